This is an optimization exercise on Yosys and OpenROAD, whose aim is small area and a short achievable clock period, not a production implementation.
Where RTL was checked, it was by simulation tests only, not by an equivalence proof against the original.
The runs stand in the order in which they began. Some may have run side by side, so a run need not build on the results above it, and the first need not be the original design.
Some runs may be left out. An edit can pass the tests and still lose a function that they never use.
For run 2, only the layout was checked, not whether the RTL still works.
Power and IR drop assume default switching activity.

$ cat flow/config.mk
export PLATFORM = sky130hd
export DESIGN_NAME = mem_responder
export DESIGN_NICKNAME = mem_responder
export VERILOG_FILES = /design/flow/design.v
export SDC_FILE = /design/flow/constraint.sdc
export NUM_CORES = 4
export LEC_CHECK = 0
export CAP_MARGIN = 20
export CORE_MARGIN = 2
export CORE_UTILIZATION = 40
export SLEW_MARGIN = 20
$ cat flow/constraint.sdc
create_clock -name core_clock -period 4.8 [get_ports {clk_i}]
set_input_delay 0.9600 -clock core_clock [delete_from_list [all_inputs] [get_ports {clk_i}]]
set_output_delay 0.9600 -clock core_clock [all_outputs]
set_load 0.01 [all_outputs]
$ cat flow/run.sh
#!/bin/bash
# synth_recipe.tcl (not shown) runs the flow's synth.tcl, then flattens the netlist and writes it again
# the make line also repeats each setting of config.mk as NAME=value (left out here)
make -C /OpenROAD-flow-scripts/flow DESIGN_CONFIG=/design/flow/config.mk WORK_HOME=/design/flow/orfs CLKGATE_MAP_FILE= SYNTH_SCRIPT=/design/flow/synth_recipe.tcl finish
$ cat flow/design.v
module mem_responder #(
    parameter int ADDR_W      = 8,
    parameter int WAIT_CYCLES = 1
) (
    input  logic              clk_i,
    input  logic              reset_i,
    input  logic              req_valid_i,
    output logic              req_ready_o,
    input  logic              req_we_i,
    input  logic              req_pc_i,
    input  logic [15:0]       req_addr_i,
    input  logic [15:0]       req_wdata_i,
    output logic              resp_valid_o,
    output logic [15:0]       resp_rdata_o,
    output logic              resp_err_o,
    input  logic              ld_we_i,
    input  logic [ADDR_W-1:0] ld_addr_i,
    input  logic [15:0]       ld_data_i,
    output logic [15:0]       fetch_cnt_o,
    output logic [15:0]       load_cnt_o,
    output logic [15:0]       store_cnt_o
);
    localparam int DEPTH = 1 << ADDR_W;
    typedef enum logic [1:0] {S_IDLE, S_WAIT, S_RESP} state_t;
    state_t            state_q, state_d;
    logic [3:0]        wcnt_q, wcnt_d;
    logic              we_q, pc_q, err_q;
    logic [ADDR_W-1:0] addr_q;
    logic [15:0]       wdata_q;
    logic [15:0]       rdata_q, rdata_d;
    logic              rerr_q, rerr_d;
    logic [15:0]       fetch_q, fetch_d, load_q, load_d, store_q, store_d;
    logic [15:0]       mem [DEPTH];
    logic              idle, accept, req_err, enter_resp;
    logic              cur_we, cur_pc, cur_err;
    logic [ADDR_W-1:0] cur_addr;
    logic [15:0]       cur_wdata;
    logic              mem_we;
    logic [ADDR_W-1:0] mem_waddr;
    logic [15:0]       mem_wdata;
    assign idle          = (state_q == S_IDLE);
    assign req_ready_o   = idle && !ld_we_i;
    assign accept        = req_valid_i && req_ready_o;
    assign req_err       = ((req_addr_i >> ADDR_W) != 16'd0) || (req_pc_i && req_we_i);
    assign cur_we    = idle ? req_we_i                 : we_q;
    assign cur_pc    = idle ? req_pc_i               : pc_q;
    assign cur_err   = idle ? req_err                    : err_q;
    assign cur_addr  = idle ? req_addr_i[ADDR_W-1:0]   : addr_q;
    assign cur_wdata = idle ? req_wdata_i              : wdata_q;
    always_comb begin
        state_d    = state_q;
        wcnt_d     = wcnt_q;
        rdata_d    = rdata_q;
        rerr_d     = rerr_q;
        fetch_d    = fetch_q;
        load_d     = load_q;
        store_d    = store_q;
        enter_resp = 1'b0;
        mem_we     = 1'b0;
        mem_waddr  = ld_addr_i;
        mem_wdata  = ld_data_i;
        case (state_q)
            S_IDLE: begin
                if (ld_we_i) begin
                    mem_we = 1'b1;
                end else if (accept) begin
                    if (WAIT_CYCLES == 0) begin
                        state_d    = S_RESP;
                        enter_resp = 1'b1;
                    end else begin
                        state_d = S_WAIT;
                        wcnt_d  = 4'(WAIT_CYCLES - 1);
                    end
                end
            end
            S_WAIT: begin
                if (wcnt_q == 4'd0) begin
                    state_d    = S_RESP;
                    enter_resp = 1'b1;
                end else begin
                    wcnt_d = wcnt_q - 4'd1;
                end
            end
            S_RESP:  state_d = S_IDLE;
            default: state_d = S_IDLE;
        endcase
        if (enter_resp) begin
            rerr_d  = cur_err;
            rdata_d = (cur_err || cur_we) ? 16'd0 : mem[cur_addr];
            if (!cur_err) begin
                if (cur_pc) begin
                    fetch_d = fetch_q + 16'd1;
                end else if (cur_we) begin
                    store_d   = store_q + 16'd1;
                    mem_we    = 1'b1;
                    mem_waddr = cur_addr;
                    mem_wdata = cur_wdata;
                end else begin
                    load_d = load_q + 16'd1;
                end
            end
        end
    end
    always_ff @(posedge clk_i) begin
        if (reset_i) begin
            state_q <= S_IDLE;
            wcnt_q  <= 4'd0;
            rdata_q <= 16'd0;
            rerr_q  <= 1'b0;
            fetch_q <= 16'd0;
            load_q  <= 16'd0;
            store_q <= 16'd0;
        end else begin
            state_q <= state_d;
            wcnt_q  <= wcnt_d;
            rdata_q <= rdata_d;
            rerr_q  <= rerr_d;
            fetch_q <= fetch_d;
            load_q  <= load_d;
            store_q <= store_d;
        end
    end
    always_ff @(posedge clk_i) begin
        if (accept) begin
            we_q    <= req_we_i;
            pc_q    <= req_pc_i;
            err_q   <= req_err;
            addr_q  <= req_addr_i[ADDR_W-1:0];
            wdata_q <= req_wdata_i;
        end
    end
    always_ff @(posedge clk_i) begin
        if (mem_we && !reset_i) begin
            mem[mem_waddr] <= mem_wdata;
        end
    end
    assign resp_valid_o = (state_q == S_RESP);
    assign resp_rdata_o = rdata_q;
    assign resp_err_o   = rerr_q;
    assign fetch_cnt_o  = fetch_q;
    assign load_cnt_o   = load_q;
    assign store_cnt_o  = store_q;
endmodule
==> results of run 1 <==
==> per-stage QoR <==
stage	total power (uW)	std cells	setup TNS (ps)	hold slack, ps
finish	80600	18700	0	494
global route	82500	18700	0	542
CTS	80700	18700	0	486
detailed placement	48600	17900	-11490	486
global placement	48600	17900	-12660	485
floorplan	44900	11900	-119950	477
==> flip-flops by register name, indices dropped and copies added (netlist names) <==
signal	count
addr_q	8
err_q	1
fetch_q	16
load_q	16
mem	4096
pc_q	1
rdata_q	16
rerr_q	1
state_q	2
store_q	16
wcnt_q	4
wdata_q	16
we_q	1
==> cells in the mapped netlist (8+ instances only) <==
master,n
buf_6,11
a2111oi_0,10
a211oi_1,119
nand2b_1,12
o211ai_1,11
mux4_2,63
inv_1,16
or3_1,9
a221o_1,10
a21oi_1,60
dfxtp_1,71
a311oi_1,263
o2111ai_1,66
nand4_1,108
and3_1,276
nand2_1,3202
nor4_1,8
o22ai_1,36
xor2_1,34
mux2i_1,228
nor3_1,61
o21a_1,11
clkbuf_1,224
xnor2_1,8
buf_1,49
o21ai_1,9
a22oi_1,15
buf_4,98
o31ai_1,14
edfxtp_1,4123
a31oi_1,375
a32oi_1,147
nor2_1,372
buf_2,426
a221oi_1,16
o221ai_1,25
or2_2,20
o21ai_0,106
nand3_1,1058
==> logic make-up after synthesis <==
kind of cell    after synthesis  synth area share, %
simple gates               5166                 13.3
compound gates             1353                 6.04
fa+ha+maj                     4               0.0302
flops                      4194                 75.6
xor+xnor                     42                0.222
buf+inv                     826                 2.48
mux                         295                 2.26
==> final cells by class <==
| type | instances | area, sq um |
|---|---|---|
| Timing Repair Buffer | 1331 | 14400 |
| Multi-Input combinational cell | 6860 | 37200 |
| Tap cell | 5474 | 6850 |
| Clock buffer | 531 | 11300 |
| Clock inverter | 269 | 2300 |
| Fill cell | 35400 | 216000 |
| Inverter | 16 | 60.1 |
| Sequential cell | 4194 | 125000 |
| Antenna cell | 11 | 27.5 |
==> placed cells by master (no fill, tap or decap), types with 15 or more instances in the layout <==
cell type	synthesis	final
inv_1	16	16
nand2_1	3202	3186
clkbuf_16	0	434
a211oi_1	119	119
a31oi_1	375	358
o21ai_0	106	103
buf_4	98	879
clkdlybuf4s50_1	0	127
clkinv_1	0	114
o2111ai_1	66	66
o221ai_1	25	25
nor2_2	3	133
mux4_2	63	63
clkbuf_1	224	94
a22oi_1	15	15
nor2_1	372	233
dfxtp_1	71	71
buf_12	1	324
and3_1	276	276
a32oi_1	147	147
nand2_2	0	16
clkinv_2	0	88
nand4_1	108	108
a21oi_1	60	60
o22ai_1	36	35
xor2_1	34	34
nand3_1	1058	1058
edfxtp_1	4123	4123
nor3_1	61	59
a31oi_4	0	16
a221oi_1	16	16
mux2i_1	228	227
a311oi_1	263	263
or2_2	20	20
bufinv_16	0	30
==> worst max-delay path: cells and delay by family, from the launching register on <==
kind                   cells  cell delay [ps]
AOI/OAI and AO/OA          5             1510
buffers and inverters      6             1420
DFF                        1              390
and+or+nand+nor            4             1220
==> power groups by stage <==
stage,Combinational [uW],Clock (uW),Sequential [uW]
3_3_place_gp,7540,0,41100
4_1_cts,7600,32800,40300
3_5_place_dp,7580,0,41100
6_report,7750,32600,40300
2_1_floorplan,3710,0,41200
5_1_grt,8040,34200,40300
==> worst min-delay path by stage <==
| stage | start | endpoint | slack (ps) | cells after the start |
|---|---|---|---|---|
| after global placement | fetch_q[5]$_SDFFE_PP0P_ | fetch_q[5]$_SDFFE_PP0P_ | 480 | 2 |
| final | rerr_q$_SDFFE_PP0N_ | rerr_q$_SDFFE_PP0N_ | 490 | 2 |
| after CTS | req_wdata_i[2] | wdata_q[2]$_DFFE_PP_ | 490 | 1 |
| after floorplan | wcnt_q[1]$_SDFFE_PP0P_ | wcnt_q[1]$_SDFFE_PP0P_ | 480 | 2 |
| after global routing | req_wdata_i[14] | wdata_q[14]$_DFFE_PP_ | 540 | 1 |
| after detailed placement | rerr_q$_SDFFE_PP0N_ | rerr_q$_SDFFE_PP0N_ | 490 | 2 |
==> metal layers <==
metal	vias to the layer above	part of all wire [%]	global-route usage [%]
li1	46800	-	-
met1	56100	39	35.7
met2	6356	45	39.6
met3	1114	11	5.00
met4	14	5.3	11.8
met5	-	0.015	0
==> impl_metrics.env, run 1 <==
export IMPL_syn_area_sq_um=166000
export IMPL_die_y_um=647
export IMPL_period_share_pct=97.6
export IMPL_hold_path_class="reg2reg"
export IMPL_synth_edf_count=4123
export IMPL_grt_max_degree=121
export IMPL_clock_skew_ps=42.1
export IMPL_synthFlopType="edfxtp_1"
export IMPL_slowest_stage="o21ai_0"
export IMPL_dieWidth_um=647
export IMPL_required_ps=5740
export IMPL_startpoint="state_q[0]$_SDFFE_PP0P_"
export IMPL_syn_to_final_growth_pct=19.1
export IMPL_timing_fmax_ghz=0.214
export IMPL_synth_warnings=1
export IMPL_power_frac_seq_pct=50.0
export IMPL_place_gp_congestion=0.916
export IMPL_post_drt_wl_per_cell_um=29.7
export IMPL_finalWorstSetupSlack_ps=117
export IMPL_r2r_end="rdata_q[6]$_SDFFE_PP0N_"
export IMPL_finalHoldViolCount=0
export IMPL_cp_start_kind="register"
export IMPL_async_flop_share_pct=0
export IMPL_drv_slew=0
export IMPL_cts_buffer_depth=4
export IMPL_cts_hold_buffers=0
export IMPL_clk_pin_slew_ps=60
export IMPL_viasPerCell=5.90
export IMPL_cts_repair_resized=0
export IMPL_grt_overflow=0
export IMPL_core_sq_um=413000
export IMPL_cts_buffers=431
export IMPL_synthTopCellsByArea="edfxtp_1, nand2_1, nand3_1"
export IMPL_yosysTopAreaCell="edfxtp_1"
export IMPL_p_leak_uw=0.0664
export IMPL_io_buffer_count=128
export IMPL_yosysTopAreaCellShare_pct=74.8
export IMPL_tightest_slew_ps=1130
export IMPL_first_iter_violations=15700
export IMPL_syn_inst=11900
export IMPL_layout_nets=12900
export IMPL_drtAntennaViolNets=0
export IMPL_design_area_sq_um=197000
export IMPL_place_area_sq_um=184000
export IMPL_max_slew_margin_pct=24.9
export IMPL_dieArea_sq_um=419000
export IMPL_cp_end_kind="register"
export IMPL_swShare_pct=24.5
export IMPL_cts_tree="done"
export IMPL_cts_sinks=4194
export IMPL_worstSetupEndpoint="rdata_q[6]$_SDFFE_PP0N_"
export IMPL_antenna_found_initial=35
export IMPL_dp_hpwl_um=354000
export IMPL_avgSynthCellArea_sq_um=13.9
export IMPL_grt_first_pass_wirelength_um=779000
export IMPL_setup_viol=0
export IMPL_p_switching_uw=19700
export IMPL_clkLatencyLatePin_ps=1010
export IMPL_pwr_share_comb_pct=9.6
export IMPL_synth_distinct_cells=89
export IMPL_final_util_pct=47.8
export IMPL_drive_above_1_share_pct=16.0
export IMPL_layout_min_cycle_time_ps=4680
export IMPL_post_cts_setup_buffers=0
export IMPL_path_common_cell="buf_4"
export IMPL_power_frac_clock_pct=40.4
export IMPL_grt_pass1_vias=102000
export IMPL_max_stage_delay_ps=670
export IMPL_worst_setup_path_type="reg2reg"
export IMPL_cap_violations=0
export IMPL_r2r_slack_ps=120
export IMPL_syn_nets=11900
export IMPL_drc_errors=0
export IMPL_rsz0062_at_grt="false"
export IMPL_worst_endpoint_arrival_ps=5630
export IMPL_start_util_pct=40.1
export IMPL_ioPinCount=129
export IMPL_r2r_cells=15
export IMPL_grtUsageTotal_pct=25.8
export IMPL_htreeDepth=5
export IMPL_clock_root_buffer="clkbuf_16"
export IMPL_internal_power_uw=60900
export IMPL_ys_seq_elements=4194
export IMPL_irDropWorstVdd_mv=0.350
export IMPL_cp_max_fo=22
export IMPL_rows=236
export IMPL_yosysSeqAreaShare_pct=75.6
export IMPL_pre_cts_ws_ps=-733
export IMPL_pwr_density_cell_nw_per_um2=409
export IMPL_path_cells="buf_4, or3b_1, nand2_8, buf_12, buf_12, buf_4, a211oi_1, a311oi_1, a31oi_1, o21ai_0, buf_4, nand4_1, buf_4, o2bb2a_1, nand2_1"
export IMPL_status="complete, no violations"
export IMPL_num_vias=110000
export IMPL_rr_startpoint="state_q[0]$_SDFFE_PP0P_"
export IMPL_postRouteWirelength_um=555000
export IMPL_firstDrtPassIters=6
==> run 2, diff against run 1 <==
==> flow/design.v (replaced) <==
module mem_responder #(
    parameter int ADDR_W      = 8,
    parameter int WAIT_CYCLES = 1
) (
    input  logic              clk_i,
    input  logic              reset_i,
    input  logic              req_valid_i,
    output logic              req_ready_o,
    input  logic              req_we_i,
    input  logic              req_pc_i,
    input  logic [15:0]       req_addr_i,
    input  logic [15:0]       req_wdata_i,
    output logic              resp_valid_o,
    output logic [15:0]       resp_rdata_o,
    output logic              resp_err_o,
    input  logic              ld_we_i,
    input  logic [ADDR_W-1:0] ld_addr_i,
    input  logic [15:0]       ld_data_i,
    output logic [15:0]       fetch_cnt_o,
    output logic [15:0]       load_cnt_o,
    output logic [15:0]       store_cnt_o
);
    localparam int DEPTH = 1 << ADDR_W;
    logic              wait_q, resp_q, ldw_q;
    logic              we_q, pc_q, err_q;
    logic [ADDR_W-1:0] addr_q;
    logic [15:0]       wdata_q;
    logic [15:0]       rdata_q;
    logic [15:0]       fetch_q, load_q, store_q;
    logic [15:0]       mem_q [DEPTH];
    logic idle, accept, req_err;
    assign idle        = !wait_q && !resp_q;
    assign req_ready_o = idle && !ld_we_i;
    assign accept      = req_valid_i && req_ready_o;
    assign req_err     = (req_addr_i[15:ADDR_W] != '0) || (req_pc_i && req_we_i);
    always_ff @(posedge clk_i) begin
        wait_q <= !reset_i && accept;
        resp_q <= !reset_i && wait_q;
        ldw_q  <= !reset_i && idle && ld_we_i;
    end
    always_ff @(posedge clk_i) begin
        if (idle) begin
            we_q    <= req_we_i;
            pc_q    <= req_pc_i;
            err_q   <= req_err;
            addr_q  <= ld_we_i ? ld_addr_i : req_addr_i[ADDR_W-1:0];
            wdata_q <= ld_we_i ? ld_data_i : req_wdata_i;
        end
    end
    always_ff @(posedge clk_i) begin
        if (reset_i) begin
            fetch_q <= 16'd0;
            load_q  <= 16'd0;
            store_q <= 16'd0;
        end else if (wait_q && !err_q) begin
            if (pc_q)      fetch_q <= fetch_q + 16'd1;
            else if (we_q) store_q <= store_q + 16'd1;
            else           load_q  <= load_q + 16'd1;
        end
    end
    logic mem_we;
    assign mem_we = ldw_q || (resp_q && we_q && !err_q);
    logic rd_en;
    assign rd_en = !we_q && !err_q;
    logic [DEPTH-1:0] wsel, rsel;
    logic [15:0]      rd_terms [DEPTH];
    genvar r;
    generate
        for (r = 0; r < DEPTH; r++) begin : g_word
            logic wr, wrn;
            assign wr  = mem_we && (addr_q == ADDR_W'(r));
            assign wrn = !wr;
            assign rsel[r] = rd_en && (addr_q == ADDR_W'(r));
            always_ff @(posedge clk_i) begin
                mem_q[r] <= ({16{wr}} & wdata_q) | ({16{wrn}} & mem_q[r]);
            end
            assign rd_terms[r] = {16{rsel[r]}} & mem_q[r];
        end
    endgenerate
    logic [15:0] rd_data;
    always_comb begin
        rd_data = 16'd0;
        for (int i = 0; i < DEPTH; i++) rd_data = rd_data | rd_terms[i];
    end
    always_ff @(posedge clk_i) rdata_q <= rd_data;
    assign resp_valid_o = resp_q;
    assign resp_rdata_o = rdata_q;
    assign resp_err_o   = err_q;
    assign fetch_cnt_o  = fetch_q;
    assign load_cnt_o   = load_q;
    assign store_cnt_o  = store_q;
endmodule
--- a/flow/config.mk
+++ b/flow/config.mk
@@ -5,7 +5,9 @@
 export SDC_FILE = /design/flow/constraint.sdc
 export NUM_CORES = 4
 export LEC_CHECK = 0
+export ABC_CLOCK_PERIOD_IN_PS = 2500
 export CAP_MARGIN = 20
 export CORE_MARGIN = 2
 export CORE_UTILIZATION = 40
+export SETUP_SLACK_MARGIN = 2.0
 export SLEW_MARGIN = 20
==> run 2 against run 1 <==
Against the previous run:
- now fails the layout checks on slew limit
- wire length is 100% higher
- power is 0.45% lower
- fmax is 1.5% lower
- non-clock buffer count is 791 higher
- first-iteration DRC count is 110% higher
- clock power is 6.7% higher
- flip-flop and latch count is 4 lower
- die area is 6.4% lower
- synthesized cell count is 26% lower
- combinational power is 41% lower
- critical path type unchanged
==> impl_metrics.env, run 2 <==
export IMPL_grtUsageTotal_pct=55.6
export IMPL_async_flop_share_pct=0
export IMPL_grt_pass1_vias=108000
export IMPL_num_vias=126000
export IMPL_rsz0062_at_grt="true"
export IMPL_cts_hold_buffers=0
export IMPL_layout_min_cycle_time_ps=4750
export IMPL_clkLatencyLatePin_ps=1100
export IMPL_power_frac_clock_pct=43.4
export IMPL_first_iter_violations=32700
export IMPL_ioPinCount=129
export IMPL_pwr_density_cell_nw_per_um2=397
export IMPL_yosysTopAreaCellShare_pct=79.9
export IMPL_swShare_pct=24.0
export IMPL_worst_endpoint_arrival_ps=5650
export IMPL_internal_power_uw=61000
export IMPL_dieWidth_um=626
export IMPL_cp_end_kind="register"
export IMPL_syn_area_sq_um=155000
export IMPL_synthFlopType="edfxtp_1"
export IMPL_start_util_pct=40.2
export IMPL_cts_sinks=4190
export IMPL_irDropWorstVdd_mv=0.367
export IMPL_io_buffer_count=128
export IMPL_yosysSeqAreaShare_pct=80.8
export IMPL_hold_path_class="in2reg"
export IMPL_final_common_cell="edfxtp_1"
export IMPL_tightest_slew_ps=1580
export IMPL_synth_distinct_cells=74
export IMPL_syn_nets=8910
export IMPL_syn_inst=8845
export IMPL_cts_buffers=450
export IMPL_layout_nets=10900
export IMPL_wl_met1_um=365000
export IMPL_p_leak_uw=0.0653
export IMPL_grt_max_degree=144
export IMPL_status="failed layout checks"
export IMPL_ys_seq_elements=4190
export IMPL_stdcell_count=16500
export IMPL_dr_wl_met3_um=197000
export IMPL_drc_errors=0
export IMPL_yosysTopAreaCell="edfxtp_1"
export IMPL_ys_top_cells_by_count="edfxtp_1, a22oi_1, clkbuf_1"
export IMPL_postRouteWirelength_um=1110000
export IMPL_pwr_share_comb_pct=5.7
export IMPL_p_switching_uw=19200
export IMPL_power_frac_seq_pct=50.9
export IMPL_setup_viol=0
export IMPL_cap_violations=0
export IMPL_post_drt_wl_per_cell_um=67.2
export IMPL_top_layer="met5"
export IMPL_htreeDepth=5
export IMPL_yosysMostFrequentCell="edfxtp_1"
export IMPL_synth_warnings=3
export IMPL_drtAntennaViolNets=0
export IMPL_period_share_pct=99.0
export IMPL_hold_ws_ps=495
export IMPL_violatedChecks="slew limit"
export IMPL_cp_max_fo=4
export IMPL_firstDrtPassIters=7
export IMPL_syn_to_final_growth_pct=30.5
export IMPL_power_total_uw=80300
export IMPL_cts_buffer_depth=4
export IMPL_fin_setup_tns_ps=0
export IMPL_dpl_cell_count=15200
export IMPL_place_gp_congestion=1.09
export IMPL_dp_hpwl_um=756000
export IMPL_synthTopCellsByArea="edfxtp_1, a22oi_1, a22o_1"
export IMPL_final_cell_mix="edfxtp_1, buf_4, a22oi_1, clkbuf_16, buf_12"
export IMPL_drive_above_1_share_pct=30.7
export IMPL_wl_met2_um=424000
export IMPL_finalWorstSetupSlack_ps=46.9
export IMPL_grt_overflow=0
export IMPL_cts_tree="done"
export IMPL_core_sq_um=386000
export IMPL_die_y_um=626
export IMPL_grt_first_pass_wirelength_um=1340000
export IMPL_pre_cts_ws_ps=-602
export IMPL_antenna_found_initial=220
export IMPL_finalHoldViolCount=0
export IMPL_r2r_slack_ps=50
export IMPL_clk_pin_slew_ps=60
export IMPL_synth_edf_count=4123
export IMPL_clock_root_buffer="clkbuf_16"
export IMPL_viasPerCell=7.64
export IMPL_timing_fmax_ghz=0.210
export IMPL_drv_slew=44
export IMPL_rows=228
export IMPL_avgSynthCellArea_sq_um=17.5
export IMPL_cp_start_kind="register"
export IMPL_max_slew_margin_pct=-5.32
export IMPL_clock_skew_ps=94.3
export IMPL_dieArea_sq_um=392000
export IMPL_worst_setup_path_type="reg2reg"
export IMPL_required_ps=5690
==> run 2: changes by cell type after synthesis, moves of 142 or more <==
cell      previous run  this run
a21oi_1             60       224
a22o_1               6       310
a22oi_1             15      1233
a311oi_1           263         1
a31oi_1            375        22
and3_1             276        25
buf_2              426        90
clkbuf_1           224       427
mux2i_1            228        26
nand2_1           3202       209
nand3_1           1058       187
nand4_1            108       320
nor3_1              61       203
==> run 2: power groups by stage <==
stage / combinational [uW] / sequential (uW) / clock, uW
finish: 4600 / 40900 / 34800
global route: 4350 / 40800 / 35800
global placement: 3820 / 41600 / 0
detailed placement: 3890 / 41600 / 0
CTS: 4180 / 40800 / 34400
floorplan: 842 / 42200 / 0
==> run 2: stage by stage <==
stage	cell area, sq um	util [%]
CTS	200000	52.0
global placement	181000	47.0
finish	202000	52.4
detailed placement	182000	47.1
floorplan	158000	-
global route	202000	52.3
==> run 2: worst max-delay path, cell delays in order (launching register included) <==
cell	delay, ps
edfxtp_1	400
buf_8	140
buf_12	140
buf_16	140
buf_6	120
nand4bb_4	90
buf_12	170
buf_4	130
buf_8	150
buf_4	120
buf_6	90
buf_6	90
nor3_2	40
buf_6	150
buf_12	130
a22oi_2	920
nand4_1	510
nor4_4	350
and4_4	460
nand4_1	200
==> run 2: layout make-up <==
class	instances	area, sq um
Clock buffer	562	11800
Timing Repair Buffer	2122	22700
Tap cell	5175	6470
Antenna cell	166	415
Fill cell	31300	184000
Inverter	2	7.51
Multi-Input combinational cell	4063	33200
Clock inverter	260	2370
Sequential cell	4190	125000
==> run 2: worst paths after layout <==
path | cells after the start | endpoint | start
worst max-delay path | 19 | rdata_q[13]$_DFF_P_ | addr_q[7]$_DFFE_PP_
worst min register to register | 2 | load_q[15]$_SDFFE_PP0P_ | load_q[15]$_SDFFE_PP0P_
worst max register to register | 19 | rdata_q[13]$_DFF_P_ | addr_q[7]$_DFFE_PP_
worst min-delay path | 2 | wait_q$_DFF_P_ | req_valid_i
==> run 2: kinds of logic after synthesis <==
logic type / share of synthesized area, %
multiplexers: 0.417
flip-flops: 80.8
adder cells (fa/ha/maj): 0.0242
XOR/XNOR: 0.220
AND/OR/NAND/NOR: 5.57
buffers and inverters: 1.52
AO/OA/AOI/OAI: 11.5
==> run 2: timing repair <==
item                                     CTS  global route
pin swaps                                119            57
setup buffers                            213            87
gates resized for setup                  420            96
gates cloned                              15             4
endpoints found under the setup margin  4029          4166
hold endpoints to repair                   0             0
==> run 2: routing by layer <==
metal | GRT usage, % | up-vias
li1 | - | 41500
met1 | 66.0 | 65000
met2 | 72.2 | 15600
met3 | 30.0 | 4146
met4 | 48.7 | 104
met5 | 0.444 | -
==> run 3, diff against run 2 <==
--- a/flow/design.v
+++ b/flow/design.v
@@ -21,7 +21,7 @@
     output logic [15:0]       store_cnt_o
 );
     localparam int DEPTH = 1 << ADDR_W;
-    logic              wait_q, resp_q, ldw_q;
+    logic              wait_q, resp_q;
     logic              we_q, pc_q, err_q;
     logic [ADDR_W-1:0] addr_q;
     logic [15:0]       wdata_q;
@@ -36,15 +36,14 @@
     always_ff @(posedge clk_i) begin
         wait_q <= !reset_i && accept;
         resp_q <= !reset_i && wait_q;
-        ldw_q  <= !reset_i && idle && ld_we_i;
     end
     always_ff @(posedge clk_i) begin
         if (idle) begin
             we_q    <= req_we_i;
             pc_q    <= req_pc_i;
             err_q   <= req_err;
-            addr_q  <= ld_we_i ? ld_addr_i : req_addr_i[ADDR_W-1:0];
-            wdata_q <= ld_we_i ? ld_data_i : req_wdata_i;
+            addr_q  <= req_addr_i[ADDR_W-1:0];
+            wdata_q <= req_wdata_i;
         end
     end
     always_ff @(posedge clk_i) begin
@@ -58,31 +57,41 @@
             else           load_q  <= load_q + 16'd1;
         end
     end
-    logic mem_we;
-    assign mem_we = ldw_q || (resp_q && we_q && !err_q);
+    logic              mem_we;
+    logic [ADDR_W-1:0] mem_waddr;
+    logic [15:0]       mem_wdata;
+    assign mem_we    = !reset_i && (wait_q ? (we_q && !err_q) : (idle && ld_we_i));
+    assign mem_waddr = wait_q ? addr_q  : ld_addr_i;
+    assign mem_wdata = wait_q ? wdata_q : ld_data_i;
     logic rd_en;
-    assign rd_en = !we_q && !err_q;
-    logic [DEPTH-1:0] wsel, rsel;
-    logic [15:0]      rd_terms [DEPTH];
+    assign rd_en = !req_we_i && !req_err;
+    localparam int NGRP = DEPTH / 4;
+    logic [NGRP-1:0] gsel;
+    logic [15:0]     cand_d [4];
+    logic [15:0]     cand_q [4];
     genvar r;
     generate
         for (r = 0; r < DEPTH; r++) begin : g_word
-            logic wr, wrn;
-            assign wr  = mem_we && (addr_q == ADDR_W'(r));
-            assign wrn = !wr;
-            assign rsel[r] = rd_en && (addr_q == ADDR_W'(r));
             always_ff @(posedge clk_i) begin
-                mem_q[r] <= ({16{wr}} & wdata_q) | ({16{wrn}} & mem_q[r]);
+                if (mem_we && mem_waddr == ADDR_W'(r)) mem_q[r] <= mem_wdata;
             end
-            assign rd_terms[r] = {16{rsel[r]}} & mem_q[r];
+        end
+        for (r = 0; r < NGRP; r++) begin : g_grp
+            assign gsel[r] = rd_en && (req_addr_i[ADDR_W-1:2] == (ADDR_W-2)'(r));
         end
     endgenerate
-    logic [15:0] rd_data;
     always_comb begin
-        rd_data = 16'd0;
-        for (int i = 0; i < DEPTH; i++) rd_data = rd_data | rd_terms[i];
+        for (int k = 0; k < 4; k++) begin
+            cand_d[k] = 16'd0;
+            for (int g = 0; g < NGRP; g++) cand_d[k] = cand_d[k] | ({16{gsel[g]}} & mem_q[4*g + k]);
+        end
     end
-    always_ff @(posedge clk_i) rdata_q <= rd_data;
+    always_ff @(posedge clk_i) begin
+        if (idle) begin
+            for (int k = 0; k < 4; k++) cand_q[k] <= cand_d[k];
+        end
+    end
+    always_ff @(posedge clk_i) rdata_q <= cand_q[addr_q[1:0]];
     assign resp_valid_o = resp_q;
     assign resp_rdata_o = rdata_q;
     assign resp_err_o   = err_q;
==> flow/config.mk (replaced) <==
export PLATFORM = sky130hd
export DESIGN_NAME = mem_responder
export DESIGN_NICKNAME = mem_responder
export VERILOG_FILES = /design/flow/design.v
export SDC_FILE = /design/flow/constraint.sdc
export NUM_CORES = 4
export LEC_CHECK = 0
export CAP_MARGIN = 20
export CORE_MARGIN = 2
export CORE_UTILIZATION = 65
export SETUP_SLACK_MARGIN = 2.0
export SLEW_MARGIN = 30
==> run 3 against run 2 <==
Against the previous run:
- the run now finishes clean
- critical path depth shrank 10
- sequential share of layout area grew 5.6 points
- global-route usage shrank 11 points
- clock-buffer cell count shrank 45
- core utilization grew 27 points
- clock skew shrank 42 ps
- hold slack lost 220 ps
- clock power shrank 8.9%
- power shrank 5.0%
- design area shrank 6.8%
==> impl_metrics.env, run 3 <==
export IMPL_syn_to_final_growth_pct=20.7
export IMPL_syn_nets=8526
export IMPL_pwr_share_comb_pct=4.4
export IMPL_tightest_slew_ps=1110
export IMPL_cts_buffer_depth=4
export IMPL_synthTopCellsByArea="edfxtp_1, a22oi_1, a221oi_1"
export IMPL_yosysTopAreaCell="edfxtp_1"
export IMPL_cap_violations=0
export IMPL_dieArea_sq_um=244000
export IMPL_required_ps=5640
export IMPL_synth_edf_count=4187
export IMPL_timing_fmax_ghz=0.320
export IMPL_cts_sinks=4253
export IMPL_cts_hold_buffers=0
export IMPL_async_flop_share_pct=0
export IMPL_power_total_uw=76300
export IMPL_synthFlopType="edfxtp_1"
export IMPL_dp_hpwl_um=319000
export IMPL_clock_root_buffer="clkbuf_16"
export IMPL_grt_first_pass_wirelength_um=739000
export IMPL_worst_setup_path_type="in2reg"
export IMPL_drive_above_1_share_pct=23.4
export IMPL_final_common_cell="edfxtp_1"
export IMPL_final_cell_mix="edfxtp_1, a22oi_1, buf_4, clkbuf_16, a22o_1"
export IMPL_period_share_pct=65.2
export IMPL_num_vias=99800
export IMPL_synth_warnings=4
export IMPL_antenna_found_initial=52
export IMPL_power_frac_seq_pct=54.0
export IMPL_drv_slew=0
export IMPL_reg_largest_list="mem_q x4096, cand_q x64"
export IMPL_rsz0062_at_grt="true"
export IMPL_irDropWorstVdd_mv=0.417
export IMPL_final_util_pct=79.1
export IMPL_post_drt_wl_per_cell_um=42.8
export IMPL_regMostFlops="mem_q"
export IMPL_yosysTopAreaCellShare_pct=80.5
export IMPL_cts_tree="done"
export IMPL_hold_depth=1
export IMPL_fin_setup_tns_ps=0
export IMPL_pwr_density_cell_nw_per_um2=405
export IMPL_p_leak_uw=0.0600
export IMPL_dpl_cell_count=11800
export IMPL_stdcell_count=13100
export IMPL_cp_end_kind="register"
export IMPL_postRouteWirelength_um=559000
export IMPL_firstDrtPassIters=8
export IMPL_finalHoldViolCount=0
export IMPL_syn_inst=8461
export IMPL_p_switching_uw=16300
export IMPL_power_frac_clock_pct=41.6
export IMPL_yosysSeqAreaShare_pct=81.4
export IMPL_hold_ws_ps=272
export IMPL_internal_power_uw=60000
export IMPL_ys_seq_elements=4253
export IMPL_layout_min_cycle_time_ps=3130
export IMPL_grt_pass1_vias=90900
export IMPL_io_buffer_count=128
export IMPL_r2r_cells=8
export IMPL_synth_distinct_cells=84
export IMPL_syn_area_sq_um=156000
export IMPL_place_gp_congestion=0.961
export IMPL_start_util_pct=65.5
export IMPL_worst_endpoint_arrival_ps=3970
export IMPL_ys_top_cells_by_count="edfxtp_1, a22oi_1, nor2_1"
export IMPL_grtUsageTotal_pct=44.4
export IMPL_clkLatencyLatePin_ps=1000
export IMPL_grt_max_degree=122
export IMPL_htreeDepth=5
export IMPL_die_y_um=494
export IMPL_drtAntennaViolNets=0
export IMPL_hold_path_class="in2reg"
export IMPL_largest_reg_flops=4096
export IMPL_swShare_pct=21.3
export IMPL_rows=179
export IMPL_yosysMostFrequentCell="edfxtp_1"
export IMPL_core_sq_um=238000
export IMPL_dieWidth_um=494
export IMPL_cp_max_fo=37
export IMPL_layout_nets=9593
export IMPL_status="complete, no violations"
export IMPL_clock_skew_ps=52.0
export IMPL_clk_pin_slew_ps=60
export IMPL_cp_start_kind="primary input"
export IMPL_drc_errors=0
export IMPL_first_iter_violations=19500
export IMPL_max_slew_margin_pct=25.8
export IMPL_ioPinCount=129
export IMPL_grt_overflow=0
export IMPL_avgSynthCellArea_sq_um=18.4
export IMPL_cts_buffers=417
export IMPL_setup_viol=0
export IMPL_viasPerCell=7.64
==> run 3: timing repair <==
item	in CTS	in global routing
pin swaps	115	121
setup buffers	226	148
gates cloned	31	22
setup endpoints to repair	4028	1251
gates resized for setup	375	203
endpoints found under the hold margin	0	0
==> run 3: kinds of logic (layout without fill, tap and decap cells) <==
family,after synthesis,after routing,synth area share [%]
AO/OA/AOI/OAI,2454,2454,12.1
XOR/XNOR,37,37,0.208
adder cells (fa/ha/maj),3,3,0.0240
AND/OR/NAND/NOR,1002,1006,3.51
other,0,35,0
multiplexers,117,118,0.899
buffers and inverters,595,1982,1.86
flip-flops,4253,4253,81.4
==> run 3: layer usage <==
layer  up-vias  wire, um  track usage, %
met5         -       433           0.450
met4        44     40300            24.9
met3      1955     99700            16.5
met2      9837    236000            62.7
met1     49900    182000            60.2
li1      38100         -               -
==> run 3: final cells by class <==
| cell class | count | area, sq um |
|---|---|---|
| Timing Repair Buffer | 1226 | 14400 |
| Clock inverter | 227 | 2080 |
| Clock buffer | 517 | 11000 |
| Antenna cell | 35 | 87.6 |
| Sequential cell | 4253 | 127000 |
| Fill cell | 12500 | 49900 |
| Inverter | 12 | 45.0 |
| Tap cell | 3167 | 3960 |
| Multi-Input combinational cell | 3618 | 29800 |
==> run 3: critical path, stage by stage <==
cell and delay, ps:
buf_16 140, buf_4 160, nor4b_4 410, buf_12 300, buf_4 520, nand2_1 120, a31oi_1 900, nor4_1 190
nand4_1 140
==> run 3: metrics by stage <==
stage | setup WS (ps) | area (sq um)
2_1_floorplan | 1230 | 158000
3_3_place_gp | -295 | 167000
3_5_place_dp | -141 | 167000
4_1_cts | 1820 | 185000
5_1_grt | 1870 | 188000
6_report | 1670 | 188000
==> run 3: worst paths after layout <==
kind	to	slack [ps]	startpoint
worst max-delay path	cand_q[3][14]$_DFFE_PP_	1670	req_addr_i[2]
worst min-delay path	addr_q[4]$_DFFE_PP_	270	req_addr_i[4]
worst max register to register	mem_q[207][12]$_DFFE_PP_	1900	wait_q$_DFF_P_
worst min register to register	store_q[15]$_SDFFE_PP0P_	490	store_q[15]$_SDFFE_PP0P_
==> run 3: power by group through the flow <==
| stage | registers, uW | logic [uW] | clock network (uW) |
|---|---|---|---|
| after floorplan | 42000 | 1230 | 0 |
| after global placement | 42000 | 2750 | 0 |
| after detailed placement | 42000 | 2810 | 0 |
| after CTS | 41200 | 3000 | 31600 |
| after global routing | 41200 | 3320 | 33100 |
| final | 41200 | 3320 | 31700 |
==> run 4, diff against run 3 <==
--- a/flow/design.v
+++ b/flow/design.v
@@ -63,8 +63,6 @@
     assign mem_we    = !reset_i && (wait_q ? (we_q && !err_q) : (idle && ld_we_i));
     assign mem_waddr = wait_q ? addr_q  : ld_addr_i;
     assign mem_wdata = wait_q ? wdata_q : ld_data_i;
-    logic rd_en;
-    assign rd_en = !req_we_i && !req_err;
     localparam int NGRP = DEPTH / 4;
     logic [NGRP-1:0] gsel;
     logic [15:0]     cand_d [4];
@@ -77,7 +75,7 @@
             end
         end
         for (r = 0; r < NGRP; r++) begin : g_grp
-            assign gsel[r] = rd_en && (req_addr_i[ADDR_W-1:2] == (ADDR_W-2)'(r));
+            assign gsel[r] = (req_addr_i[ADDR_W-1:2] == (ADDR_W-2)'(r));
         end
     endgenerate
     always_comb begin
@@ -87,11 +85,9 @@
         end
     end
     always_ff @(posedge clk_i) begin
-        if (idle) begin
-            for (int k = 0; k < 4; k++) cand_q[k] <= cand_d[k];
-        end
+        for (int k = 0; k < 4; k++) cand_q[k] <= cand_d[k];
     end
-    always_ff @(posedge clk_i) rdata_q <= cand_q[addr_q[1:0]];
+    always_ff @(posedge clk_i) rdata_q <= (we_q || err_q) ? 16'd0 : cand_q[addr_q[1:0]];
     assign resp_valid_o = resp_q;
     assign resp_rdata_o = rdata_q;
     assign resp_err_o   = err_q;
--- a/flow/config.mk
+++ b/flow/config.mk
@@ -7,6 +7,8 @@
 export LEC_CHECK = 0
 export CAP_MARGIN = 20
 export CORE_MARGIN = 2
-export CORE_UTILIZATION = 65
+export CORE_UTILIZATION = 70
+export CTS_CLUSTER_DIAMETER = 80
+export CTS_CLUSTER_SIZE = 20
 export SETUP_SLACK_MARGIN = 2.0
 export SLEW_MARGIN = 30
==> run 4 against run 3 <==
Against the previous run:
- hold slack better by 160 ps
- clock skew down 4.0 ps
- highest routed layer unchanged
- non-clock buffer count down 269
==> impl_metrics.env, run 4 <==
export IMPL_status="complete, no violations"
export IMPL_postRouteWirelength_um=548000
export IMPL_power_frac_seq_pct=62.6
export IMPL_grt_max_degree=129
export IMPL_regMostFlops="mem_q"
export IMPL_cts_sinks=4253
export IMPL_synth_warnings=4
export IMPL_syn_to_final_growth_pct=13.6
export IMPL_synthFlopType="edfxtp_1"
export IMPL_die_y_um=488
export IMPL_cp_end_kind="output pin"
export IMPL_power_frac_clock_pct=31.6
export IMPL_p_switching_uw=14800
export IMPL_grt_overflow=0
export IMPL_cts_buffer_depth=3
export IMPL_max_slew_margin_pct=23.4
export IMPL_clk_pin_slew_ps=90
export IMPL_start_util_pct=70.4
export IMPL_syn_inst=11100
export IMPL_largest_reg_flops=4096
export IMPL_period_share_pct=62.0
export IMPL_avgSynthCellArea_sq_um=14.8
export IMPL_clock_skew_ps=48.0
export IMPL_required_ps=3840
export IMPL_dieArea_sq_um=238000
export IMPL_yosysTopAreaCellShare_pct=75.6
export IMPL_num_vias=112000
export IMPL_io_buffer_count=128
export IMPL_pwr_density_cell_nw_per_um2=355
export IMPL_drive_above_1_share_pct=14.6
export IMPL_swShare_pct=22.5
export IMPL_final_util_pct=80.0
export IMPL_cts_buffers=231
export IMPL_cts_tree="done"
export IMPL_reg_largest_list="mem_q x4096, cand_q x64"
export IMPL_clkLatencyLatePin_ps=960
export IMPL_finalHoldViolCount=0
export IMPL_cp_start_kind="register"
export IMPL_hold_path_class="in2reg"
export IMPL_yosysTopAreaCell="edfxtp_1"
export IMPL_grt_first_pass_wirelength_um=768000
export IMPL_layout_nets=11400
export IMPL_grt_pass1_vias=105000
export IMPL_htreeDepth=4
export IMPL_worst_endpoint_arrival_ps=2020
export IMPL_first_iter_violations=21900
export IMPL_firstDrtPassIters=8
export IMPL_core_sq_um=233000
export IMPL_drtAntennaViolNets=0
export IMPL_grtUsageTotal_pct=45.8
export IMPL_synth_edf_count=4123
export IMPL_pwr_share_comb_pct=5.8
export IMPL_rsz0062_at_grt="true"
export IMPL_timing_fmax_ghz=0.336
export IMPL_drc_errors=0
export IMPL_cap_violations=0
export IMPL_final_common_cell="edfxtp_1"
export IMPL_synth_distinct_cells=56
export IMPL_yosysMostFrequentCell="edfxtp_1"
export IMPL_irDropWorstVdd_mv=0.486
export IMPL_synthTopCellsByArea="edfxtp_1, nand3_1, nand4_1"
export IMPL_yosysSeqAreaShare_pct=77.2
export IMPL_drv_slew=0
export IMPL_hold_ws_ps=431
export IMPL_worst_setup_path_type="reg2out"
export IMPL_place_gp_congestion=0.964
export IMPL_tightest_slew_ps=1140
export IMPL_viasPerCell=7.69
export IMPL_antenna_found_initial=34
export IMPL_clock_root_buffer="clkbuf_16"
export IMPL_syn_area_sq_um=164000
export IMPL_syn_nets=11100
export IMPL_post_drt_wl_per_cell_um=37.6
export IMPL_internal_power_uw=51200
export IMPL_dieWidth_um=488
export IMPL_ioPinCount=129
export IMPL_setup_viol=0
export IMPL_ys_seq_elements=4253
export IMPL_cts_hold_buffers=0
export IMPL_ys_top_cells_by_count="edfxtp_1, nand3_1, nand4_1"
export IMPL_p_leak_uw=0.0583
export IMPL_dp_hpwl_um=320000
export IMPL_async_flop_share_pct=0
export IMPL_fin_setup_tns_ps=0
export IMPL_cp_max_fo=23
export IMPL_rows=177
export IMPL_final_cell_mix="edfxtp_1, nand3_1, nand4_1, buf_4, buf_12"
export IMPL_layout_min_cycle_time_ps=2980
-- run 4: cell count changes after synthesis, sizes merged, moves of 223 or more --
cell | previous run | this run
nand3 | 80 | 3314
a221oi | 291 | 0
nand4 | 123 | 923
nor4 | 44 | 267
clkbuf | 188 | 640
a22oi | 1088 | 0
-- run 4: repair_timing --
item | 4_1_cts | 5_1_grt
cloned | 2 | 3
gates resized for setup | 195 | 94
setup buffers | 231 | 45
setup endpoints to repair | 4478 | 1603
pin swaps | 148 | 26
-- run 4: cell families after synthesis --
| kind of cell | count (synthesis) | synth area share, % |
|---|---|---|
| fa+ha+maj | 3 | 0.0229 |
| buf+inv | 949 | 2.34 |
| flops | 4253 | 77.2 |
| xor+xnor | 36 | 0.193 |
| compound gates | 325 | 1.53 |
| simple gates | 5386 | 17.9 |
| mux | 111 | 0.862 |
-- run 4: through the flow --
stage / cell area, sq um / power, uW / cells / setup slack [ps]
2_1_floorplan: 166000 / 43600 / 11100 / 1250
3_3_place_gp: 173000 / 45600 / 13800 / -353
3_5_place_dp: 174000 / 45700 / 13800 / 95.3
4_1_cts: 185000 / 65700 / 14500 / 1750
5_1_grt: 186000 / 67200 / 14600 / 1730
6_report: 186000 / 66100 / 14600 / 1820
-- run 4: final timing paths --
path,start,to,slack (ps),cells past startpoint
min reg2reg,load_q[5]$_SDFFE_PP0P_,load_q[5]$_SDFFE_PP0P_,510,2
max reg2reg,wait_q$_DFF_P_,mem_q[155][3]$_DFFE_PP_,2060,7
min,req_addr_i[5],addr_q[5]$_DFFE_PP_,430,1
max,wait_q$_DFF_P_,req_ready_o,1820,3
-- run 4: layout make-up --
type	count	area, sq um
Sequential cell	4253	126000
Clock buffer	402	6570
Tap cell	3043	3810
Fill cell	12400	46400
Antenna cell	26	65.1
Multi-Input combinational cell	5864	37100
Inverter	11	41.3
Timing Repair Buffer	957	11900
Clock inverter	11	165
-- run 4: per-layer routing --
layer | track usage [%] | wire length, um | vias to the layer above
li1 | - | - | 44300
met1 | 62.5 | 177000 | 54800
met2 | 65.5 | 237000 | 10800
met3 | 14.4 | 91400 | 2099
met4 | 27.9 | 42000 | 26
met5 | 0 | 185 | -
-- run 4: worst max-delay path: stages (launching register included) --
cell and delay (ps):
dfxtp_4 380, buf_12 180, nor3_2 220, dlygate4sd2_1 300
-- run 4: power by group through the flow --
stage / Clock [uW] / Sequential, uW / Combinational (uW)
after global placement: 0 / 42200 / 3410
after detailed placement: 0 / 42200 / 3510
after CTS: 20700 / 41300 / 3590
after floorplan: 0 / 41900 / 1670
final: 20900 / 41400 / 3800
after global routing: 22000 / 41400 / 3820
==> run 5, diff against run 4 <==
--- a/flow/config.mk
+++ b/flow/config.mk
@@ -10,5 +10,5 @@
 export CORE_UTILIZATION = 70
 export CTS_CLUSTER_DIAMETER = 80
 export CTS_CLUSTER_SIZE = 20
-export SETUP_SLACK_MARGIN = 2.0
+export SETUP_SLACK_MARGIN = 2.3
 export SLEW_MARGIN = 30
==> run 5 against run 4 <==
Against the previous run:
- now fails the layout checks on capacitance limit, slew limit
- die area is the same
- register-to-register slack lost 50 ps
- fmax shrank 16%
- first-iteration DRC count grew 17%
- sequential power is essentially flat
- core utilization grew 2.8 points
- synthesized cell count is the same
- critical endpoint is now cand_q[3][14]$_DFF_P_
==> impl_metrics.env, run 5 <==
export IMPL_cp_end_kind="register"
export IMPL_max_slew_margin_pct=-23.8
export IMPL_antenna_found_initial=72
export IMPL_post_drt_wl_per_cell_um=40.6
export IMPL_firstDrtPassIters=12
export IMPL_cts_buffers=230
export IMPL_design_area_sq_um=193000
export IMPL_startpoint="req_addr_i[7]"
export IMPL_worst_setup_path_type="in2reg"
export IMPL_p_leak_uw=0.0616
export IMPL_period_share_pct=74.1
export IMPL_place_area_sq_um=174000
export IMPL_fin_setup_tns_ps=0
export IMPL_regMostFlops="mem_q"
export IMPL_min_from="req_addr_i[7]"
export IMPL_path_common_cell="nand4_1"
export IMPL_grt_pass1_vias=106000
export IMPL_tightest_slew_ps=1840
export IMPL_reg_largest_list="mem_q x4096, cand_q x64"
export IMPL_rsz0062_at_grt="true"
export IMPL_htreeDepth=4
export IMPL_syn_nets=11100
export IMPL_r2r_cells=12
export IMPL_final_cell_mix="edfxtp_1, nand3_1, nand4_1, buf_4, buf_12"
export IMPL_drc_errors=0
export IMPL_dp_hpwl_um=325000
export IMPL_cts_buffer_depth=3
export IMPL_yosysTopAreaCell="edfxtp_1"
export IMPL_finalWorstSetupSlack_ps=1240
export IMPL_largest_reg_flops=4096
export IMPL_synth_edf_count=4123
export IMPL_layout_min_cycle_time_ps=3560
export IMPL_pre_cts_ws_ps=-93.5
export IMPL_io_buffer_count=128
export IMPL_yosysSeqAreaShare_pct=77.2
export IMPL_cts_tree="done"
export IMPL_die_y_um=488
export IMPL_max_stage_delay_ps=1540
export IMPL_drv_slew=2
export IMPL_ys_top_cells_by_count="edfxtp_1, nand3_1, nand4_1"
export IMPL_timing_fmax_ghz=0.281
export IMPL_place_gp_congestion=0.959
export IMPL_viasPerCell=7.91
export IMPL_syn_area_sq_um=164000
export IMPL_clock_skew_ps=33.0
export IMPL_num_vias=119000
export IMPL_cts_sinks=4253
export IMPL_slowest_stage="nor4_1"
export IMPL_path_cells="buf_16, buf_6, and4b_4, buf_4, buf_12, nand3_1, nand4_1, nor4_1, nand4_1"
export IMPL_rows=177
export IMPL_grt_max_degree=122
export IMPL_hold_depth=2
export IMPL_clkLatencyLatePin_ps=980
export IMPL_drive_above_1_share_pct=18.6
export IMPL_synth_distinct_cells=56
export IMPL_postRouteWirelength_um=609000
export IMPL_cts_hold_buffers=0
export IMPL_drtAntennaViolNets=0
export IMPL_irDropWorstVdd_mv=0.374
export IMPL_rr_startpoint="wait_q$_DFF_P_"
export IMPL_dieWidth_um=488
export IMPL_ys_seq_elements=4253
export IMPL_pwr_density_cell_nw_per_um2=346
export IMPL_ioPinCount=129
export IMPL_power_total_uw=66700
export IMPL_cp_start_kind="primary input"
export IMPL_syn_inst=11100
export IMPL_start_util_pct=70.4
export IMPL_synthFlopType="edfxtp_1"
export IMPL_violatedChecks="capacitance limit, slew limit"
export IMPL_setup_viol=0
export IMPL_avgSynthCellArea_sq_um=14.8
export IMPL_cp_max_fo=52
export IMPL_grtUsageTotal_pct=47.6
export IMPL_clk_pin_slew_ps=90
export IMPL_finalHoldViolCount=0
export IMPL_grt_first_pass_wirelength_um=791000
export IMPL_grt_overflow=0
export IMPL_required_ps=5540
export IMPL_core_sq_um=233000
export IMPL_dieArea_sq_um=238000
export IMPL_hold_path_class="in2reg"
export IMPL_syn_to_final_growth_pct=17.6
export IMPL_clock_root_buffer="clkbuf_16"
export IMPL_status="failed layout checks"
export IMPL_layout_nets=11800
export IMPL_synth_warnings=4
export IMPL_first_iter_violations=25600
export IMPL_worst_endpoint_arrival_ps=4290
export IMPL_yosysTopAreaCellShare_pct=75.6
export IMPL_yosysMostFrequentCell="edfxtp_1"
export IMPL_async_flop_share_pct=0
export IMPL_final_common_cell="edfxtp_1"
export IMPL_synthTopCellsByArea="edfxtp_1, nand3_1, nand4_1"
export IMPL_cap_violations=1
[run 5: cell count changes in the layout (fill, tap and decap cells not counted), sizes merged, moves of 8 or more]
cell           before   now
buf               833  1213
clkbuf            405   464
dlygate4sd2        52     8
clkdlybuf4s15       0    28
diode              26    48
clkdlybuf4s50      69    48
bufbuf              0    14
and2               15    23
[run 5: logic make-up (layout without fill, tap and decap cells)]
logic type | count (synthesis) | count (layout) | share of synthesized area [%]
other cells | 0 | 48 | 0
buf+inv | 949 | 1795 | 2.34
mux | 111 | 114 | 0.862
simple gates | 5386 | 5399 | 17.9
fa+ha+maj | 3 | 3 | 0.0229
xor+xnor | 36 | 36 | 0.193
flops | 4253 | 4253 | 77.2
compound gates | 325 | 325 | 1.53
[run 5: path summary, 6_finish.rpt]
check / to / slack [ps]
min reg2reg: store_q[5]$_SDFFE_PP0P_ / 510
max: cand_q[3][14]$_DFF_P_ / 1240
max reg2reg: mem_q[98][13]$_DFFE_PP_ / 2010
min: addr_q[7]$_DFFE_PP_ / 390
[run 5: layout make-up]
class	instances	area [sq um]
Fill cell	11500	40000
Tap cell	3043	3810
Clock inverter	8	108
Inverter	11	41.3
Sequential cell	4253	127000
Antenna cell	48	120
Clock buffer	412	6590
Timing Repair Buffer	1364	17800
Multi-Input combinational cell	5877	37600
[run 5: report_power, final]
part           leakage, uW  total [uW]  internal [uW]  switching [uW]
combinational       0.0202        4380           1110            3280
clock              0.00318       20900           9290           11700
sequential          0.0382       41400          41000             353
[run 5: critical path: cells and delay by family]
family	cells	cell delay, ps
buffers and inverters	4	780
AND/OR/NAND/NOR	5	2430
[run 5: timing repair]
item,CTS,global route
setup buffers,243,216
gates cloned,35,82
endpoints found under the setup margin,5430,2407
gates resized for setup,635,557
pin swaps,127,121
[run 5: metal layers]
layer | vias to the layer above | part of all wire (%) | track usage (%)
met4 | 42 | 10 | 32.0
met3 | 3179 | 18 | 15.9
li1 | 45200 | - | -
met2 | 13000 | 42 | 68.2
met5 | - | 0.084 | 0
met1 | 57300 | 30 | 62.4
[run 5: per-stage QoR]
step	hold WS (ps)	std cells	util, %
floorplan	510	11100	-
global placement	485	14000	74.9
detailed placement	500	14000	75.0
CTS	398	14700	80.2
global route	401	15000	82.8
finish	387	15000	82.8
==> run 6, diff against run 5 <==
--- a/flow/design.v
+++ b/flow/design.v
@@ -63,10 +63,10 @@
     assign mem_we    = !reset_i && (wait_q ? (we_q && !err_q) : (idle && ld_we_i));
     assign mem_waddr = wait_q ? addr_q  : ld_addr_i;
     assign mem_wdata = wait_q ? wdata_q : ld_data_i;
-    localparam int NGRP = DEPTH / 4;
+    localparam int NGRP = DEPTH / 8;
     logic [NGRP-1:0] gsel;
-    logic [15:0]     cand_d [4];
-    logic [15:0]     cand_q [4];
+    logic [15:0]     cand_d [8];
+    logic [15:0]     cand_q [8];
     genvar r;
     generate
         for (r = 0; r < DEPTH; r++) begin : g_word
@@ -75,19 +75,19 @@
             end
         end
         for (r = 0; r < NGRP; r++) begin : g_grp
-            assign gsel[r] = (req_addr_i[ADDR_W-1:2] == (ADDR_W-2)'(r));
+            assign gsel[r] = (req_addr_i[ADDR_W-1:3] == (ADDR_W-3)'(r));
         end
     endgenerate
     always_comb begin
-        for (int k = 0; k < 4; k++) begin
+        for (int k = 0; k < 8; k++) begin
             cand_d[k] = 16'd0;
-            for (int g = 0; g < NGRP; g++) cand_d[k] = cand_d[k] | ({16{gsel[g]}} & mem_q[4*g + k]);
+            for (int g = 0; g < NGRP; g++) cand_d[k] = cand_d[k] | ({16{gsel[g]}} & mem_q[8*g + k]);
         end
     end
     always_ff @(posedge clk_i) begin
-        for (int k = 0; k < 4; k++) cand_q[k] <= cand_d[k];
+        for (int k = 0; k < 8; k++) cand_q[k] <= cand_d[k];
     end
-    always_ff @(posedge clk_i) rdata_q <= (we_q || err_q) ? 16'd0 : cand_q[addr_q[1:0]];
+    always_ff @(posedge clk_i) rdata_q <= (we_q || err_q) ? 16'd0 : cand_q[addr_q[2:0]];
     assign resp_valid_o = resp_q;
     assign resp_rdata_o = rdata_q;
     assign resp_err_o   = err_q;
--- a/flow/config.mk
+++ b/flow/config.mk
@@ -10,5 +10,5 @@
 export CORE_UTILIZATION = 70
 export CTS_CLUSTER_DIAMETER = 80
 export CTS_CLUSTER_SIZE = 20
-export SETUP_SLACK_MARGIN = 2.3
+export SETUP_SLACK_MARGIN = 2.0
 export SLEW_MARGIN = 30
==> run 6 against run 5 <==
Against the previous run:
- now clean on timing, DRC and antenna
- register-to-register slack got worse by 70 ps
- core utilization fell by 1.7 points
- power fell by 0.12%
- flip-flop and latch count rose by 64
- critical path type unchanged
- largest power group unchanged
==> impl_metrics.env, run 6 <==
export IMPL_drtAntennaViolNets=0
export IMPL_cts_sinks=4317
export IMPL_async_flop_share_pct=0
export IMPL_reg_largest_list="mem_q x4096, cand_q x128"
export IMPL_dp_hpwl_um=322000
export IMPL_setup_viol=0
export IMPL_period_share_pct=60.9
export IMPL_design_area_sq_um=180000
export IMPL_pwr_density_cell_nw_per_um2=369
export IMPL_syn_nets=8928
export IMPL_grt_overflow=0
export IMPL_max_slew_margin_pct=22.5
export IMPL_io_buffer_count=128
export IMPL_drive_above_1_share_pct=17.2
export IMPL_hold_path_class="in2reg"
export IMPL_tightest_slew_ps=1160
export IMPL_cts_buffer_depth=3
export IMPL_cts_hold_buffers=0
export IMPL_final_common_cell="edfxtp_1"
export IMPL_ys_seq_elements=4317
export IMPL_clock_skew_ps=39.8
export IMPL_yosysTopAreaCellShare_pct=79.0
export IMPL_avgSynthCellArea_sq_um=17.7
export IMPL_rsz0062_at_grt="true"
export IMPL_finalWorstSetupSlack_ps=1880
export IMPL_cp_start_kind="primary input"
export IMPL_hold_depth=3
export IMPL_layout_nets=9597
export IMPL_finalHoldViolCount=0
export IMPL_clkLatencyLatePin_ps=960
export IMPL_stdcell_count=12800
export IMPL_grt_max_degree=132
export IMPL_synth_edf_count=4123
export IMPL_largest_reg_flops=4096
export IMPL_fin_setup_tns_ps=0
export IMPL_yosysMostFrequentCell="edfxtp_1"
export IMPL_start_util_pct=70.5
export IMPL_worst_endpoint_arrival_ps=3740
export IMPL_cts_buffers=234
export IMPL_timing_fmax_ghz=0.342
export IMPL_yosysSeqAreaShare_pct=81.5
export IMPL_cp_end_kind="register"
export IMPL_postRouteWirelength_um=595000
export IMPL_min_to="wait_q$_DFF_P_"
export IMPL_rr_startpoint="addr_q[0]$_DFFE_PP_"
export IMPL_clk_pin_slew_ps=90
export IMPL_synth_distinct_cells=62
export IMPL_clock_root_buffer="clkbuf_16"
export IMPL_antenna_found_initial=72
export IMPL_p_leak_uw=0.0598
export IMPL_grtUsageTotal_pct=51.9
export IMPL_htreeDepth=4
export IMPL_r2r_end="rdata_q[13]$_SDFF_PP0_"
export IMPL_syn_to_final_growth_pct=15.1
export IMPL_synthTopCellsByArea="edfxtp_1, a22oi_1, and3_1"
export IMPL_firstDrtPassIters=7
export IMPL_dpl_cell_count=12000
export IMPL_die_y_um=477
export IMPL_place_gp_congestion=0.936
export IMPL_ioPinCount=129
export IMPL_ys_top_cells_by_count="edfxtp_1, a22oi_1, and3_1"
export IMPL_cp_max_fo=46
export IMPL_syn_inst=8863
export IMPL_viasPerCell=8.17
export IMPL_num_fill_cells=11300
export IMPL_worst_setup_path_type="in2reg"
export IMPL_place_area_sq_um=169000
export IMPL_status="complete, no violations"
export IMPL_grt_first_pass_wirelength_um=794000
export IMPL_layout_min_cycle_time_ps=2920
export IMPL_core_sq_um=222000
export IMPL_syn_area_sq_um=157000
export IMPL_r2r_slack_ps=1940
export IMPL_cap_violations=0
export IMPL_synthFlopType="edfxtp_1"
export IMPL_grt_pass1_vias=96100
export IMPL_min_from="ld_we_i"
export IMPL_rows=173
export IMPL_pre_cts_ws_ps=184
export IMPL_first_iter_violations=23800
export IMPL_cts_tree="done"
export IMPL_yosysTopAreaCell="edfxtp_1"
export IMPL_regMostFlops="mem_q"
export IMPL_r2r_cells=7
export IMPL_power_total_uw=66600
export IMPL_post_drt_wl_per_cell_um=46.6
export IMPL_irDropWorstVdd_mv=0.407
export IMPL_drc_errors=0
export IMPL_dieWidth_um=477
export IMPL_final_cell_mix="edfxtp_1, a22oi_1, and3_1, buf_4, nand3_1"
export IMPL_startpoint="req_addr_i[3]"
export IMPL_required_ps=5620
export IMPL_synth_warnings=4
export IMPL_dieArea_sq_um=228000
export IMPL_drv_slew=0
export IMPL_num_vias=104000
==> run 6: changes by cell type after synthesis, sizes merged, moves of 52 or more <==
| cell | change |
|---|---|
| a2111oi | +256 |
| a21oi | -64 |
| a221o | -62 |
| a22oi | +1522 |
| and3 | +672 |
| buf | -191 |
| clkbuf | -140 |
| dfxtp | +64 |
| mux2 | -52 |
| nand3 | -3039 |
| nand3b | -205 |
| nand4 | -659 |
| nor4 | -260 |
| or4 | +128 |
==> run 6: layout make-up <==
| cell class | count | area, sq um | share of cell area, % |
|---|---|---|---|
| clock buffers | 420 | 6670 | 3.70 |
| clock inverters | 15 | 213 | 0.118 |
| well taps | 2975 | 3720 | 2.06 |
| multi-input cells | 3936 | 29800 | 16.5 |
| diodes | 66 | 165 | 0.0916 |
| inverters | 19 | 75.1 | 0.0416 |
| flip-flops and latches | 4317 | 128000 | 70.8 |
| repair buffers | 1024 | 12000 | 6.65 |
==> run 6: through the flow <==
step,util [%],hold slack [ps]
finish,81.1,434
global route,81.1,445
CTS,80.6,468
detailed placement,75.9,487
global placement,75.8,475
floorplan,-,454
==> run 6: how the worst max path moves through the flow <==
stage | end | cells past startpoint
after detailed placement | cand_q[4][0]$_DFF_P_ | 8
after global routing | cand_q[5][0]$_DFF_P_ | 10
after CTS | req_ready_o | 3
after floorplan | mem_q[0][0]$_DFFE_PP_ | 4
final | cand_q[7][5]$_DFF_P_ | 10
after global placement | cand_q[4][11]$_DFF_P_ | 7
==> run 6: cells by family after synthesis <==
| family | after synthesis | synth area share, % |
|---|---|---|
| DFF | 4317 | 81.5 |
| and+or+nand+nor | 1938 | 7.04 |
| AOI/OAI and AO/OA | 1891 | 9.24 |
| buffers and inverters | 626 | 1.60 |
| muxes | 52 | 0.418 |
| xor gates and xnor gates | 36 | 0.201 |
| adders and majority gates | 3 | 0.0240 |
==> run 6: per-layer routing <==
metal	global-route usage (%)	vias to the layer above	wire length (um)
li1	-	37900	-
met1	67.3	50800	177000
met2	71.3	12500	247000
met3	22.9	2965	118000
met4	35.3	40	52800
met5	0	-	345
==> run 6: where the power goes <==
part,leakage (uW),switching (uW),internal [uW],total (uW)
clock,0.00326,11800,9440,21200
sequential,0.0387,352,41600,42000
combinational,0.0179,2640,787,3430
total,0.0598,14800,51900,66600
==> run 6: what timing repair did <==
action                                  in CTS  in global routing
gates resized for setup                    470                106
endpoints found under the setup margin    4173               4135
cloned                                      16                  3
pin swaps                                   77                 18
setup buffers                              193                 46
==> run 6: worst max-delay path: stages <==
cell and delay (ps):
dlygate4sd2_1 300, buf_12 200, nor2_4 80, buf_12 170, and2_4 370, buf_12 160, buf_4 260, a22oi_1 310
nand4_1 160, or4_1 540
==> run 7, diff against run 6 <==
==> flow/flow/run.sh (new file) <==
#!/bin/bash
# The standard layout (standard.sh, unchanged synthesis and steps), with one change:
# the buffers that buffer_ports puts on every input and output port are buf_4 cells instead of
# the default pick, a clkdlybuf4s50 delay cell that stays slow on the port paths after routing.
set -euo pipefail
echo 'export BUFFER_PORTS_ARGS = -buffer_cell sky130_fd_sc_hd__buf_4' >> "$FLOW_CONFIG"
bash standard.sh finish > standard.log 2>&1
==> flow/standard.sh (new file) <==
#!/bin/bash
# synth_recipe.tcl (not shown) runs the flow's synth.tcl, then flattens the netlist and writes it again
# the make line also repeats each setting of config.mk as NAME=value (left out here)
make -C /OpenROAD-flow-scripts/flow DESIGN_CONFIG=/design/flow/config.mk WORK_HOME=/design/flow/orfs CLKGATE_MAP_FILE= SYNTH_SCRIPT=/design/flow/synth_recipe.tcl "${@:-finish}"
--- a/flow/config.mk
+++ b/flow/config.mk
@@ -12,3 +12,4 @@
 export CTS_CLUSTER_SIZE = 20
 export SETUP_SLACK_MARGIN = 2.0
 export SLEW_MARGIN = 30
+export BUFFER_PORTS_ARGS = -buffer_cell sky130_fd_sc_hd__buf_4
removed: flow/run.sh
==> run 7 against run 6 <==
Against the previous run:
- still clean on timing, DRC and antenna
- clock power about the same
- register-to-register slack got worse by 20 ps
- combinational power increased by 1%
- first-iteration DRC count increased by 3.3%
- worst setup slack got worse by 130 ps
- synthesized cell count unchanged
- design area decreased by 0.27%
==> impl_metrics.env, run 7 <==
export IMPL_status="complete, no violations"
export IMPL_stdcell_count=12700
export IMPL_finalHoldViolCount=0
export IMPL_drive_above_1_share_pct=17.9
export IMPL_grt_first_pass_wirelength_um=808000
export IMPL_cts_sinks=4317
export IMPL_rows=173
export IMPL_ys_seq_elements=4317
export IMPL_syn_inst=8863
export IMPL_grt_pass1_vias=96500
export IMPL_final_util_pct=80.9
export IMPL_hold_path_class="in2reg"
export IMPL_dieWidth_um=477
export IMPL_drtAntennaViolNets=0
export IMPL_synth_warnings=4
export IMPL_dp_hpwl_um=331000
export IMPL_core_sq_um=222000
export IMPL_path_cells="buf_6, and3_4, and2_4, buf_12, a22oi_1, nand4_1, or4_1"
export IMPL_max_slew_margin_pct=18.6
export IMPL_first_iter_violations=24600
export IMPL_fin_setup_tns_ps=0
export IMPL_cp_num_buf_inv=2
export IMPL_slowest_stage="and3_4"
export IMPL_reg_largest_list="mem_q x4096, cand_q x128"
export IMPL_power_total_uw=66700
export IMPL_final_common_cell="edfxtp_1"
export IMPL_htreeDepth=4
export IMPL_worst_setup_path_type="in2reg"
export IMPL_postRouteWirelength_um=607000
export IMPL_timing_fmax_ghz=0.328
export IMPL_synth_distinct_cells=62
export IMPL_p_leak_uw=0.0595
export IMPL_cp_end_kind="register"
export IMPL_synthFlopType="edfxtp_1"
export IMPL_syn_to_final_growth_pct=14.8
export IMPL_syn_area_sq_um=157000
export IMPL_io_buffer_count=128
export IMPL_irDropWorstVdd_mv=0.431
export IMPL_pwr_density_cell_nw_per_um2=370
export IMPL_cpLargestDelayFamily="simple AND/OR/NAND/NOR gates"
export IMPL_ioPinCount=129
export IMPL_yosysTopAreaCell="edfxtp_1"
export IMPL_rsz0062_at_grt="true"
export IMPL_drv_slew=0
export IMPL_clk_pin_slew_ps=80
export IMPL_cts_buffers=233
export IMPL_largest_reg_flops=4096
export IMPL_drc_errors=0
export IMPL_yosysMostFrequentCell="edfxtp_1"
export IMPL_synth_edf_count=4123
export IMPL_cp_max_fo=57
export IMPL_max_stage_delay_ps=720
export IMPL_ys_top_cells_by_count="edfxtp_1, a22oi_1, and3_1"
export IMPL_p_switching_uw=14900
export IMPL_yosysTopAreaCellShare_pct=79.0
export IMPL_cts_buffer_depth=3
export IMPL_clkLatencyLatePin_ps=980
export IMPL_clock_root_buffer="clkbuf_16"
export IMPL_viasPerCell=8.24
export IMPL_final_cell_mix="edfxtp_1, a22oi_1, and3_1, buf_4, nand3_1"
export IMPL_synthTopCellsByArea="edfxtp_1, a22oi_1, and3_1"
export IMPL_num_vias=105000
export IMPL_clock_skew_ps=50.4
export IMPL_power_frac_clock_pct=31.8
export IMPL_grt_overflow=0
export IMPL_multi_input_area_sq_um=30000
export IMPL_internal_power_uw=51800
export IMPL_post_drt_wl_per_cell_um=47.7
export IMPL_layout_nets=9571
export IMPL_regMostFlops="mem_q"
export IMPL_cp_start_kind="primary input"
export IMPL_antenna_found_initial=70
export IMPL_cap_violations=0
export IMPL_num_fill_cells=11200
export IMPL_async_flop_share_pct=0
export IMPL_cts_tree="done"
export IMPL_grtUsageTotal_pct=53.0
export IMPL_power_frac_seq_pct=63.0
export IMPL_dieArea_sq_um=228000
export IMPL_start_util_pct=70.5
export IMPL_tightest_slew_ps=1220
export IMPL_syn_nets=8928
export IMPL_dpl_cell_count=12000
export IMPL_required_ps=5690
export IMPL_pwr_share_comb_pct=5.2
export IMPL_yosysSeqAreaShare_pct=81.5
export IMPL_die_y_um=477
export IMPL_worst_endpoint_arrival_ps=3940
export IMPL_avgSynthCellArea_sq_um=17.7
export IMPL_firstDrtPassIters=10
export IMPL_swShare_pct=22.3
export IMPL_place_gp_congestion=0.971
export IMPL_layout_min_cycle_time_ps=3050
export IMPL_period_share_pct=63.5
export IMPL_regArea_sq_um=128000
export IMPL_setup_viol=0
export IMPL_grt_max_degree=126
[run 7: cell counts after synthesis]
No cell type changed its count.
[run 7: kinds of logic (layout without fill, tap and decap cells)]
group | after synthesis | count (layout) | synth area share, %
AOI/OAI and AO/OA | 1891 | 1891 | 9.24
xor gates and xnor gates | 36 | 36 | 0.201
adders and majority gates | 3 | 3 | 0.0240
buffers and inverters | 626 | 1440 | 1.60
DFF | 4317 | 4317 | 81.5
muxes | 52 | 53 | 0.418
other | 0 | 67 | 0
and+or+nand+nor | 1938 | 1961 | 7.04
[run 7: layout make-up]
class                      count  area share [%]
clock buffer                 419            3.68
clock inverter                11          0.0988
inverter                      19          0.0417
timing repair buffer         991            6.39
multi-input combinational   3944            16.6
sequential                  4317            71.0
tap                         2975            2.07
antenna                       67          0.0932
[run 7: path summary, 6_finish.rpt]
kind	to	slack (ps)	from	cells after the start
min	addr_q[2]$_DFFE_PP_	180	req_addr_i[2]	1
max reg2reg	mem_q[52][15]$_DFFE_PP_	1920	wait_q$_DFF_P_	8
max	cand_q[4][11]$_DFF_P_	1750	req_addr_i[7]	7
min reg2reg	fetch_q[7]$_SDFFE_PP0P_	540	fetch_q[7]$_SDFFE_PP0P_	2
[run 7: power by group through the flow]
stage,clock network [uW],registers (uW),logic [uW]
floorplan,0,42600,1330
global placement,0,42800,2910
detailed placement,0,42800,3000
CTS,20800,41900,3120
global route,22100,42000,3400
finish,21200,42000,3470
[run 7: repair_timing]
item	CTS	global route
setup endpoints to repair	4361	2410
cloned	19	6
setup buffers	205	45
pin swaps	104	23
hold buffers	0	0
resized for setup	215	118
[run 7: stage by stage]
stage               instance area (sq um)  hold WS [ps]  worst slack, ps
floorplan                          159000           454             1190
global placement                   168000           489              227
detailed placement                 168000           511              564
CTS                                179000           176             1880
global route                       180000           168             1930
finish                             180000           176             1750
[run 7: per-layer routing]
| layer | vias to the layer above | wire length (um) | GRT usage [%] |
|---|---|---|---|
| li1 | 37900 | - | - |
| met5 | - | 535 | 0.735 |
| met3 | 3229 | 124000 | 24.4 |
| met4 | 46 | 57900 | 37.1 |
| met1 | 50900 | 177000 | 67.6 |
| met2 | 13000 | 248000 | 72.5 |

## port drivers added, routing unchanged
The results above use ideal ports. As a check the final layouts listed here were re-extracted and re-timed, cells and wires unchanged. Step 1 assumes that a clkbuf_16 drives the clock port and a buf_2 every other input. Step 2, shift: input delay + t, output delay - t, t = (earliest + latest rising clock arrival at the registers) / 2. This alone moves slack from input paths to output paths. Slacks: ideal / step 1 / step 2; pairs: ideal / step 1.
run	t (ns)	setup slack, ns	latest minus earliest clock arrival (ns)
run 1	1.109	0.117 / 0.117 / -0.881	0.058 / 0.058
run 2	1.183	0.047 / 0.047 / 0.047	0.094 / 0.095
run 3	1.084	1.672 / 1.476 / 0.392	0.054 / 0.054
run 4	1.049	1.825 / 1.718 / 0.823	0.054 / 0.054
run 5	1.047	1.245 / 1.108 / 0.060	0.035 / 0.035
run 6	1.047	1.877 / 1.886 / 0.839	0.044 / 0.043
run 7	1.057	1.751 / 1.787 / 0.730	0.056 / 0.056
With both steps, setup timing fails in run 1, where it was met with ideal ports. The setup slack of run 3, which loses most, moves by -0.196 ns with the drivers and by -1.280 ns with both steps.
